This design comes from an exercise in tuning for small area, a short achievable clock period and few clock cycles per item on the open sky130 flow, not from production work.
Only simulation tests tie the RTL to the original design; equivalence was not proved.
Runs are listed by start time; runs that overlapped did not see each other's results, and the first one shown may already differ from the original design.
Some runs may be left out. An edit can pass the tests and still lose a function that they never use.
No activity file was given, so power comes from the tool's default toggle rates.

==> flow/design.v <==
`default_nettype none
package hba_pkg;
   localparam int DATA_W      = 32;
   localparam int WIDE_W      = 64;
   localparam int CNT_W       = 5;
   localparam int CSR_IDX_W   = 3;
   localparam int REQ_TDATA_W = 72;
   localparam int REQ_TUSER_W = 3;
   localparam int RSP_TDATA_W = 72;
   localparam logic [WIDE_W-1:0] ONE_Q16   = 64'd65536;
   localparam logic [33:0]       STEP_CAP  = 34'h2_0000_0000;
   localparam logic [DATA_W-1:0] Q_MAX     = 32'h7fff_ffff;
   localparam logic [DATA_W-1:0] Q_MIN     = 32'h8000_0000;
   localparam logic [CNT_W-1:0]  CNT_LAST  = 5'd31;
   typedef enum logic [2:0] {
      CMD_SPIKE      = 3'd0,
      CMD_RATE_EVENT = 3'd1,
      CMD_TOGGLE     = 3'd2,
      CMD_TICK       = 3'd3,
      CMD_SET_ACTIVE = 3'd4,
      CMD_RESET      = 3'd5
   } hba_cmd_type;
   typedef enum logic [CSR_IDX_W-1:0] {
      REG_BIAS_RATE    = 3'd0,
      REG_TARGET_GAIN  = 3'd1,
      REG_RATE_SCALE   = 3'd2,
      REG_THRESHOLD    = 3'd3,
      REG_BIAS_FLOOR   = 3'd4,
      REG_BIAS_CEILING = 3'd5,
      REG_BIAS_INITIAL = 3'd6
   } hba_reg_type;
   typedef struct packed {
      logic [DATA_W-1:0] bias_rate;
      logic [DATA_W-1:0] target_rate_gain;
      logic [DATA_W-1:0] rate_scale;
      logic [DATA_W-1:0] potential_threshold;
      logic [DATA_W-1:0] bias_floor;
      logic [DATA_W-1:0] bias_ceiling;
      logic [DATA_W-1:0] bias_initial;
   } hba_cfg_type;
   localparam hba_cfg_type CFG_RESET = {
      32'd0,
      32'd0,
      32'd65536,
      32'd0,
      32'h8000_0000,
      32'h7fff_ffff,
      32'd0
   };
   typedef struct packed {
      logic busy;
      logic neg;
   } hba_unit_status_type;
   typedef enum logic [1:0] {
      UNIT_IDLE,
      UNIT_MUL1,
      UNIT_MAG,
      UNIT_MUL2
   } hba_unit_state_type;
   typedef enum logic [1:0] {
      ST_IDLE,
      ST_RUN,
      ST_UPDATE,
      ST_OUTPUT
   } hba_state_type;
endpackage
`default_nettype wire
`default_nettype none
import hba_pkg::*;
module hba_csr_regs
(
   input  logic                 clock,
   input  logic                 reset,
   input  logic                 csr_wr_en,
   input  logic [CSR_IDX_W-1:0] csr_index,
   input  logic [DATA_W-1:0]    csr_wdata,
   output hba_pkg::hba_cfg_type          cfg
);
   hba_pkg::hba_cfg_type cfg_ff, cfg_in;
   always_comb begin
      cfg_in = cfg_ff;
      if (csr_wr_en) begin
         unique case (csr_index)
            REG_BIAS_RATE:    cfg_in.bias_rate           = csr_wdata;
            REG_TARGET_GAIN:  cfg_in.target_rate_gain    = csr_wdata;
            REG_RATE_SCALE:   cfg_in.rate_scale          = csr_wdata;
            REG_THRESHOLD:    cfg_in.potential_threshold = csr_wdata;
            REG_BIAS_FLOOR:   cfg_in.bias_floor          = csr_wdata;
            REG_BIAS_CEILING: cfg_in.bias_ceiling        = csr_wdata;
            REG_BIAS_INITIAL: cfg_in.bias_initial        = csr_wdata;
            default:          cfg_in = cfg_ff;
         endcase
      end
   end
   always_ff @(posedge clock) begin
      if (reset) begin
         cfg_ff <= CFG_RESET;
      end else begin
         cfg_ff <= cfg_in;
      end
   end
   assign cfg = cfg_ff;
endmodule
`default_nettype wire
`default_nettype none
import hba_pkg::*;
module hba_scaler
(
   input  logic                    clock,
   input  logic                    reset,
   input  logic                    start,
   input  logic signed [DATA_W:0]  operand,
   input  logic [DATA_W-1:0]       elapsed,
   input  logic                    offset_en,
   input  logic [DATA_W-1:0]       gain,
   output hba_pkg::hba_unit_status_type     status,
   output logic [WIDE_W-1:0]       magnitude
);
   hba_pkg::hba_unit_state_type state_ff, state_in;
   logic [WIDE_W-1:0]  acc_ff, acc_in;
   logic [DATA_W-1:0]  low_ff, low_in;
   logic [WIDE_W-1:0]  mcand_ff, mcand_in;
   logic [DATA_W-1:0]  mult_ff, mult_in;
   logic [CNT_W-1:0]   cnt_ff, cnt_in;
   logic               sign_ff, sign_in;
   logic               off_ff, off_in;
   logic               neg_ff, neg_in;
   logic [WIDE_W:0]    sum;
   logic [WIDE_W-1:0]  prod;
   logic [WIDE_W:0]    diff;
   logic [DATA_W:0]    op_mag;
   always_comb begin
      state_in = state_ff;
      unique case (state_ff)
         UNIT_IDLE: if (start) state_in = UNIT_MUL1;
         UNIT_MUL1: if (cnt_ff == CNT_LAST) state_in = UNIT_MAG;
         UNIT_MAG:  state_in = UNIT_MUL2;
         UNIT_MUL2: if (cnt_ff == CNT_LAST) state_in = UNIT_IDLE;
         default:   state_in = UNIT_IDLE;
      endcase
   end
   always_comb begin
      sum    = {1'b0, acc_ff} + (mult_ff[0] ? {1'b0, mcand_ff} : {(WIDE_W+1){1'b0}});
      prod   = {acc_ff[DATA_W-1:0], low_ff};
      diff   = {1'b0, prod} - {1'b0, ONE_Q16};
      op_mag = operand[DATA_W] ? (~$unsigned(operand) + 33'd1) : $unsigned(operand);
      acc_in   = acc_ff;
      low_in   = low_ff;
      mcand_in = mcand_ff;
      mult_in  = mult_ff;
      cnt_in   = cnt_ff;
      sign_in  = sign_ff;
      off_in   = off_ff;
      neg_in   = neg_ff;
      unique case (state_ff)
         UNIT_IDLE: begin
            if (start) begin
               acc_in   = '0;
               low_in   = '0;
               mcand_in = {{(WIDE_W-DATA_W-1){1'b0}}, op_mag};
               mult_in  = elapsed;
               cnt_in   = '0;
               sign_in  = operand[DATA_W];
               off_in   = offset_en;
            end
         end
         UNIT_MUL1, UNIT_MUL2: begin
            acc_in  = sum[WIDE_W:1];
            low_in  = {sum[0], low_ff[DATA_W-1:1]};
            mult_in = {1'b0, mult_ff[DATA_W-1:1]};
            cnt_in  = cnt_ff + 5'd1;
         end
         UNIT_MAG: begin
            acc_in  = '0;
            low_in  = '0;
            mult_in = gain;
            cnt_in  = '0;
            if (!off_ff) begin
               mcand_in = prod;
               neg_in   = sign_ff;
            end else if (sign_ff) begin
               mcand_in = prod + ONE_Q16;
               neg_in   = 1'b1;
            end else if (diff[WIDE_W]) begin
               mcand_in = ONE_Q16 - prod;
               neg_in   = 1'b1;
            end else begin
               mcand_in = diff[WIDE_W-1:0];
               neg_in   = 1'b0;
            end
         end
         default: begin
            acc_in = acc_ff;
         end
      endcase
   end
   always_ff @(posedge clock) begin
      if (reset) begin
         state_ff <= UNIT_IDLE;
         cnt_ff   <= '0;
      end else begin
         state_ff <= state_in;
         cnt_ff   <= cnt_in;
      end
   end
   always_ff @(posedge clock) begin
      acc_ff   <= acc_in;
      low_ff   <= low_in;
      mcand_ff <= mcand_in;
      mult_ff  <= mult_in;
      sign_ff  <= sign_in;
      off_ff   <= off_in;
      neg_ff   <= neg_in;
   end
   assign status.busy = (state_ff != UNIT_IDLE);
   assign status.neg  = neg_ff;
   assign magnitude   = acc_ff;
endmodule
`default_nettype wire
`default_nettype none
import hba_pkg::*;
module homeostatic_bias_adaptation_unit
(
   input  logic                   clock,
   input  logic                   reset,
   input  logic                   req_tvalid,
   output logic                   req_tready,
   input  logic [REQ_TDATA_W-1:0] req_tdata,
   input  logic [REQ_TUSER_W-1:0] req_tuser,
   output logic                   rsp_tvalid,
   input  logic                   rsp_tready,
   output logic [RSP_TDATA_W-1:0] rsp_tdata,
   input  logic                   csr_wr_en,
   input  logic [CSR_IDX_W-1:0]   csr_index,
   input  logic [DATA_W-1:0]      csr_wdata
);
   hba_pkg::hba_cfg_type         cfg;
   hba_pkg::hba_unit_status_type bias_st, target_st;
   logic [WIDE_W-1:0]   bias_mag, target_mag;
   hba_pkg::hba_state_type     state_ff, state_in;
   logic [2:0]        cmd_ff, cmd_in;    
   logic [DATA_W-1:0] ts_ff, ts_in;
   logic [DATA_W-1:0] vm_ff, vm_in;
   logic              flag_ff, flag_in;
   logic [DATA_W-1:0] bias_ff, bias_in;
   logic [DATA_W-1:0] target_ff, target_in;
   logic [DATA_W-1:0] last_bias_ff, last_bias_in;
   logic [DATA_W-1:0] last_rate_ff, last_rate_in;
   logic              prev_above_ff, prev_above_in;
   logic              active_ff, active_in;
   logic                   rsp_valid_ff, rsp_valid_in;
   logic [RSP_TDATA_W-1:0] rsp_data_ff, rsp_data_in;
   logic [2:0]        req_cmd;           
   logic [DATA_W-1:0] req_ts;
   logic              accept, needs_unit, start, rsp_load;
   logic [DATA_W:0]   bias_operand, target_operand, drive;
   logic [DATA_W-1:0] bias_elapsed, target_elapsed;
   logic [33:0]       step_cap;
   logic [35:0]       step_b, nb, floor_x, ceil_x;
   logic [DATA_W-1:0] bias_new;
   logic [WIDE_W-1:0] step_t, t_sum;
   logic [DATA_W-1:0] target_new;
   logic              above;
   hba_csr_regs u_csr (
      .clock     (clock),
      .reset     (reset),
      .csr_wr_en (csr_wr_en),
      .csr_index (csr_index),
      .csr_wdata (csr_wdata),
      .cfg       (cfg)
   );
   assign req_cmd    = req_tuser;
   assign req_ts     = req_tdata[DATA_W-1:0];
   assign accept     = req_tvalid && req_tready;
   assign needs_unit = active_ff && (req_cmd == CMD_SPIKE || req_cmd == CMD_RATE_EVENT ||
                                     req_cmd == CMD_TICK);
   assign start      = accept && needs_unit;
   assign bias_operand   = {target_ff[DATA_W-1], target_ff};
   assign bias_elapsed   = req_ts - last_bias_ff;
   assign drive          = prev_above_ff ? {cfg.rate_scale[DATA_W-1], cfg.rate_scale}
                                         : {(DATA_W+1){1'b0}};
   assign target_operand = drive - {target_ff[DATA_W-1], target_ff};
   assign target_elapsed = req_ts - last_rate_ff;
   hba_scaler u_bias_scaler (
      .clock     (clock),
      .reset     (reset),
      .start     (start),
      .operand   (bias_operand),
      .elapsed   (bias_elapsed),
      .offset_en (req_cmd == CMD_SPIKE),
      .gain      (cfg.bias_rate),
      .status    (bias_st),
      .magnitude (bias_mag)
   );
   hba_scaler u_target_scaler (
      .clock     (clock),
      .reset     (reset),
      .start     (start),
      .operand   (target_operand),
      .elapsed   (target_elapsed),
      .offset_en (1'b0),
      .gain      (cfg.target_rate_gain),
      .status    (target_st),
      .magnitude (target_mag)
   );
   always_comb begin
      state_in = state_ff;
      unique case (state_ff)
         ST_IDLE:   if (req_tvalid) state_in = needs_unit ? ST_RUN : ST_UPDATE;
         ST_RUN:    if (!bias_st.busy && !target_st.busy) state_in = ST_UPDATE;
         ST_UPDATE: state_in = ST_OUTPUT;
         ST_OUTPUT: if (!rsp_valid_ff || rsp_tready) state_in = ST_IDLE;
         default:   state_in = ST_IDLE;
      endcase
   end
   always_comb begin
      req_tready = 1'b0;
      rsp_load   = 1'b0;
      unique case (state_ff)
         ST_IDLE:   req_tready = 1'b1;
         ST_OUTPUT: rsp_load   = !rsp_valid_ff || rsp_tready;
         default:   req_tready = 1'b0;
      endcase
   end
   always_comb begin
      step_cap = (bias_mag > {{(WIDE_W-34){1'b0}}, STEP_CAP}) ? STEP_CAP : bias_mag[33:0];
      step_b   = bias_st.neg ? (~{2'b00, step_cap} + 36'd1) : {2'b00, step_cap};
      nb       = {{4{bias_ff[DATA_W-1]}}, bias_ff} + step_b;
      floor_x  = {{4{cfg.bias_floor[DATA_W-1]}}, cfg.bias_floor};
      ceil_x   = {{4{cfg.bias_ceiling[DATA_W-1]}}, cfg.bias_ceiling};
      if ($signed(nb) <= $signed(floor_x)) begin
         bias_new = cfg.bias_floor;
      end else if ($signed(nb) >= $signed(ceil_x)) begin
         bias_new = cfg.bias_ceiling;
      end else begin
         bias_new = nb[DATA_W-1:0];
      end
      step_t = target_st.neg ? (~target_mag + 64'd1) : target_mag;
      t_sum  = {{(WIDE_W-DATA_W){target_ff[DATA_W-1]}}, target_ff} + step_t;
      if ((t_sum[WIDE_W-1:DATA_W-1] == '0) || (t_sum[WIDE_W-1:DATA_W-1] == '1)) begin
         target_new = t_sum[DATA_W-1:0];
      end else begin
         target_new = t_sum[WIDE_W-1] ? Q_MIN : Q_MAX;
      end
      above = $signed(vm_ff) > $signed(cfg.potential_threshold);
   end
   always_comb begin
      cmd_in        = cmd_ff;
      ts_in         = ts_ff;
      vm_in         = vm_ff;
      flag_in       = flag_ff;
      bias_in       = bias_ff;
      target_in     = target_ff;
      last_bias_in  = last_bias_ff;
      last_rate_in  = last_rate_ff;
      prev_above_in = prev_above_ff;
      active_in     = active_ff;
      if (accept) begin
         cmd_in  = req_cmd;
         ts_in   = req_ts;
         vm_in   = req_tdata[2*DATA_W-1:DATA_W];
         flag_in = req_tdata[2*DATA_W];
      end
      if (state_ff == ST_UPDATE) begin
         unique case (cmd_ff)
            CMD_SPIKE: begin
               if (active_ff) begin
                  bias_in      = bias_new;
                  last_bias_in = ts_ff;
               end
            end
            CMD_RATE_EVENT, CMD_TICK: begin
               if (active_ff) begin
                  if (cmd_ff == CMD_RATE_EVENT) begin
                     bias_in      = bias_new;
                     last_bias_in = ts_ff;
                  end
                  target_in     = target_new;
                  last_rate_in  = ts_ff;
                  prev_above_in = above;
               end
            end
            CMD_TOGGLE: begin
               active_in = !active_ff;
               if (!active_ff) begin
                  last_bias_in  = ts_ff;
                  last_rate_in  = ts_ff;
                  prev_above_in = above;
               end
            end
            CMD_SET_ACTIVE: begin
               active_in = flag_ff;
               if (flag_ff) begin
                  last_bias_in  = ts_ff;
                  last_rate_in  = ts_ff;
                  prev_above_in = above;
               end
            end
            CMD_RESET: begin
               bias_in       = cfg.bias_initial;
               target_in     = '0;
               last_bias_in  = '0;
               last_rate_in  = '0;
               prev_above_in = above;
            end
            default: begin
               bias_in = bias_ff;
            end
         endcase
      end
   end
   always_comb begin
      rsp_valid_in = rsp_valid_ff && !rsp_tready;
      rsp_data_in  = rsp_data_ff;
      if (rsp_load) begin
         rsp_valid_in = 1'b1;
         rsp_data_in  = {{(RSP_TDATA_W-2*DATA_W-1){1'b0}}, active_ff, target_ff, bias_ff};
      end
   end
   always_ff @(posedge clock) begin
      if (reset) begin
         state_ff      <= ST_IDLE;
         rsp_valid_ff  <= 1'b0;
         bias_ff       <= CFG_RESET[DATA_W-1:0];   
         target_ff     <= '0;
         last_bias_ff  <= '0;
         last_rate_ff  <= '0;
         prev_above_ff <= 1'b0;
         active_ff     <= 1'b0;
      end else begin
         state_ff      <= state_in;
         rsp_valid_ff  <= rsp_valid_in;
         bias_ff       <= bias_in;
         target_ff     <= target_in;
         last_bias_ff  <= last_bias_in;
         last_rate_ff  <= last_rate_in;
         prev_above_ff <= prev_above_in;
         active_ff     <= active_in;
      end
   end
   always_ff @(posedge clock) begin
      cmd_ff      <= cmd_in;
      ts_ff       <= ts_in;
      vm_ff       <= vm_in;
      flag_ff     <= flag_in;
      rsp_data_ff <= rsp_data_in;
   end
   assign rsp_tvalid = rsp_valid_ff;
   assign rsp_tdata  = rsp_data_ff;
endmodule
`default_nettype wire
==> flow/run.sh <==
#!/bin/bash
# synth_recipe.tcl (not shown) runs the flow's synth.tcl, then flattens the netlist and writes it again
# the make line also repeats each setting of config.mk as NAME=value (left out here)
make -C /OpenROAD-flow-scripts/flow DESIGN_CONFIG=/design/flow/config.mk WORK_HOME=/design/flow/orfs CLKGATE_MAP_FILE= SYNTH_SCRIPT=/design/flow/synth_recipe.tcl finish
==> flow/config.mk <==
export PLATFORM = sky130hd
export DESIGN_NAME = homeostatic_bias_adaptation_unit
export DESIGN_NICKNAME = homeostatic_bias_adaptation_unit
export VERILOG_FILES = /design/flow/design.v
export SDC_FILE = /design/flow/constraint.sdc
export NUM_CORES = 4
export LEC_CHECK = 0
export CAP_MARGIN = 20
export CORE_MARGIN = 2
export CORE_UTILIZATION = 40
export SLEW_MARGIN = 20
==> flow/constraint.sdc <==
create_clock -name core_clock -period 9.0 [get_ports {clock}]
set_input_delay 1.8000 -clock core_clock [delete_from_list [all_inputs] [get_ports {clock}]]
set_output_delay 1.8000 -clock core_clock [all_outputs]
set_load 0.01 [all_outputs]
==> results of run 1 <==
-- worst min path at each step --
stage                                                 start                               end  slack [ps]
after global routing      u_target_scaler.sign_ff$_DFFE_PP_  u_target_scaler.neg_ff$_DFFE_PN_         450
after CTS                 u_target_scaler.sign_ff$_DFFE_PP_  u_target_scaler.neg_ff$_DFFE_PN_         430
after detailed placement  u_target_scaler.sign_ff$_DFFE_PP_  u_target_scaler.neg_ff$_DFFE_PN_         420
after floorplan           u_target_scaler.sign_ff$_DFFE_PP_  u_target_scaler.neg_ff$_DFFE_PN_         400
after global placement    u_target_scaler.sign_ff$_DFFE_PP_  u_target_scaler.neg_ff$_DFFE_PN_         410
final                     u_target_scaler.sign_ff$_DFFE_PP_  u_target_scaler.neg_ff$_DFFE_PN_         430
-- logic make-up (layout without fill, tap and decap cells) --
logic type                 Yosys count  in the layout  share of synthesized area, %
AOI/OAI and AO/OA                 1898           1898                          20.0
xor gates and xnor gates           452            452                          6.62
adders and majority gates          460            460                          9.70
buffers and inverters              657            802                          4.21
DFF                                893            893                          38.6
muxes                               41             41                         0.735
other                                1              8                       0.00626
and+or+nand+nor                   2521           2521                          20.1
-- power breakdown --
group	leakage, uW	total [uW]	switching (uW)	internal, uW
registers	0.00792	5800	468	5330
clock network	0.00176	4460	1870	2590
logic	0.0161	6570	4120	2450
total	0.0257	16800	6460	10400
-- layer usage --
metal	track usage, %	share of wire [%]	vias to the layer above
met4	8.29	3.6	0
met5	0	0	-
li1	-	-	25100
met3	3.26	5.9	286
met2	38.0	44	1593
met1	33.7	46	24900
-- registers in the layout (all words and copies together), names as in the netlist, 2 cells and up --
name / count
u_bias_scaler.low_ff: 32
u_bias_scaler.cnt_ff: 5
u_bias_scaler.mcand_ff: 64
last_bias_ff: 32
bias_ff: 32
u_target_scaler.acc_ff: 64
vm_ff: 32
u_bias_scaler.acc_ff: 64
u_csr.cfg_ff: 224
u_target_scaler.low_ff: 32
target_ff: 32
cmd_ff: 3
u_bias_scaler.mult_ff: 32
rsp_data_ff: 65
last_rate_ff: 32
u_bias_scaler.state_ff: 2
state_ff: 2
u_target_scaler.mult_ff: 32
u_target_scaler.cnt_ff: 5
u_target_scaler.mcand_ff: 64
ts_ff: 32
u_target_scaler.state_ff: 2
-- Yosys cell counts, drive strengths merged (33+ instances only) --
cell / number
o21bai: 42
o221ai: 35
o31ai: 60
a221oi: 109
or3: 65
nor2: 459
and2: 317
edfxtp: 522
a211oi: 72
xor2: 163
nand2b: 60
nor2b: 56
nor3: 89
inv: 322
nand3: 191
a21oi: 751
o211ai: 39
nor4: 41
clkbuf: 307
nand3b: 41
nand4: 85
a21o: 159
or4: 33
dfxtp: 371
nand2: 966
and3: 51
o21ai: 346
ha: 453
xnor2: 289
a31oi: 44
o21a: 56
-- area by class of cell --
class	count	area (sq um)	area share (%)
multi-input cells	5379	34500	51.1
flip-flops and latches	893	23100	34.2
clock buffers	131	2820	4.18
repair buffers	284	2610	3.87
well taps	1944	2430	3.60
inverters	324	1230	1.82
clock inverters	63	779	1.15
diodes	1	2.50	0.00371
-- worst max-delay path: stages (launching register included) --
cell	delay, ps
edfxtp_1	480
or4_1	610
or4_4	490
nor3_2	230
nand4b_1	230
or3b_1	490
or4_1	480
or2_1	310
o41ai_1	360
xnor2_1	250
ha_1	340
a21oi_1	190
o21ai_0	210
a221oi_1	260
o21ai_0	110
a221oi_1	280
o21ai_1	120
xor2_1	210
or4_1	510
or4_1	510
or4_1	530
or4b_4	580
o31ai_4	230
buf_12	230
a221oi_1	110
-- timing repair --
item / CTS / global route
setup endpoints to repair: 21 / 61
pin swaps: 0 / 1
gates cloned: 0 / 0
setup buffers: 0 / 2
resized for setup: 1 / 18
hold buffers: 0 / 0
-- per-stage QoR --
stage,cells,total power (uW)
6_report,9019,16800
3_3_place_gp,8822,12200
5_1_grt,9018,17800
4_1_cts,9016,16800
3_5_place_dp,8822,12300
2_1_floorplan,6929,10500
-- layout by cell type, fill, tap and decap left out, drive strengths merged, types with 42 or more instances in the layout --
| cell | count |
|---|---|
| ha | 453 |
| xor2 | 163 |
| a221oi | 109 |
| o21a | 56 |
| and2 | 317 |
| nand2b | 60 |
| inv | 329 |
| edfxtp | 522 |
| nor2 | 459 |
| buf | 111 |
| nand3 | 191 |
| nor2b | 56 |
| xnor2 | 289 |
| and3 | 51 |
| dfxtp | 371 |
| or3 | 65 |
| nor3 | 89 |
| a21o | 159 |
| a21oi | 751 |
| a211oi | 72 |
| nand4 | 85 |
| a31oi | 44 |
| clkbuf | 131 |
| o21ai | 346 |
| o21bai | 42 |
| nand2 | 966 |
| clkdlybuf4s50 | 173 |
| o31ai | 60 |
==> results.txt, run 1 <==
- Violation count after the first detailed-route iteration: 4558
- Cell Area, Synth: 59900 sq um
- Core Box Area: about 150000 sq um
- Max Cap Viol: 0
- DR vias/cell: 5.76
- Synthesis Warnings: 3
- Slew @ Worst Pin: 1030 ps
- Skew final: 56.7 ps
- CP startpoint kind: flop
- Initial antenna violation count: 3
- Final core occ: between 40% and 50%
- Final nets: 7559
- PortBufs: 174
- Slack of the worst reg-to-reg path: 410 ps
- Fraction of layout cells with a size suffix above 1: around 5.8%
- Ys async rst share: 0%
- Clock buffer depth: 3
- HP Class: flop to flop
- Worst hold slack: 428 ps
- Crit end category: flop
- Final setup fails: 0
- Largest net degree at the start of global routing: 114
- CTS Root Cell: clkbuf_16
- Relative max-transition margin: 31.7%
- Syn avg cell area: 8.65 sq um
- Rows: 142
- Area Growth Syn to Fin: 12.7%
- Post-synth EDFFs: 522
- Status: complete, no violations
- Seq/Total Area, Yosys: between 30% and 40%
- Cell variety after synth: 95
- DR WL/cell: around 21 microns
- HPWL Detailed: between 100000 and 150000 microns
- Post-Syn Instances: 6923
- P per Cell Area: 249 nW/um^2
- DR vias: 51.9k
- CTS buffer count: 102
- Final critical-path required period: 8590 ps
- Vias in the first global route: 48.8k
- Final Hold Fails: 0
- TNS Setup: 0 ps
- Gpl congestion: 0.956
- Crit Path Max Fanout: 29
- Hold Crit Depth: 0
- Final Cell Area: 67500 sq um
- Total Routed Length: 189000 microns
- Prevailing post-synth register cell: edfxtp_1
- Filler cell count: ~14k
- Final WS setup: 413 ps
- Crit Reg-Reg Startpoint: u_target_scaler.acc_ff[13]$_SDFFCE_PP0N_
- H-tree levels: 3
- Clock latency at the later pin of the worst-skew pair: about 760 ps
- FF-to-FF path depth: 24
- Top cell type's share of synthesized area: 26.2%
- I/O pins: 189
- Worst vdd ir: between 0.15 and 0.2 mV
- Clock sink count: 893
- Area leader, netlist: edfxtp_1
- CP Data Required Time: between 9000 and 10000 ps
- Peak Freq: 116 MHz
- Slew Viols, Final: 0
- Die height: 391 microns
- Routed Antenna Nets: 0
- Die W: between 300 and 400 microns
- Remaining Overflow, GRT: 0
- Crit. Startpoint: u_target_scaler.acc_ff[13]$_SDFFCE_PP0N_
- GRT Total Usage: 24.1%
- CTS clock-pin slew for the worst setup and hold paths: around 70 ps
- Pleak: 0.0257 uW
- Yosys reg bits: 893
- Worst EP arrival: 9140 ps
- Initial DRT Pass Iterations: 8
- Critical R2R Capture: target_ff[20]$_SDFFE_PP0P_
- Kind of critical path: flop to flop
- Ranking of synthesized cells by area: edfxtp_1 26%, dfxtp_1 12%, ha_1 9.5%
- Period utilisation layout: 95.4%
- CTS tree: done
- Area after DPL: 63800 sq um
- Setup WS pre-CTS: between 4 and 5 ps
- First-pass GRT wire length: 289000 microns
- Die area: between 150000 and 200000 sq um
- CP endpoint: target_ff[20]$_SDFFE_PP0P_
- Residual DRC: 0
- Starting Density: 40.1%
Testbench counts, summed over its fixed seeds: cycles 161,306, items 3,840.
==> run 2: changes to the inputs <==
==> flow/design.v (replaced) <==
`default_nettype none
package hba_pkg;
   localparam int DATA_W      = 32;
   localparam int WIDE_W      = 64;
   localparam int CNT_W       = 5;
   localparam int CSR_IDX_W   = 3;
   localparam int REQ_TDATA_W = 72;
   localparam int REQ_TUSER_W = 3;
   localparam int RSP_TDATA_W = 72;
   localparam logic [WIDE_W-1:0] ONE_Q16   = 64'd65536;
   localparam logic [33:0]       STEP_CAP  = 34'h2_0000_0000;
   localparam logic [DATA_W-1:0] Q_MAX     = 32'h7fff_ffff;
   localparam logic [DATA_W-1:0] Q_MIN     = 32'h8000_0000;
   localparam logic [CNT_W-1:0]  CNT_LAST  = 5'd31;
   typedef enum logic [2:0] {
      CMD_SPIKE      = 3'd0,
      CMD_RATE_EVENT = 3'd1,
      CMD_TOGGLE     = 3'd2,
      CMD_TICK       = 3'd3,
      CMD_SET_ACTIVE = 3'd4,
      CMD_RESET      = 3'd5
   } hba_cmd_type;
   typedef enum logic [CSR_IDX_W-1:0] {
      REG_BIAS_RATE    = 3'd0,
      REG_TARGET_GAIN  = 3'd1,
      REG_RATE_SCALE   = 3'd2,
      REG_THRESHOLD    = 3'd3,
      REG_BIAS_FLOOR   = 3'd4,
      REG_BIAS_CEILING = 3'd5,
      REG_BIAS_INITIAL = 3'd6
   } hba_reg_type;
   typedef struct packed {
      logic [DATA_W-1:0] bias_rate;
      logic [DATA_W-1:0] target_rate_gain;
      logic [DATA_W-1:0] rate_scale;
      logic [DATA_W-1:0] potential_threshold;
      logic [DATA_W-1:0] bias_floor;
      logic [DATA_W-1:0] bias_ceiling;
      logic [DATA_W-1:0] bias_initial;
   } hba_cfg_type;
   localparam hba_cfg_type CFG_RESET = {
      32'd0,
      32'd0,
      32'd65536,
      32'd0,
      32'h8000_0000,
      32'h7fff_ffff,
      32'd0
   };
   typedef struct packed {
      logic busy;
      logic neg;
   } hba_unit_status_type;
   typedef enum logic [1:0] {
      UNIT_IDLE,
      UNIT_MUL1,
      UNIT_MAG,
      UNIT_MUL2
   } hba_unit_state_type;
   typedef enum logic [1:0] {
      ST_IDLE,
      ST_RUN,
      ST_UPDATE,
      ST_OUTPUT
   } hba_state_type;
endpackage
`default_nettype wire
`default_nettype none
import hba_pkg::*;
module hba_csr_regs
(
   input  logic                 clock,
   input  logic                 reset,
   input  logic                 csr_wr_en,
   input  logic [CSR_IDX_W-1:0] csr_index,
   input  logic [DATA_W-1:0]    csr_wdata,
   output hba_pkg::hba_cfg_type          cfg
);
   logic [DATA_W-1:0] wd0, wd1;
   logic [6:0]        load;
   hba_pkg::hba_cfg_type cfg_ff, cfg_d;
   assign wd0 = csr_wdata & {DATA_W{~reset}};
   assign wd1 = csr_wdata | {DATA_W{reset}};
   always_comb begin
      for (int i = 0; i < 7; i++)
         load[i] = reset || (csr_wr_en && (csr_index == i));
      cfg_d.bias_rate           = wd0;
      cfg_d.target_rate_gain    = wd0;
      cfg_d.rate_scale          = {wd0[31:17], wd1[16], wd0[15:0]};
      cfg_d.potential_threshold = wd0;
      cfg_d.bias_floor          = {wd1[31], wd0[30:0]};
      cfg_d.bias_ceiling        = {wd0[31], wd1[30:0]};
      cfg_d.bias_initial        = wd0;
   end
   always_ff @(posedge clock) begin
      if (load[0]) cfg_ff.bias_rate           <= cfg_d.bias_rate;
      if (load[1]) cfg_ff.target_rate_gain    <= cfg_d.target_rate_gain;
      if (load[2]) cfg_ff.rate_scale          <= cfg_d.rate_scale;
      if (load[3]) cfg_ff.potential_threshold <= cfg_d.potential_threshold;
      if (load[4]) cfg_ff.bias_floor          <= cfg_d.bias_floor;
      if (load[5]) cfg_ff.bias_ceiling        <= cfg_d.bias_ceiling;
      if (load[6]) cfg_ff.bias_initial        <= cfg_d.bias_initial;
   end
   assign cfg = cfg_ff;
endmodule
`default_nettype wire
`default_nettype none
import hba_pkg::*;
module hba_scaler
(
   input  logic                 pass1,
   input  logic [WIDE_W-1:0]    acc,
   input  logic [WIDE_W-1:0]    mcand,
   input  logic [7:0]           digit,
   input  logic [WIDE_W-1:0]    offset,
   output logic [WIDE_W+7:0]    sum
);
   localparam int W = WIDE_W + 8;
   logic [W-1:0] op [0:9];
   logic [W-1:0] s1a, c1a, s1b, c1b, s1c, c1c;
   logic [W-1:0] s2a, c2a, s2b, c2b;
   logic [W-1:0] s3, c3, s4, c4, s5, c5;
   function automatic logic [2*W-1:0] csa(input logic [W-1:0] a,
                                          input logic [W-1:0] b,
                                          input logic [W-1:0] c);
      logic [W-1:0] s, k;
      s = a ^ b ^ c;
      k = (a & b) | (a & c) | (b & c);
      csa = {k[W-2:0], 1'b0, s};
   endfunction
   always_comb begin
      for (int j = 0; j < 8; j++)
         op[j] = {8'd0, mcand & {WIDE_W{digit[j]}}} << j;
      op[8] = pass1 ? {8'd0, acc[WIDE_W-9:0], 8'd0} : {8'd0, acc};
      op[9] = {{8{offset[WIDE_W-1]}}, offset};
      {c1a, s1a} = csa(op[0], op[1], op[2]);
      {c1b, s1b} = csa(op[3], op[4], op[5]);
      {c1c, s1c} = csa(op[6], op[7], op[8]);
      {c2a, s2a} = csa(s1a, c1a, s1b);
      {c2b, s2b} = csa(c1b, s1c, c1c);
      {c3, s3}   = csa(s2a, c2a, s2b);
      {c4, s4}   = csa(c2b, op[9], s3);
      {c5, s5}   = csa(c3, c4, s4);
      sum = s5 + c5;
   end
endmodule
`default_nettype wire
`default_nettype none
import hba_pkg::*;
module homeostatic_bias_adaptation_unit
(
   input  logic                   clock,
   input  logic                   reset,
   input  logic                   req_tvalid,
   output logic                   req_tready,
   input  logic [REQ_TDATA_W-1:0] req_tdata,
   input  logic [REQ_TUSER_W-1:0] req_tuser,
   output logic                   rsp_tvalid,
   input  logic                   rsp_tready,
   output logic [RSP_TDATA_W-1:0] rsp_tdata,
   input  logic                   csr_wr_en,
   input  logic [CSR_IDX_W-1:0]   csr_index,
   input  logic [DATA_W-1:0]      csr_wdata
);
   localparam logic [2:0] E_IDLE = 3'd0, E_P1 = 3'd1, E_P2 = 3'd2, E_ADD = 3'd3, E_DONE = 3'd4;
   function automatic logic [5:0] bitlen32(input logic [31:0] v);
      logic [5:0] n;
      n = 6'd0;
      for (int i = 0; i < 32; i++)
         if (v[i]) n = i + 1;
      bitlen32 = n;
   endfunction
   function automatic logic [1:0] top_byte(input logic [31:0] v);
      logic [1:0] n;
      n = 2'd0;
      for (int i = 1; i < 4; i++)
         if (v[8*i +: 8] != 8'd0) n = i;
      top_byte = n;
   endfunction
   function automatic logic [31:0] ge_mask(input logic signed [7:0] k);
      logic [31:0] m;
      logic signed [7:0] j;
      for (int i = 0; i < 32; i++) begin
         j = i + 1;
         m[i] = j >= k;
      end
      ge_mask = m;
   endfunction
   function automatic logic [17:0] tclass(input logic [DATA_W-1:0] tv,
                                          input logic [DATA_W-1:0] dv,
                                          input logic [5:0]        blg);
      logic [DATA_W:0]   dd, om;
      logic signed [7:0] s;
      dd = {dv[DATA_W-1], dv} - {tv[DATA_W-1], tv};
      om = dd[DATA_W] ? ~dd : dd;
      s  = $signed({2'b00, bitlen32(om[DATA_W-1:0])}) + $signed({2'b00, blg});
      tclass = {dv == tv, dd[DATA_W], 8'sd67 - s, 8'sd94 - s};
   endfunction
   function automatic logic [DATA_W-1:0] clamp_b(input logic [35:0] v,
                                                 input logic [DATA_W-1:0] lo,
                                                 input logic [DATA_W-1:0] hi);
      if ($signed(v) <= $signed({{4{lo[DATA_W-1]}}, lo}))
         clamp_b = lo;
      else if ($signed(v) >= $signed({{4{hi[DATA_W-1]}}, hi}))
         clamp_b = hi;
      else
         clamp_b = v[DATA_W-1:0];
   endfunction
   hba_pkg::hba_cfg_type cfg;
   hba_csr_regs u_csr (
      .clock     (clock),
      .reset     (reset),
      .csr_wr_en (csr_wr_en),
      .csr_index (csr_index),
      .csr_wdata (csr_wdata),
      .cfg       (cfg)
   );
   logic [DATA_W-1:0] bias_ff, target_ff, lb_ff, lr_ff;
   logic              above_ff, active_ff, rsp_valid_ff;
   logic              stale_ff;
   logic signed [7:0] kb_ff, k1_ff, k2_ff;
   logic              dz_ff, dn_ff;
   logic              hv_ff, hspike_ff, hrate_ff, habove_ff, hengt_ff, hbzc_ff, htzc_ff, bdone_ff;
   logic [DATA_W-1:0] hts_ff;
   logic [2:0]        est_ff;
   logic              ejob_ff;           
   logic [WIDE_W-1:0] acc_ff, x_ff;
   logic [DATA_W-1:0] e_ff;
   logic [7:0]        digit_ff;
   logic [1:0]        cnt_ff;
   logic              neg_ff, off_ff;
   logic [2:0]        cmd;
   logic [DATA_W-1:0] ts, vm, dtb, dt;
   logic              flag, above_in, above;
   logic              is_spike, is_rate, is_tick;
   logic              need_b, need_t;
   assign vm       = req_tdata[2*DATA_W-1:DATA_W];
   assign flag     = req_tdata[2*DATA_W];
   assign above_in = $signed(vm) > $signed(cfg.potential_threshold);
   assign ts       = hv_ff ? hts_ff : req_tdata[DATA_W-1:0];
   assign above    = hv_ff ? habove_ff : above_in;
   assign cmd      = req_tuser;
   assign is_spike = hv_ff ? hspike_ff : (cmd == CMD_SPIKE);
   assign is_rate  = hv_ff ? hrate_ff : (cmd == CMD_RATE_EVENT);
   assign is_tick  = hv_ff ? (!hspike_ff && !hrate_ff) : (cmd == CMD_TICK);
   assign dtb      = ts - lb_ff;
   assign dt       = ts - lr_ff;
   assign need_b   = active_ff && (is_spike || is_rate) && !bdone_ff;
   assign need_t   = active_ff && (is_rate || is_tick);
   logic              t_zero, t_neg, br_zero, g_zero;
   logic [DATA_W-1:0] t_om, t_abs;
   logic [5:0]        bl_t, bl_br, bl_g;
   logic [DATA_W:0]   d_rs, d_abs;
   assign t_zero  = (target_ff == '0);
   assign t_neg   = target_ff[DATA_W-1];
   assign t_om    = t_neg ? ~target_ff : target_ff;
   assign t_abs   = t_neg ? (~target_ff + 32'd1) : target_ff;
   assign br_zero = (cfg.bias_rate == '0);
   assign g_zero  = (cfg.target_rate_gain == '0);
   assign bl_t    = bitlen32(t_om);
   assign bl_br   = bitlen32(cfg.bias_rate);
   assign bl_g    = bitlen32(cfg.target_rate_gain);
   assign d_rs    = {cfg.rate_scale[DATA_W-1], cfg.rate_scale} - {target_ff[DATA_W-1], target_ff};
   assign d_abs   = above_ff ? (d_rs[DATA_W] ? (~d_rs + 33'd1) : d_rs) : {1'b0, t_abs};
   logic [31:0]       maskb;
   logic              sat_b, b_zc, b_fast;
   assign maskb  = ge_mask(kb_ff);
   assign sat_b  = (is_spike && !t_neg) ? |(dtb & {maskb[30:0], 1'b0}) : |(dtb & maskb);
   assign b_zc   = br_zero || t_zero || (dtb == '0);
   assign b_fast = b_zc || sat_b;
   logic              sat_t, t_zc, t_fast;
   assign sat_t  = (|(dt & ge_mask(k1_ff))) && !(|(dt & ge_mask(k2_ff)));
   assign t_zc   = dz_ff || g_zero || (dt == '0);
   assign t_fast = t_zc || sat_t;
   logic go, accept, eng_b, eng_t, fast_done, fin, early_b, apply;
   logic edone_b, edone_t, busy;
   logic bzc_i, tzc_i;
   assign go         = !rsp_valid_ff || rsp_tready;
   assign req_tready = go && !stale_ff && !hv_ff;
   assign accept     = req_tvalid && req_tready;
   assign eng_b      = need_b && !b_fast;
   assign eng_t      = need_t && !t_fast;
   assign fast_done  = accept && !eng_b && !eng_t;
   assign edone_b    = (est_ff == E_DONE) && !ejob_ff;
   assign edone_t    = (est_ff == E_DONE) && ejob_ff;
   assign early_b    = hv_ff && go && edone_b && hengt_ff;
   assign fin        = hv_ff && go && ((edone_b && !hengt_ff) || edone_t);
   assign apply      = fast_done || fin;
   assign bzc_i      = hv_ff ? hbzc_ff : b_zc;
   assign tzc_i      = hv_ff ? htzc_ff : t_zc;
   logic [33:0]       r_b;
   logic [35:0]       r_sel, nb, b_ext, cl_in;
   logic              r_neg;
   logic [36:0]       nb_c;
   logic [DATA_W-1:0] bias_step, bias_keep, bias_new, target_new;
   logic [WIDE_W:0]   t_sum_c;
   logic [WIDE_W-1:0] t_sum;
   logic [DATA_W-1:0] target_e;
   assign r_b    = (acc_ff[WIDE_W-1:33] != '0) ? STEP_CAP : acc_ff[33:0];
   assign b_ext  = {{4{bias_ff[DATA_W-1]}}, bias_ff};
   assign r_sel  = (est_ff == E_ADD) ? {2'b00, r_b} : {20'd0, cfg.bias_rate[DATA_W-1:16]};
   assign r_neg  = (est_ff == E_ADD) ? neg_ff : 1'b1;
   assign nb_c   = {b_ext, 1'b1} + {r_sel ^ {36{r_neg}}, r_neg};
   assign nb     = nb_c[36:1];
   assign cl_in  = edone_b ? acc_ff[35:0] : nb;
   assign bias_step = clamp_b(cl_in, cfg.bias_floor, cfg.bias_ceiling);
   assign bias_keep = clamp_b(b_ext, cfg.bias_floor, cfg.bias_ceiling);
   assign t_sum_c = {{(WIDE_W-DATA_W){target_ff[DATA_W-1]}}, target_ff, 1'b1} +
                    {acc_ff ^ {WIDE_W{neg_ff}}, neg_ff};
   assign t_sum   = t_sum_c[WIDE_W:1];
   assign target_e = ((t_sum[WIDE_W-1:DATA_W-1] == '0) || (t_sum[WIDE_W-1:DATA_W-1] == '1))
                     ? t_sum[DATA_W-1:0] : (t_sum[WIDE_W-1] ? Q_MIN : Q_MAX);
   always_comb begin
      if (edone_b || (bzc_i && is_spike)) bias_new = bias_step;
      else if (bzc_i)                     bias_new = bias_keep;
      else                                bias_new = t_neg ? cfg.bias_floor : cfg.bias_ceiling;
      if (edone_t)    target_new = target_e;
      else if (tzc_i) target_new = target_ff;
      else            target_new = dn_ff ? Q_MIN : Q_MAX;
   end
   logic        t_to_rail, t_to_zero, t_to_eng, above_next;
   logic [17:0] c_t1, c_t0, c_min1, c_max1, c_z1, c_min0, c_max0, c_next;
   logic signed [7:0] kb_cur, kb_rail, kb_next;
   assign t_to_rail  = apply && need_t && !edone_t && !tzc_i;
   assign t_to_zero  = fast_done && (cmd == CMD_RESET);
   assign t_to_eng   = fin && edone_t;
   assign above_next = ((fin && need_t) || (fast_done && (need_t ||
                                              (cmd == CMD_TOGGLE && !active_ff) ||
                                              (cmd == CMD_SET_ACTIVE && flag) ||
                                              (cmd == CMD_RESET)))) ? above : above_ff;
   assign c_t0   = {t_zero, !t_neg && !t_zero,
                    8'sd67 - $signed({2'b00, bl_t}) - $signed({2'b00, bl_g}),
                    8'sd94 - $signed({2'b00, bl_t}) - $signed({2'b00, bl_g})};
   assign c_t1   = tclass(target_ff, cfg.rate_scale, bl_g);
   assign c_min1 = tclass(Q_MIN, cfg.rate_scale, bl_g);
   assign c_max1 = tclass(Q_MAX, cfg.rate_scale, bl_g);
   assign c_z1   = tclass('0, cfg.rate_scale, bl_g);
   assign c_min0 = {1'b0, 1'b0, 8'sd36 - $signed({2'b00, bl_g}), 8'sd63 - $signed({2'b00, bl_g})};
   assign c_max0 = {1'b0, 1'b1, 8'sd36 - $signed({2'b00, bl_g}), 8'sd63 - $signed({2'b00, bl_g})};
   assign kb_cur  = 8'sd68 - $signed({2'b00, bl_t}) - $signed({2'b00, bl_br});
   assign kb_rail = 8'sd37 - $signed({2'b00, bl_br});
   always_comb begin
      if (t_to_rail) begin
         c_next  = above_next ? (dn_ff ? c_min1 : c_max1) : (dn_ff ? c_min0 : c_max0);
         kb_next = kb_rail;
      end else if (t_to_zero) begin
         c_next  = above_next ? c_z1 : {1'b1, 17'd0};
         kb_next = kb_cur;
      end else begin
         c_next  = above_next ? c_t1 : c_t0;
         kb_next = kb_cur;
      end
   end
   always_ff @(posedge clock) begin
      stale_ff <= reset || csr_wr_en || t_to_eng;
      kb_ff    <= kb_next;
      {dz_ff, dn_ff, k1_ff, k2_ff} <= c_next;
   end
   logic              pass1, last1, start_b, start_t, fix;
   logic [DATA_W-1:0] gsel, e_new;
   logic [WIDE_W-1:0] offset;
   logic [WIDE_W+7:0] sum;
   logic [1:0]        top_new;
   assign start_b = accept && eng_b;
   assign start_t = (accept && !eng_b && eng_t) || early_b;
   assign pass1   = (est_ff == E_P1);
   assign last1   = pass1 && (cnt_ff == 2'd0);
   assign gsel    = ejob_ff ? cfg.target_rate_gain : cfg.bias_rate;
   assign offset  = (last1 && off_ff) ? (neg_ff ? ONE_Q16 : (~ONE_Q16 + 64'd1)) : '0;
   assign fix     = (est_ff == E_P2) && (cnt_ff == 2'd0) && off_ff && !neg_ff && x_ff[WIDE_W-1];
   assign e_new   = start_b ? dtb : dt;
   assign top_new = top_byte(e_new);
   assign busy    = hv_ff;
   hba_scaler u_scaler (
      .pass1  (pass1),
      .acc    (acc_ff),
      .mcand  (x_ff),
      .digit  (digit_ff),
      .offset (offset),
      .sum    (sum)
   );
   always_ff @(posedge clock) begin
      if (reset) begin
         est_ff <= E_IDLE;
      end else begin
         unique case (est_ff)
            E_IDLE: if (start_b || start_t) est_ff <= E_P1;
            E_P1:   if (cnt_ff == 2'd0) est_ff <= E_P2;
            E_P2:   if (cnt_ff == 2'd3 && !fix) est_ff <= ejob_ff ? E_DONE : E_ADD;
            E_ADD:  est_ff <= E_DONE;
            default: begin
               if (start_t)  est_ff <= E_P1;
               else if (fin) est_ff <= E_IDLE;
            end
         endcase
      end
   end
   always_ff @(posedge clock) begin
      if (start_b || start_t) begin
         ejob_ff  <= start_t;
         x_ff     <= start_t ? {31'd0, d_abs} : {32'd0, t_abs};
         e_ff     <= e_new;
         cnt_ff   <= top_new;
         digit_ff <= e_new[8*top_new +: 8];
         acc_ff   <= '0;
         neg_ff   <= start_t ? (above_ff ? d_rs[DATA_W] : !t_neg && !t_zero) : t_neg;
         off_ff   <= start_b && is_spike;
      end else if (pass1) begin
         if (cnt_ff == 2'd0) begin
            x_ff     <= sum[WIDE_W-1:0];
            acc_ff   <= '0;
            digit_ff <= gsel[7:0];
         end else begin
            cnt_ff   <= cnt_ff - 2'd1;
            digit_ff <= e_ff[8*(cnt_ff-2'd1) +: 8];
            acc_ff   <= sum[WIDE_W-1:0];
         end
      end else if (fix) begin
         x_ff   <= ~x_ff;
         acc_ff <= {32'd0, gsel};
         neg_ff <= 1'b1;
         off_ff <= 1'b0;
      end else if (est_ff == E_P2) begin
         cnt_ff   <= cnt_ff + 2'd1;
         digit_ff <= gsel[8*(cnt_ff+2'd1) +: 8];
         acc_ff   <= sum[WIDE_W+7:8];
      end else if (est_ff == E_ADD) begin
         acc_ff   <= {28'd0, nb};
      end
   end
   always_ff @(posedge clock) begin
      if (reset) begin
         hv_ff    <= 1'b0;
         bdone_ff <= 1'b0;
      end else begin
         if (accept && (eng_b || eng_t)) begin
            hv_ff    <= 1'b1;
            bdone_ff <= 1'b0;
         end else if (fin) begin
            hv_ff    <= 1'b0;
            bdone_ff <= 1'b0;
         end else if (early_b) begin
            bdone_ff <= 1'b1;
         end
      end
   end
   always_ff @(posedge clock) begin
      if (accept) begin
         hts_ff    <= ts;
         hspike_ff <= is_spike;
         hrate_ff  <= is_rate;
         habove_ff <= above;
         hengt_ff  <= eng_b && eng_t;
         hbzc_ff   <= b_zc;
         htzc_ff   <= t_zc;
      end
   end
   always_ff @(posedge clock) begin
      if (reset) begin
         bias_ff      <= CFG_RESET[DATA_W-1:0];   
         target_ff    <= '0;
         lb_ff        <= '0;
         lr_ff        <= '0;
         above_ff     <= 1'b0;
         active_ff    <= 1'b0;
         rsp_valid_ff <= 1'b0;
      end else begin
         rsp_valid_ff <= apply || (rsp_valid_ff && !rsp_tready);
         above_ff     <= above_next;
         if (early_b) bias_ff <= bias_new;
         if (fin) begin
            if (need_b) bias_ff <= bias_new;
            if (!is_tick) lb_ff <= ts;
            if (need_t) begin
               target_ff <= target_new;
               lr_ff     <= ts;
            end
         end
         if (fast_done) begin
            unique case (cmd)
               CMD_SPIKE, CMD_RATE_EVENT, CMD_TICK: begin
                  if (need_b) bias_ff <= bias_new;
                  if (active_ff && !is_tick) lb_ff <= ts;
                  if (need_t) begin
                     target_ff <= target_new;
                     lr_ff     <= ts;
                  end
               end
               CMD_TOGGLE: begin
                  active_ff <= !active_ff;
                  if (!active_ff) begin
                     lb_ff <= ts;
                     lr_ff <= ts;
                  end
               end
               CMD_SET_ACTIVE: begin
                  active_ff <= flag;
                  if (flag) begin
                     lb_ff <= ts;
                     lr_ff <= ts;
                  end
               end
               CMD_RESET: begin
                  bias_ff   <= cfg.bias_initial;
                  target_ff <= '0;
                  lb_ff     <= '0;
                  lr_ff     <= '0;
               end
               default: ;
            endcase
         end
      end
   end
   assign rsp_tvalid = rsp_valid_ff;
   assign rsp_tdata  = {{(RSP_TDATA_W-2*DATA_W-1){1'b0}}, active_ff, target_ff, bias_ff};
endmodule
`default_nettype wire
==> run 2 against run 1 <==
Design area up 23%. Core utilization down 0.63 points. Highest routed layer unchanged. Critical path type unchanged. Largest cell class unchanged. Critical endpoint is now bias_ff[24]$_SDFF_PP0_. Critical path depth up 11. Die area up 25%.
==> results.txt, run 2 <==
- Status: complete, no violations
- Total Routed Length: 291000 microns (+54%)
- Clock latency at the later pin of the worst-skew pair: 760 ps (about the same)
- HP Class: flop to flop
- DR vias: 70.2k (+35%)
- CP Data Required Time: 9630 ps (+80 ps)
- Post-synthesis adder-cell area fraction: 22.3% (+13 points)
- Final setup fails: 0 (unchanged)
- Area leader, netlist: edfxtp_1
- Violation count after the first detailed-route iteration: 7440 (+63%)
- Relative max-transition margin: 21.3% (-10 points)
- Area Growth Syn to Fin: 10.6%
- Kind of critical path: flop to flop
- Clock buffer depth: 3 (unchanged)
- TNS Setup: 0 ps (unchanged)
- Setup bufs post-CTS: 0 (unchanged)
- First-pass GRT wire length: 435000 microns (+51%)
- Skew final: 74.3 ps (+17.6 ps)
- Post-Syn Instances: 9093 (+31%)
- Post-synth EDFFs: 371 (-29%)
- Post-CTS Hold Fix Bufs: 0 (unchanged)
- Yosys reg bits: 598 (-33%)
- CTS clock-pin slew for the worst setup and hold paths: 60 ps (about the same)
- Final core occ: 44.6% (-0.63 points)
- Fraction of layout cells with a size suffix above 1: 7.36% (+1.5 points)
- Worst path top cell family by delay: compound AO/OA/AOI/OAI gates
- Peak Freq: 115 MHz (-1.5%)
- Remaining Overflow, GRT: 0 (unchanged)
- CP startpoint kind: flop
- Cell variety after synth: 115 (+21%)
- CTS Root Cell: clkbuf_16
- Hold Crit Depth: 1 (+1)
- CTS tree: done
- Crit path top cell by count: a21oi_1
- Hold Crit Start: u_csr.cfg_ff[1]$_DFFE_PP_
- Prevailing post-synth register cell: edfxtp_1
- Post_cts resized: 0 (-1)
- Crit Path Max Fanout: 15 (-48%)
- WP buf/inv: 3 (+2)
- Clock sink count: 598 (-33%)
- Post-synthesis simple-gate area fraction: 18.8% (-1.4 points)
- Crit Reg-Reg Startpoint: acc_ff[59]$_SDFFE_PN0P_
- Final WS setup: 284 ps (-129 ps)
- Slack of the worst reg-to-reg path: 280 ps (-130 ps)
- WHS Endpoint: bias_ff[1]$_SDFF_PP0_
- I/O pins: 189 (unchanged)
- Residual DRC: 0 (unchanged)
- Worst path slowest cell: o41a_2
- Seq/Total Area, Yosys: 20.9% (-18 points)
- Gpl congestion: 0.979 (+2.4%)
- Starting Density: 40.3% (+0.19 points)
- Syn avg cell area: 8.24 sq um (-4.8%)
- Most frequent cells after synthesis: 1014 x nand2_1, 844 x inv_1, 652 x nor2_1
- Max Cap Viol: 0 (unchanged)
- Die area: 191000 sq um (+25%)
- FF-to-FF path depth: 35 (+46%)
- Final critical-path required period: 8720 ps (+129 ps)
- Crit end category: flop
- Die W: 437 microns (+12%)
- Slowest stage delay, CP: 620 ps (about the same)
- Synthesis Warnings: 4 (+1)
- HPWL Detailed: 231000 microns (+66%)
- Largest net degree at the start of global routing: 93 (-18%)
- Final nets: 10.3k (+36%)
- Slew Viols, Final: 0 (unchanged)
- Top cell type's share of synthesized area: 14.9% (-11 points)
- Ranking of synthesized cells by area: edfxtp_1 15%, fa_1 13%, ha_1 9.0%
- Compound-Gate Fraction of Synth Area: 21.4% (+1.3 points)
- Die height: 437 microns (+12%)
- Initial DRT Pass Iterations: 6 (-2)
- Worst EP arrival: 9350 ps (+210 ps)
- Placed cells: 11.5k (+30%)
- Largest register by flop count: u_csr.cfg_ff
- Most common cell after layout, fill and taps aside: nand2_1
- Largest family of logic cells by synthesized area: adder cells
- H-tree levels: 3 (unchanged)
- Cell Area, Synth: 74900 sq um (+25%)
- DR vias/cell: 6.02 (+4.5%)
- Fin cells: 11.7k (+29%)
- Biggest regs: u_csr.cfg_ff x224, acc_ff x64, x_ff x64
- Critical R2R Capture: bias_ff[24]$_SDFF_PP0_
- CTS buffer count: 78 (-24%)
- Ys async rst share: 0% (unchanged)
- Routed Antenna Nets: 0 (unchanged)
- Slew @ Worst Pin: 1170 ps (+150 ps)
- Final Hold Fails: 0 (unchanged)
- PortBufs: 174 (unchanged)
- Setup WS pre-CTS: 243 ps (+239 ps)
- XOR/XNOR Fraction of Synth Area: 5.32% (-1.3 points)
- GRT Total Usage: 29.7% (+5.6 points)
- Period utilisation layout: 96.8% (+1.4 points)
- DR WL/cell: 24.9 microns (+19%)
- Mux share of post-synthesis cell area: 4.29% (+3.6 points)
- Rows: 158 (+11%)
- Core Box Area: 186000 sq um (+25%)
- Most common cell in the netlist: nand2_1
- Vias in the first global route: 68.0k (+39%)
- Most frequent cells in the layout: 1009 x nand2_1, 843 x inv_1, 644 x nor2_1, 573 x a21oi_1, 536 x ha_1
- Largest register FFs: 224 (unchanged)
- Initial antenna violation count: 5 (+2)
run 2: changes by cell type after synthesis, sizes merged, moves of 98 or more:
cell | previous run | this run
mux2i | 17 | 191
a211oi | 72 | 174
a21oi | 751 | 577
buf | 26 | 124
dfxtp | 371 | 227
nor2 | 459 | 653
inv | 322 | 845
fa | 7 | 499
edfxtp | 522 | 371
run 2: layout make-up:
cell class | instances | area, sq um
Clock inverter | 48 | 564
Clock buffer | 98 | 2080
Fill cell | 18400 | 103000
Inverter | 846 | 3180
Sequential cell | 598 | 15700
Multi-Input combinational cell | 7128 | 54200
Timing Repair Buffer | 458 | 4020
Tap cell | 2480 | 3100
Antenna cell | 7 | 17.5
run 2: worst max-delay path by stage:
stage,start,end,slack [ps],cells after the start
floorplan,cnt_ff[0]$_DFFE_PP_,acc_ff[63]$_SDFFE_PN0P_,60,28
global placement,acc_ff[57]$_SDFFE_PN0P_,bias_ff[30]$_SDFF_PP0_,270,36
detailed placement,acc_ff[59]$_SDFFE_PN0P_,bias_ff[30]$_SDFF_PP0_,240,36
CTS,acc_ff[59]$_SDFFE_PN0P_,bias_ff[30]$_SDFF_PP0_,170,36
global route,est_ff[1]$_SDFFE_PP0P_,acc_ff[62]$_SDFFE_PN0P_,-0.9,32
finish,acc_ff[59]$_SDFFE_PN0P_,bias_ff[24]$_SDFF_PP0_,280,35
run 2: metal layers:
layer	track usage, %	routed length [microns]	vias up
met1	37.5	117000	34400
met5	0	0	-
met2	49.2	136000	2933
li1	-	-	32200
met4	16.9	19200	0
met3	3.47	18600	677
run 2: kinds of logic (layout without fill, tap and decap cells):
| kind of cell | count (synthesis) | in the layout |
|---|---|---|
| AOI/OAI and AO/OA | 2389 | 2389 |
| muxes | 291 | 291 |
| and+or+nand+nor | 2951 | 2951 |
| buffers and inverters | 1373 | 1450 |
| xor gates and xnor gates | 455 | 455 |
| DFF | 598 | 598 |
| adders and majority gates | 1035 | 1035 |
| other | 1 | 14 |
run 2: per-stage QoR:
stage	hold WS, ps	area (sq um)
floorplan	418	75000
detailed placement	435	80200
CTS	456	82800
global route	463	82900
finish	454	82900
global placement	433	80200
Testbench counts for the RTL of run 2, summed over its fixed seeds: cycles 7,711, items 3,840.
Power of run 2 is not shown: default switching activity piles up to over one toggle a cycle in this logic, so the estimate is an artifact.
==> run 3: changes to the inputs <==
--- a/flow/design.v
+++ b/flow/design.v
@@ -172,2 +172,9 @@
    endfunction
+   function automatic logic [6:0] bitlen64(input logic [63:0] v);
+      logic [6:0] n;
+      n = 7'd0;
+      for (int i = 0; i < 64; i++)
+         if (v[i]) n = i + 1;
+      bitlen64 = n;
+   endfunction
    function automatic logic [1:0] top_byte(input logic [31:0] v);
@@ -227,3 +234,2 @@
    logic [WIDE_W-1:0] acc_ff, x_ff;
-   logic [DATA_W-1:0] e_ff;
    logic [7:0]        digit_ff;
@@ -323,2 +329,4 @@
    logic signed [7:0] kb_cur, kb_rail, kb_next;
+   logic              rs_neg;
+   logic [5:0]        bl_rl, bl_rh, bl_min, bl_max, bl_z;
    assign t_to_rail  = apply && need_t && !edone_t && !tzc_i;
@@ -334,5 +342,17 @@
    assign c_t1   = tclass(target_ff, cfg.rate_scale, bl_g);
-   assign c_min1 = tclass(Q_MIN, cfg.rate_scale, bl_g);
-   assign c_max1 = tclass(Q_MAX, cfg.rate_scale, bl_g);
-   assign c_z1   = tclass('0, cfg.rate_scale, bl_g);
+   assign rs_neg = cfg.rate_scale[DATA_W-1];
+   assign bl_rl  = bitlen32({1'b0, cfg.rate_scale[DATA_W-2:0]});
+   assign bl_rh  = bitlen32({1'b0, ~cfg.rate_scale[DATA_W-2:0]});
+   assign bl_min = rs_neg ? bl_rl : 6'd32;
+   assign bl_max = rs_neg ? 6'd32 : bl_rh;
+   assign bl_z   = rs_neg ? bl_rh : bl_rl;
+   assign c_min1 = {cfg.rate_scale == Q_MIN, 1'b0,
+                    8'sd67 - $signed({2'b00, bl_min}) - $signed({2'b00, bl_g}),
+                    8'sd94 - $signed({2'b00, bl_min}) - $signed({2'b00, bl_g})};
+   assign c_max1 = {cfg.rate_scale == Q_MAX, cfg.rate_scale != Q_MAX,
+                    8'sd67 - $signed({2'b00, bl_max}) - $signed({2'b00, bl_g}),
+                    8'sd94 - $signed({2'b00, bl_max}) - $signed({2'b00, bl_g})};
+   assign c_z1   = {cfg.rate_scale == '0, rs_neg,
+                    8'sd67 - $signed({2'b00, bl_z}) - $signed({2'b00, bl_g}),
+                    8'sd94 - $signed({2'b00, bl_z}) - $signed({2'b00, bl_g})};
    assign c_min0 = {1'b0, 1'b0, 8'sd36 - $signed({2'b00, bl_g}), 8'sd63 - $signed({2'b00, bl_g})};
@@ -358,4 +378,5 @@
    end
-   logic              pass1, last1, start_b, start_t, fix;
-   logic [DATA_W-1:0] gsel, e_new;
+   logic              pass1, last1, start_b, start_t, fix, sat1;
+   logic [6:0]        s_m;
+   logic [DATA_W-1:0] gsel, e_new, e_run;
    logic [WIDE_W-1:0] offset;
@@ -370,3 +391,7 @@
    assign fix     = (est_ff == E_P2) && (cnt_ff == 2'd0) && off_ff && !neg_ff && x_ff[WIDE_W-1];
+   assign s_m     = bitlen64(x_ff) + {1'b0, (ejob_ff ? bl_g : bl_br)};
+   assign sat1    = (est_ff == E_P2) && (cnt_ff == 2'd0) && !fix &&
+                    (ejob_ff ? (s_m >= 7'd66 && s_m <= 7'd94) : (s_m >= 7'd67));
    assign e_new   = start_b ? dtb : dt;
+   assign e_run   = ejob_ff ? dt : dtb;
    assign top_new = top_byte(e_new);
@@ -388,3 +413,3 @@
             E_P1:   if (cnt_ff == 2'd0) est_ff <= E_P2;
-            E_P2:   if (cnt_ff == 2'd3 && !fix) est_ff <= ejob_ff ? E_DONE : E_ADD;
+            E_P2:   if ((cnt_ff == 2'd3 && !fix) || sat1) est_ff <= ejob_ff ? E_DONE : E_ADD;
             E_ADD:  est_ff <= E_DONE;
@@ -401,3 +426,2 @@
          x_ff     <= start_t ? {31'd0, d_abs} : {32'd0, t_abs};
-         e_ff     <= e_new;
          cnt_ff   <= top_new;
@@ -414,3 +438,3 @@
             cnt_ff   <= cnt_ff - 2'd1;
-            digit_ff <= e_ff[8*(cnt_ff-2'd1) +: 8];
+            digit_ff <= e_run[8*(cnt_ff-2'd1) +: 8];
             acc_ff   <= sum[WIDE_W-1:0];
@@ -422,2 +446,4 @@
          off_ff <= 1'b0;
+      end else if (sat1) begin
+         acc_ff   <= 64'd1 << 40;
       end else if (est_ff == E_P2) begin
--- a/flow/config.mk
+++ b/flow/config.mk
@@ -10,2 +10,3 @@
 export CORE_UTILIZATION = 40
+export SETUP_SLACK_MARGIN = 2.5
 export SLEW_MARGIN = 20
==> run 3 against run 2 <==
Still clean. Core utilization up 6.5 points. Via count up 6.0%. Flip-flop and latch count down 32. Synthesized area down 1.4%. Non-clock buffer count up 485. Global-route usage up 3.3 points. Design area up 13%. Routed wire length up 10%. Maximum frequency up 19%. Die area down 1.4%. Cell count up 3.3%. Clock skew down 16 ps. Highest routed layer is now met5.
==> results.txt, run 3 <==
- Die W: 434 microns (-0.71%)
- FF+latch area: 14800 sq um (-5.9%)
- Slowest stage delay, CP: 550 ps (-70 ps)
- CTS tree: done
- RSZ-0062 raised after global routing: true
- Fraction of layout cells with a size suffix above 1: 20.5% (+13 points)
- Prevailing post-synth register cell: edfxtp_1
- Slew @ Worst Pin: 1210 ps (+32.7 ps)
- Violation count after the first detailed-route iteration: 8464 (+14%)
- Post-CTS Hold Fix Bufs: 0 (unchanged)
- Top Metal Used: met5
- Initial antenna violation count: 9 (+4)
- Area Growth Syn to Fin: 26.7%
- Area leader, netlist: edfxtp_1
- GRT Total Usage: 33.0% (+3.3 points)
- Die height: 434 microns (-0.71%)
- Crit Path Max Fanout: 6 (-9)
- Core Box Area: 183000 sq um (-1.4%)
- Remaining Overflow, GRT: 0 (unchanged)
- Period utilisation layout: 81.2% (-16 points)
- Initial DRT Pass Iterations: 10 (+4)
- WL met3: 29200 microns (+57%)
- Worst path slowest cell: fa_2
- Most frequent cells after synthesis: 862 x inv_1, 861 x nand2_1, 742 x nor2_1
- Peak Freq: 137 MHz (+19%)
- Syn avg cell area: 8.21 sq um (-0.33%)
- TNS Setup: 0 ps (unchanged)
- Seq/Total Area, Yosys: 19.9% (-1.0 points)
- Kind of critical path: flop to flop
- Worst EP arrival: 7890 ps (-1460 ps)
- Most frequent cells in the layout: 846 x inv_1, 840 x nand2_1, 662 x nor2_1, 517 x a21oi_1, 515 x ha_1
- M1 WL: 123000 microns (+5.0%)
- Clock latency at the later pin of the worst-skew pair: 720 ps (-40 ps)
- Yosys reg bits: 566 (-5.4%)
- Final nets: 10.7k (+4.3%)
- Top cell type's share of synthesized area: 13.8% (-1.1 points)
- Most common cell in the netlist: inv_1
- Slew Viols, Final: 0 (unchanged)
- Starting Density: 40.3% (about the same)
- Routed Antenna Nets: 0 (unchanged)
- CTS buffer count: 73 (-6.4%)
- Post-Syn Instances: 8994 (-1.1%)
- Post-synth EDFFs: 339 (-8.6%)
- HPWL Detailed: 234000 microns (+1.4%)
- Largest register FFs: 224 (unchanged)
- H-tree levels: 3 (unchanged)
- Crit end category: flop
- Die area: 188000 sq um (-1.4%)
- Area occupied by multi-input gates: 59600 sq um (+9.9%)
- Cell variety after synth: 118 (+2.6%)
- I/O pins: 189 (unchanged)
- CTS clock-pin slew for the worst setup and hold paths: 60 ps (about the same)
- Relative max-transition margin: 19.1% (-2.3 points)
- CP Data Required Time: 9580 ps (-50 ps)
- Biggest regs: u_csr.cfg_ff x224, acc_ff x64, x_ff x64
- CP startpoint kind: flop
- CTS Root Cell: clkbuf_16
- Final setup fails: 0 (unchanged)
- Cell Area, Synth: 73900 sq um (-1.4%)
- Ys async rst share: 0% (unchanged)
- Clock buffer depth: 3 (unchanged)
- Residual DRC: 0 (unchanged)
- Status: complete, no violations
- Final Hold Fails: 0 (unchanged)
- DR WL/cell: 26.7 microns (+6.8%)
- HP Class: flop to flop
- Met2 Routed Length: 141000 microns (+3.9%)
- Max Cap Viol: 0 (unchanged)
- Largest net degree at the start of global routing: 72 (-23%)
- Final critical-path required period: 7310 ps (-1410 ps)
- Largest register by flop count: u_csr.cfg_ff
- Skew final: 58.0 ps (-16.4 ps)
- Total Routed Length: 321000 microns (+10%)
- Clock sink count: 566 (-5.4%)
- Rows: 157 (-0.63%)
- Synthesis Warnings: 4 (unchanged)
- Vias in the first global route: 71.8k (+5.6%)
- Gpl congestion: 1.02 (+4.1%)
- Most common cell after layout, fill and taps aside: inv_1
- Ranking of synthesized cells by area: edfxtp_1 14%, fa_1 14%, ha_1 9.6%
- PortBufs: 174 (unchanged)
- DR vias: 74.4k (+6.0%)
- DR vias/cell: 6.17 (+2.6%)
- Filler cell count: 16.9k (-8.3%)
- First-pass GRT wire length: 468000 microns (+7.6%)
==> run 3: layer usage <==
metal | global-route usage [%] | vias to the layer above
met5 | 0 | -
met4 | 23.6 | 2
met3 | 6.10 | 1089
met2 | 51.2 | 4121
met1 | 41.3 | 36400
li1 | - | 32800
==> run 3: metrics by stage <==
step	instance area, sq um	util, %	std cells	hold slack [ps]	setup slack (ps)
global route	93600	51.1	12000	475	1520
floorplan	74500	-	9000	429	445
finish	93600	51.1	12100	452	1690
detailed placement	79500	43.4	11400	441	281
CTS	90400	49.3	11900	454	1810
global placement	79500	43.4	11400	436	306
==> run 3: final cells by class <==
| class | instances | share of cell area, % |
|---|---|---|
| Sequential cell | 566 | 15.8 |
| Antenna cell | 8 | 0.0214 |
| Timing Repair Buffer | 943 | 10.9 |
| Tap cell | 2464 | 3.29 |
| Multi-Input combinational cell | 7068 | 63.7 |
| Clock buffer | 86 | 2.03 |
| Clock inverter | 49 | 0.798 |
| Inverter | 866 | 3.51 |
==> run 3: worst paths after layout <==
check                                           startpoint                       to  slack (ps)  depth (start not counted)
worst max-delay path                est_ff[2]$_SDFFE_PP0P_  acc_ff[58]$_SDFFE_PN0P_        1690                         32
worst min-delay path            u_csr.cfg_ff[21]$_DFFE_PP_   bias_ff[21]$_SDFF_PP0_         450                          1
worst max register to register      est_ff[2]$_SDFFE_PP0P_  acc_ff[58]$_SDFFE_PN0P_        1690                         32
worst min register to register  u_csr.cfg_ff[21]$_DFFE_PP_   bias_ff[21]$_SDFF_PP0_         450                          1
==> run 3: cell families after synthesis <==
group / share of synthesized area (%)
flip-flops: 19.9
other: 0.00508
adder cells (fa/ha/maj): 23.3
multiplexers: 4.28
AND/OR/NAND/NOR: 18.9
buffers and inverters: 7.24
XOR/XNOR: 5.19
AO/OA/AOI/OAI: 21.2
==> run 3: what timing repair did <==
action                     CTS  global route
setup buffers              296           115
setup endpoints to repair  379           376
gates cloned                57            10
pin swaps                  439           292
resized for setup          968           447
==> run 3: critical path: cells and delay by family, from the launching register on <==
family / cells / cell delay [ps]
AOI/OAI and AO/OA: 11 / 2080
DFF: 1 / 350
adders and majority gates: 6 / 2680
xor gates and xnor gates: 1 / 170
and+or+nand+nor: 5 / 810
muxes: 1 / 180
buffers and inverters: 8 / 880
Testbench counts for the RTL of run 3, summed over its fixed seeds: cycles 7,366, items 3,840.
Power of run 3 is not shown: the default activity estimate is doubtful for this run.
==> run 4: changes to the inputs <==
--- a/flow/config.mk
+++ b/flow/config.mk
@@ -10,3 +10,3 @@
 export CORE_UTILIZATION = 40
-export SETUP_SLACK_MARGIN = 2.5
+export SETUP_SLACK_MARGIN = 1.0
 export SLEW_MARGIN = 20
==> run 4 against run 3 <==
Sequential share of layout area grew 2.2 points. Design area is 12% lower. Synthesized cell count unchanged. Flip-flop and latch count is the same. Routed wire length down 8.6%. Count of clock-buffer cells in the layout shrank 1. Critical path depth is 10 lower. Still clean on timing, DRC and antenna. Maximum frequency decreased by 7.8%.
==> results.txt, run 4 <==
- Status: complete, no violations
- Crit path top cell by count: a21o_1
- Relative max-transition margin: 10.2% (-8.8 points)
- Worst EP arrival: 8520 ps (+630 ps)
- Remaining Overflow, GRT: 0 (unchanged)
- Max Cap Viol: 0 (unchanged)
- Post-CTS Hold Fix Bufs: 0 (unchanged)
- HPWL Detailed: 231000 microns (-1.4%)
- Die area: 188000 sq um (unchanged)
- Largest net degree at the start of global routing: 68 (-5.6%)
- Clock latency at the later pin of the worst-skew pair: 700 ps (-20 ps)
- Most frequent cells after synthesis: 862 x inv_1, 861 x nand2_1, 742 x nor2_1
- Clock buffer depth: 3 (unchanged)
- Worst path slowest cell: or4_1
- Routed Antenna Nets: 0 (unchanged)
- Most common cell in the netlist: inv_1
- Cell variety after synth: 118 (unchanged)
- Fraction of layout cells with a size suffix above 1: 8.25% (-12 points)
- Initial antenna violation count: 13 (+4)
- Post-synth EDFFs: 339 (unchanged)
- Kind of critical path: primary input to flop
- Starting Density: 40.3% (unchanged)
- CTS clock-pin slew for the worst setup and hold paths: 60 ps (about the same)
- Initial DRT Pass Iterations: 8 (-2)
- Ys async rst share: 0% (unchanged)
- Largest register by flop count: u_csr.cfg_ff
- CP Data Required Time: 9590 ps (about the same)
- Crit Reg-Reg Startpoint: est_ff[1]$_SDFFE_PP0P_
- Die W: 434 microns (unchanged)
- Rows: 157 (unchanged)
- PortBufs: 174 (unchanged)
- DR WL/cell: 25.3 microns (-5.1%)
- Crit end category: flop
- GRT Total Usage: 30.5% (-2.5 points)
- Post-Syn Instances: 8994 (unchanged)
- Cell Area, Synth: 73900 sq um (unchanged)
- HP Class: flop to flop
- RSZ-0062 raised after global routing: true
- Die height: 434 microns (unchanged)
- Skew final: 32.5 ps (-25.5 ps)
- Largest register FFs: 224 (unchanged)
- CTS tree: done
- Area leader, netlist: edfxtp_1
- Period utilisation layout: 88.1% (+6.9 points)
- Yosys reg bits: 566 (unchanged)
- I/O pins: 189 (unchanged)
- DR vias/cell: 6.06 (-1.9%)
- Final Hold Fails: 0 (unchanged)
- Most frequent cells in the layout: 859 x nand2_1, 858 x inv_1, 737 x nor2_1, 625 x a21oi_1, 565 x ha_1
- DR vias: 70.3k (-5.5%)
- Residual DRC: 0 (unchanged)
- Prevailing post-synth register cell: edfxtp_1
- WP buf/inv: 3 (-5)
- Hold Crit Start: u_csr.cfg_ff[21]$_DFFE_PP_
- Clock sink count: 566 (unchanged)
- Slew @ Worst Pin: 1340 ps (+136 ps)
- Peak Freq: 126 MHz (-7.8%)
- Area Growth Syn to Fin: 11.3%
- Gpl congestion: 0.989 (-2.9%)
- CTS Root Cell: clkbuf_16
- Final setup fails: 0 (unchanged)
- Violation count after the first detailed-route iteration: 7399 (-13%)
- Syn avg cell area: 8.21 sq um (unchanged)
- Ranking of synthesized cells by area: edfxtp_1 14%, fa_1 14%, ha_1 9.6%
- Most common cell after layout, fill and taps aside: nand2_1
- Final critical-path required period: 7930 ps (+619 ps)
- Slew Viols, Final: 0 (unchanged)
- Seq/Total Area, Yosys: 19.9% (unchanged)
- CP Cell Sequence: clkdlybuf4s50_1, mux2_4, inv_4, ha_1, inv_1, fa_1, a21o_1, a21o_1, a211o_1, a21o_1, a22o_1, o21ai_4, o221a_2, nor2_1, a2111oi_0, nor4bb_1, o211a_1, o41ai_1, a221oi_4, mux2i_1, or4_1, a31oi_1
- Crit. Startpoint: req_tdata[0]
- Slowest stage delay, CP: 580 ps (+30 ps)
- Final nets: 10.3k (-4.2%)
- Top cell type's share of synthesized area: 13.8% (unchanged)
- Core Box Area: 183000 sq um (unchanged)
- Worst path top cell family by delay: compound AO/OA/AOI/OAI gates
- Total Routed Length: 293000 microns (-8.6%)
- TNS Setup: 0 ps (unchanged)
- CP startpoint kind: primary input
- Crit Path Max Fanout: 7 (+1)
- H-tree levels: 3 (unchanged)
- CTS buffer count: 70 (-4.1%)
- First-pass GRT wire length: 436000 microns (-6.8%)
- Vias in the first global route: 67.5k (-5.9%)
- Synthesis Warnings: 4 (unchanged)
- Biggest regs: u_csr.cfg_ff x224, acc_ff x64, x_ff x64
## run 4: cell counts after synthesis
No cell type changed its count.
## run 4: cell families (layout without fill, tap and decap cells)
logic type | Yosys count | after routing | share of synthesized area, %
other cells | 1 | 17 | 0.00508
flops | 566 | 566 | 19.9
simple gates | 2890 | 2892 | 18.9
xor+xnor | 438 | 438 | 5.19
mux | 283 | 283 | 4.28
compound gates | 2370 | 2370 | 21.2
buf+inv | 1373 | 1499 | 7.24
fa+ha+maj | 1073 | 1073 | 23.3
## run 4: stage by stage
| step | instances | hold WS, ps | setup slack, ps | utilization [%] | instance area [sq um] |
|---|---|---|---|---|---|
| after floorplan | 9000 | 429 | 445 | - | 74000 |
| after detailed placement | 11400 | 444 | 396 | 43.2 | 79200 |
| final | 11600 | 452 | 1080 | 44.9 | 82200 |
| after global placement | 11400 | 436 | 446 | 43.2 | 79200 |
| after global routing | 11600 | 476 | 939 | 44.9 | 82200 |
| after CTS | 11600 | 458 | 995 | 44.6 | 81700 |
## run 4: layout make-up
class,count,area [sq um]
diodes,10,25.0
clock buffers,85,1860
clock inverters,45,509
fillers,18100,101000
inverters,866,3260
multi-input cells,7063,54300
flip-flops and latches,566,14700
well taps,2464,3080
repair buffers,503,4450
## run 4: worst paths after layout
kind                             endpoint  slack [ps]  cells after the start
hold / removal     bias_ff[21]$_SDFF_PP0_         450                      1
setup reg to reg  acc_ff[60]$_SDFFE_PN0P_        1290                     27
setup / recovery         k1_ff[7]$_DFF_P_        1080                     22
hold reg to reg    bias_ff[21]$_SDFF_PP0_         450                      1
## run 4: timing repair
action                                  in CTS  in global routing
hold endpoints to repair                     0                  0
endpoints found under the setup margin      98                245
gates resized for setup                     10                 60
cloned                                       2                  0
setup buffers                                7                 22
pin swaps                                    3                 14
## run 4: metal layers
layer | GRT usage, % | vias up | wire length, microns
met3 | 4.42 | 662 | 24600
li1 | - | 31900 | -
met2 | 47.9 | 3402 | 131000
met1 | 40.4 | 34400 | 120000
met5 | 0 | - | 74
met4 | 16.7 | 12 | 18200
Power of run 4 is not shown: the default activity estimate is doubtful for this run.
==> run 5: changes to the inputs <==
--- a/flow/config.mk
+++ b/flow/config.mk
@@ -9,4 +9,4 @@
 export CORE_MARGIN = 2
-export CORE_UTILIZATION = 40
-export SETUP_SLACK_MARGIN = 1.0
+export CORE_UTILIZATION = 55
+export SETUP_SLACK_MARGIN = 1.5
 export SLEW_MARGIN = 20
==> run 5 against run 4 <==
Sequential share of layout area shrank 0.30 points. Non-clock buffer count is 90 higher. Still clean. Register-to-register slack improved by 230 ps.
==> results.txt, run 5 <==
- Final Hold Fails: 0 (unchanged)
- Crit Path Max Fanout: 8 (+1)
- Final core occ: 62.7% (+18 points)
- Area Growth Syn to Fin: 13.4%
- CTS tree: done
- Final nets: 10.4k (+0.95%)
- Status: complete, no violations
- Ys async rst share: 0% (unchanged)
- H-tree levels: 3 (unchanged)
- CP Data Required Time: 9410 ps (-180 ps)
- Slack of the worst reg-to-reg path: 1520 ps (+230 ps)
- CTS Root Cell: clkbuf_16
- Initial antenna violation count: 9 (-4)
- Cell Area, Synth: 73900 sq um (unchanged)
- Fraction of layout cells with a size suffix above 1: 11.0% (+2.8 points)
- Period utilisation layout: 83.1% (-4.9 points)
- Most frequent cells after synthesis: 862 x inv_1, 861 x nand2_1, 742 x nor2_1
- DR vias/cell: 6.50 (+7.2%)
- Peak Freq: 134 MHz (+5.9%)
- Most frequent cells in the layout: 857 x inv_1, 855 x nand2_1, 730 x nor2_1, 610 x a21oi_1, 546 x ha_1
- Starting Density: 55.3% (+15 points)
- Seq/Total Area, Yosys: 19.9% (unchanged)
- Die height: 370 microns (-15%)
- Top cell type's share of synthesized area: 13.8% (unchanged)
- Crit. Startpoint: req_tdata[0]
- Skew final: 50.0 ps (+17.6 ps)
- Prevailing post-synth register cell: edfxtp_1
- Area leader, netlist: edfxtp_1
- Cell variety after synth: 118 (unchanged)
- Die W: 370 microns (-15%)
- Placed cells: 10.7k (-6.2%)
- RSZ-0062 raised after global routing: true
- DR vias: 71.5k (+1.7%)
- Relative max-transition margin: 10.7% (+0.46 points)
- HP Class: flop to flop
- Remaining Overflow, GRT: 0 (unchanged)
- Final setup fails: 0 (unchanged)
- CTS buffer count: 72 (+2.9%)
- Rows: 134 (-15%)
- Clock buffer depth: 3 (unchanged)
- Worst EP arrival: 7890 ps (-630 ps)
- TNS Setup: 0 ps (unchanged)
- Routed Antenna Nets: 0 (unchanged)
- Ranking of synthesized cells by area: edfxtp_1 14%, fa_1 14%, ha_1 9.6%
- Gpl congestion: 1.02 (+3.3%)
- Worst hold slack: 455 ps (+3.54 ps)
- Critical R2R Capture: bias_ff[17]$_SDFF_PP0_
- Post-synth EDFFs: 339 (unchanged)
- Largest register FFs: 224 (unchanged)
- Crit end category: flop
- Initial DRT Pass Iterations: 12 (+4)
- Biggest regs: u_csr.cfg_ff x224, acc_ff x64, x_ff x64
- FF-to-FF path depth: 38 (+41%)
- Die area: 137000 sq um (-27%)
- Total Routed Length: 290000 microns (-1.2%)
- Residual DRC: 0 (unchanged)
- Yosys reg bits: 566 (unchanged)
- Slew @ Worst Pin: 1340 ps (-6.91 ps)
- Most common cell in the netlist: inv_1
- Violation count after the first detailed-route iteration: 8452 (+14%)
- Slew Viols, Final: 0 (unchanged)
- Crit Reg-Reg Startpoint: acc_ff[35]$_SDFFE_PN0P_
- CP endpoint: digit_ff[6]$_DFFE_PP_
- Largest register by flop count: u_csr.cfg_ff
- I/O pins: 189 (unchanged)
- Final critical-path required period: 7480 ps (-442 ps)
- Synthesis Warnings: 4 (unchanged)
- DR WL/cell: 26.3 microns (+4.2%)
- Clock latency at the later pin of the worst-skew pair: 720 ps (+20 ps)
- Syn avg cell area: 8.21 sq um (unchanged)
- Vias in the first global route: 67.4k (-0.22%)
- CP startpoint kind: primary input
- Kind of critical path: primary input to flop
- Core Box Area: 133000 sq um (-27%)
- Post-Syn Instances: 8994 (unchanged)
- Max Cap Viol: 0 (unchanged)
- HPWL Detailed: 225000 microns (-2.6%)
- GRT Total Usage: 40.8% (+10 points)
- Fin cells: 11.0k (-5.1%)
- Largest net degree at the start of global routing: 99 (+46%)
- First-pass GRT wire length: 425000 microns (-2.5%)
- Most common cell after layout, fill and taps aside: inv_1
- PortBufs: 174 (unchanged)
- Clock sink count: 566 (unchanged)
- CTS clock-pin slew for the worst setup and hold paths: 70 ps (about the same)
- Post-CTS Hold Fix Bufs: 0 (unchanged)
==> run 5: cell types whose count changed in the layout (fill, tap and decap cells not counted), sizes merged, moves of 2 or more <==
cell,before,now
o41a,5,7
clkbuf,85,98
clkinvlp,6,8
buf,331,412
inv,872,867
bufinv,5,8
==> run 5: per-stage QoR <==
stage                     instance area [sq um]  setup slack (ps)
after global routing                      83700              1320
after detailed placement                  78200               505
final                                     83700              1520
after floorplan                           74000               445
after global placement                    78200               516
after CTS                                 81300              1450
==> run 5: critical path, stage by stage <==
cell	delay (ps)
clkdlybuf4s50_1	390
mux2_4	360
inv_4	90
ha_4	130
inv_2	40
fa_2	380
a21o_1	220
a21oi_4	240
o21a_1	210
nor2_1	150
o31ai_4	380
o21ai_0	160
mux2i_1	180
o2111ai_1	210
or4_1	540
nor4_2	320
nand4b_1	210
buf_4	210
a211oi_4	280
buf_4	160
buf_4	170
o31a_1	210
nor2_1	40
or4_1	470
a31o_1	310
==> run 5: area by class of cell <==
class / instances / area, sq um
Inverter: 866 / 3260
Tap cell: 1768 / 2210
Sequential cell: 566 / 14700
Antenna cell: 11 / 27.5
Fill cell: 11700 / 49700
Timing Repair Buffer: 593 / 5410
Multi-Input combinational cell: 7068 / 55500
Clock inverter: 45 / 641
Clock buffer: 89 / 1930
==> run 5: logic make-up after synthesis <==
kind of cell	count (synthesis)	synth area share [%]
simple gates	2890	18.9
compound gates	2370	21.2
buf+inv	1373	7.24
fa+ha+maj	1073	23.3
flops	566	19.9
xor+xnor	438	5.19
mux	283	4.28
other cells	1	0.00508
==> run 5: routing by layer <==
metal	GRT usage [%]	vias to the layer above	share of wire, %
met4	25.4	6	7.7
met3	7.42	907	9.8
met2	62.8	4014	44
li1	-	32100	-
met1	53.2	34500	39
met5	0	-	0.014
==> run 5: repair_timing <==
item                       4_1_cts  5_1_grt
resized for setup               58      266
setup endpoints to repair      202      338
pin swaps                        9      132
setup buffers                   22      104
cloned                           3       13
==> run 5: how the worst min path moves through the flow <==
stage                                          start                     end  slack, ps  depth (start not counted)
after global routing      u_csr.cfg_ff[19]$_DFFE_PP_  bias_ff[19]$_SDFF_PP0_        480                          2
final                     u_csr.cfg_ff[19]$_DFFE_PP_  bias_ff[19]$_SDFF_PP0_        460                          2
after global placement    u_csr.cfg_ff[21]$_DFFE_PP_  bias_ff[21]$_SDFF_PP0_        430                          1
after detailed placement  u_csr.cfg_ff[19]$_DFFE_PP_  bias_ff[19]$_SDFF_PP0_        450                          2
after floorplan           u_csr.cfg_ff[21]$_DFFE_PP_  bias_ff[21]$_SDFF_PP0_        430                          1
after CTS                 u_csr.cfg_ff[19]$_DFFE_PP_  bias_ff[19]$_SDFF_PP0_        460                          2
Power of run 5 is not shown: the default activity estimate is doubtful for this run.
==> run 6: changes to the inputs <==
--- a/flow/config.mk
+++ b/flow/config.mk
@@ -9,4 +9,4 @@
 export CORE_MARGIN = 2
-export CORE_UTILIZATION = 55
-export SETUP_SLACK_MARGIN = 1.5
+export CORE_UTILIZATION = 40
+export SETUP_SLACK_MARGIN = 1.6
 export SLEW_MARGIN = 20
==> run 6 against run 5 <==
Cell count grew 6.6%. Die area grew 37%. Global-route usage fell by 9.8 points. Synthesized area did not move. Register-to-register slack barely moved. Routed wire length is 3.8% higher. Sequential share of layout area is 0.30 points lower. Non-clock buffer count grew 31. Worst setup slack worse by 4.5 ps. Count of clock-buffer cells in the layout shrank 3. Design area increased by 1.7%. Maximum frequency about the same. Largest cell class unchanged.
==> results.txt, run 6 <==
- Violation count after the first detailed-route iteration: 6996 (-17%)
- Starting Density: 40.3% (-15 points)
- Relative max-transition margin: 14.3% (+3.6 points)
- HP Class: flop to flop
- Residual DRC: 0 (unchanged)
- Final nets: 10.4k (+0.28%)
- Slack of the worst reg-to-reg path: 1510 ps (about the same)
- Prevailing post-synth register cell: edfxtp_1
- Gpl congestion: 0.991 (-3.0%)
- Die W: 434 microns (+17%)
- HPWL Detailed: 234000 microns (+4.2%)
- CP Data Required Time: 9580 ps (+170 ps)
- TNS Setup: 0 ps (unchanged)
- Final setup fails: 0 (unchanged)
- Largest register FFs: 224 (unchanged)
- Worst path top cell family by delay: compound AO/OA/AOI/OAI gates
- Yosys reg bits: 566 (unchanged)
- CTS Root Cell: clkbuf_16
- Skew final: 37.8 ps (-12.3 ps)
- Post-synth EDFFs: 339 (unchanged)
- Post-Syn Instances: 8994 (unchanged)
- WP buf/inv: 4 (-2)
- Kind of critical path: flop to flop
- Area leader, netlist: edfxtp_1
- I/O pins: 189 (unchanged)
- Crit Path Max Fanout: 10 (+2)
- Clock latency at the later pin of the worst-skew pair: 710 ps (about the same)
- Clock sink count: 566 (unchanged)
- Final critical-path required period: 7490 ps (+4.45 ps)
- Total Routed Length: 301000 microns (+3.8%)
- Biggest regs: u_csr.cfg_ff x224, acc_ff x64, x_ff x64
- PortBufs: 174 (unchanged)
- Max Cap Viol: 0 (unchanged)
- Syn avg cell area: 8.21 sq um (unchanged)
- Worst path slowest cell: o41a_4
- Most frequent cells after synthesis: 862 x inv_1, 861 x nand2_1, 742 x nor2_1
- Total stage count of the critical path: 39 (+56%)
- Slew @ Worst Pin: 1280 ps (-53.4 ps)
- Critical R2R Capture: bias_ff[10]$_SDFF_PP0_
- Crit. Startpoint: acc_ff[35]$_SDFFE_PN0P_
- CP startpoint kind: flop
- Top cell type's share of synthesized area: 13.8% (unchanged)
- Routed Antenna Nets: 0 (unchanged)
- Initial antenna violation count: 10 (+1)
- Crit end category: flop
- GRT Total Usage: 31.0% (-9.8 points)
- Seq/Total Area, Yosys: 19.9% (unchanged)
- DR vias: 71.2k (-0.38%)
- Largest net degree at the start of global routing: 86 (-13%)
- Status: complete, no violations
- Initial DRT Pass Iterations: 8 (-4)
- Crit path top cell by count: a21o_1
- Die height: 434 microns (+17%)
- DR WL/cell: 25.6 microns (-2.7%)
- Core Box Area: 183000 sq um (+37%)
- Synthesis Warnings: 4 (unchanged)
- CP endpoint: bias_ff[10]$_SDFF_PP0_
- Post-CTS Hold Fix Bufs: 0 (unchanged)
- Cell Area, Synth: 73900 sq um (unchanged)
- Worst EP arrival: 8070 ps (+180 ps)
- RSZ-0062 raised after global routing: true
- Peak Freq: 134 MHz (about the same)
- Ranking of synthesized cells by area: edfxtp_1 14%, fa_1 14%, ha_1 9.6%
- Final Hold Fails: 0 (unchanged)
- Hold Crit Start: u_csr.cfg_ff[10]$_DFFE_PP_
- Most frequent cells in the layout: 856 x nand2_1, 855 x inv_1, 727 x nor2_1, 604 x a21oi_1, 545 x ha_1
- H-tree levels: 3 (unchanged)
- Vias in the first global route: 67.9k (+0.77%)
- CTS clock-pin slew for the worst setup and hold paths: 60 ps (about the same)
- Fraction of layout cells with a size suffix above 1: 11.7% (+0.71 points)
- Most common cell in the netlist: inv_1
- DR vias/cell: 6.07 (-6.6%)
- Most common cell after layout, fill and taps aside: nand2_1
- Clock buffer depth: 3 (unchanged)
- Area after DPL: 79400 sq um (+1.5%)
- CTS tree: done
- Ys async rst share: 0% (unchanged)
- FF-to-FF path depth: 39 (+2.6%)
- Area Growth Syn to Fin: 15.3%
- Slew Viols, Final: 0 (unchanged)
- Cell variety after synth: 118 (unchanged)
- Largest register by flop count: u_csr.cfg_ff
- Die area: 188000 sq um (+37%)
- Crit Reg-Reg Startpoint: acc_ff[35]$_SDFFE_PN0P_
- Slowest stage delay, CP: 550 ps (about the same)
- Period utilisation layout: 83.2% (about the same)
- First-pass GRT wire length: 441000 microns (+3.9%)
- Final Cell Area: 85200 sq um (+1.7%)
- CTS buffer count: 72 (unchanged)
- Rows: 157 (+17%)
- Remaining Overflow, GRT: 0 (unchanged)
[run 6: worst min-delay path by stage]
| stage | end | depth (start not counted) |
|---|---|---|
| floorplan | bias_ff[21]$_SDFF_PP0_ | 1 |
| global placement | bias_ff[10]$_SDFF_PP0_ | 1 |
| detailed placement | bias_ff[10]$_SDFF_PP0_ | 1 |
| CTS | bias_ff[10]$_SDFF_PP0_ | 1 |
| global route | bias_ff[10]$_SDFF_PP0_ | 1 |
| finish | bias_ff[10]$_SDFF_PP0_ | 1 |
[run 6: timing repair]
action | CTS | global route
gates cloned | 7 | 12
setup buffers | 33 | 91
resized for setup | 125 | 250
setup endpoints to repair | 321 | 368
pin swaps | 43 | 108
[run 6: metal layers]
metal | routed length, microns | track usage (%) | share of wire, %
met2 | 134000 | 48.7 | 44
met5 | 75 | 0 | 0.025
met1 | 123000 | 40.7 | 41
met3 | 24400 | 4.73 | 8.1
met4 | 19500 | 17.2 | 6.5
[run 6: final cells by class]
cell class,count,area (sq um)
flip-flops and latches,566,14800
repair buffers,624,5820
fillers,18000,98100
well taps,2464,3080
clock inverters,48,574
multi-input cells,7066,55800
clock buffers,86,1910
diodes,13,32.5
inverters,866,3260
[run 6: cells by family after synthesis]
kind of cell / count (synthesis) / share of synthesized area, %
fa+ha+maj: 1073 / 23.3
buf+inv: 1373 / 7.24
mux: 283 / 4.28
compound gates: 2370 / 21.2
simple gates: 2890 / 18.9
other cells: 1 / 0.00508
flops: 566 / 19.9
xor+xnor: 438 / 5.19
[run 6: stage by stage]
step	hold slack (ps)	setup WS [ps]	util (%)	cells
after CTS	452	1550	45.2	11600
after detailed placement	438	563	43.3	11400
final	452	1510	46.5	11700
after global routing	463	1200	46.5	11700
after floorplan	429	445	-	9000
after global placement	435	599	43.3	11400
Power of run 6 is not shown: the default activity estimate is doubtful for this run.
==> run 7: changes to the inputs <==
--- a/flow/design.v
+++ b/flow/design.v
@@ -114,2 +114,3 @@
    input  logic [7:0]           digit,
+   input  logic [7:0]           low,
    input  logic [WIDE_W-1:0]    offset,
@@ -133,3 +134,3 @@
          op[j] = {8'd0, mcand & {WIDE_W{digit[j]}}} << j;
-      op[8] = pass1 ? {8'd0, acc[WIDE_W-9:0], 8'd0} : {8'd0, acc};
+      op[8] = pass1 ? {8'd0, acc[WIDE_W-9:0], low} : {8'd0, acc};
       op[9] = {{8{offset[WIDE_W-1]}}, offset};
@@ -227,3 +228,4 @@
    logic              stale_ff;
-   logic signed [7:0] kb_ff, k1_ff, k2_ff;
+   logic signed [7:0] kb_ff, k1_ff;
+   logic              hiok_ff;
    logic              dz_ff, dn_ff;
@@ -236,3 +238,3 @@
    logic [1:0]        cnt_ff;
-   logic              neg_ff, off_ff;
+   logic              neg_ff, off_ff, corr_ff;
    logic [2:0]        cmd;
@@ -256,5 +258,6 @@
    logic              t_zero, t_neg, br_zero, g_zero;
-   logic [DATA_W-1:0] t_om, t_abs;
+   logic [DATA_W-1:0] t_om;
    logic [5:0]        bl_t, bl_br, bl_g;
-   logic [DATA_W:0]   d_rs, d_abs;
+   logic [DATA_W:0]   d_rs, d_om;
+   logic              d_corr;
    assign t_zero  = (target_ff == '0);
@@ -262,3 +265,2 @@
    assign t_om    = t_neg ? ~target_ff : target_ff;
-   assign t_abs   = t_neg ? (~target_ff + 32'd1) : target_ff;
    assign br_zero = (cfg.bias_rate == '0);
@@ -269,3 +271,4 @@
    assign d_rs    = {cfg.rate_scale[DATA_W-1], cfg.rate_scale} - {target_ff[DATA_W-1], target_ff};
-   assign d_abs   = above_ff ? (d_rs[DATA_W] ? (~d_rs + 33'd1) : d_rs) : {1'b0, t_abs};
+   assign d_om    = above_ff ? (d_rs[DATA_W] ? ~d_rs : d_rs) : {1'b0, t_om};
+   assign d_corr  = above_ff ? d_rs[DATA_W] : t_neg;
    logic [31:0]       maskb;
@@ -277,3 +280,3 @@
    logic              sat_t, t_zc, t_fast;
-   assign sat_t  = (|(dt & ge_mask(k1_ff))) && !(|(dt & ge_mask(k2_ff)));
+   assign sat_t  = (|(dt & ge_mask(k1_ff))) && hiok_ff;
    assign t_zc   = dz_ff || g_zero || (dt == '0);
@@ -376,3 +379,4 @@
       kb_ff    <= kb_next;
-      {dz_ff, dn_ff, k1_ff, k2_ff} <= c_next;
+      {dz_ff, dn_ff, k1_ff} <= c_next[17:8];
+      hiok_ff  <= $signed(c_next[7:0]) >= 8'sd33;
    end
@@ -403,2 +407,3 @@
       .digit  (digit_ff),
+      .low    (corr_ff ? digit_ff : 8'd0),
       .offset (offset),
@@ -425,3 +430,4 @@
          ejob_ff  <= start_t;
-         x_ff     <= start_t ? {31'd0, d_abs} : {32'd0, t_abs};
+         x_ff     <= start_t ? {31'd0, d_om} : {32'd0, t_om};
+         corr_ff  <= start_t ? d_corr : t_neg;
          cnt_ff   <= top_new;
==> run 7 against run 6 <==
Still clean on timing, DRC and antenna. Register-to-register slack worse by 90 ps. First-iteration DRC count is 19% higher. Via count is 0.55% higher. Global-route usage is 1.6 points higher. Flip-flop and latch count is 6 lower. Sequential share of layout area hardly changed. Critical path depth is 10 lower. Non-clock buffer count is 35 higher. Cell count is 1.1% lower. Core utilization is 0.30 points higher. Synthesized area is 1.7% lower.
==> results.txt, run 7 <==
- Initial DRT Pass Iterations: 8 (unchanged)
- Ys async rst share: 0% (unchanged)
- Clock sink count: 560 (-1.1%)
- Status: complete, no violations
- RSZ-0062 raised after global routing: true
- HPWL Detailed: 240000 microns (+2.6%)
- Residual DRC: 0 (unchanged)
- DR vias: 71.6k (+0.55%)
- DR WL/cell: 27.0 microns (+5.1%)
- Period utilisation layout: 84.2% (+0.98 points)
- CTS buffer count: 71 (-1.4%)
- CTS clock-pin slew for the worst setup and hold paths: 60 ps (about the same)
- Clock buffer depth: 3 (unchanged)
- Initial antenna violation count: 10 (unchanged)
- CTS Root Cell: clkbuf_16
- Syn avg cell area: 8.13 sq um (-0.95%)
- Most frequent cells in the layout: 930 x nand2_1, 872 x inv_1, 669 x nor2_1, 630 x a21oi_1, 532 x ha_1
- Remaining Overflow, GRT: 0 (unchanged)
- Starting Density: 40.2% (-0.092 points)
- Post-synth EDFFs: 340 (+0.29%)
- Core Box Area: 181000 sq um (-1.5%)
- Kind of critical path: flop to flop
- Most common cell in the netlist: nand2_1
- I/O pins: 189 (unchanged)
- Largest net degree at the start of global routing: 94 (+9.3%)
- Crit path top cell by count: fa_1
- Cell Area, Synth: 72600 sq um (-1.7%)
- Synthesis Warnings: 4 (unchanged)
- Slew @ Worst Pin: 1320 ps (+33.1 ps)
- Cell variety after synth: 105 (-11%)
- Slack of the worst reg-to-reg path: 1420 ps (-90 ps)
- Violation count after the first detailed-route iteration: 8321 (+19%)
- PortBufs: 174 (unchanged)
- Skew final: 73.0 ps (+35.2 ps)
- CTS tree: done
- Worst EP arrival: 8150 ps (+80 ps)
- Crit end category: flop
- Prevailing post-synth register cell: edfxtp_1
- Area Growth Syn to Fin: 16.3%
- Crit. Startpoint: est_ff[0]$_SDFFE_PP0P_
- Relative max-transition margin: 11.3% (-3.0 points)
- Largest register FFs: 224 (unchanged)
- Clock latency at the later pin of the worst-skew pair: 730 ps (+20 ps)
- Most frequent cells after synthesis: 940 x nand2_1, 884 x inv_1, 692 x nor2_1
- GRT Total Usage: 32.5% (+1.6 points)
- HP Class: flop to flop
- Final critical-path required period: 7580 ps (+88.1 ps)
- Post-Syn Instances: 8925 (-0.77%)
- Biggest regs: u_csr.cfg_ff x224, acc_ff x64, x_ff x64
- H-tree levels: 3 (unchanged)
- Peak Freq: 132 MHz (-1.2%)
- Total Routed Length: 313000 microns (+4.0%)
- Vias in the first global route: 67.7k (-0.38%)
- CP startpoint kind: flop
- Post-CTS Hold Fix Bufs: 0 (unchanged)
- Most common cell after layout, fill and taps aside: nand2_1
- Rows: 156 (-0.64%)
- CP Data Required Time: 9580 ps (about the same)
- Crit Reg-Reg Startpoint: est_ff[0]$_SDFFE_PP0P_
- Yosys reg bits: 560 (-1.1%)
- Final setup fails: 0 (unchanged)
- Slew Viols, Final: 0 (unchanged)
- Ranking of synthesized cells by area: edfxtp_1 14%, fa_1 14%, ha_1 9.8%
- Die height: 430 microns (-0.85%)
- Final Hold Fails: 0 (unchanged)
- Slowest stage delay, CP: 610 ps (+60 ps)
- TNS Setup: 0 ps (unchanged)
- Gpl congestion: 1.02 (+3.3%)
- Hold Crit Start: lr_ff[4]$_SDFF_PP0_
- Largest register by flop count: u_csr.cfg_ff
- Max Cap Viol: 0 (unchanged)
- Routed Antenna Nets: 0 (unchanged)
- Area leader, netlist: edfxtp_1
- First-pass GRT wire length: 451000 microns (+2.2%)
- Crit Path Max Fanout: 5 (-5)
- Die W: 430 microns (-0.85%)
- Fraction of layout cells with a size suffix above 1: 11.9% (+0.15 points)
- DR vias/cell: 6.17 (+1.6%)
- Top cell type's share of synthesized area: 14.1% (+0.28 points)
- Seq/Total Area, Yosys: 20.1% (+0.20 points)
- Worst path slowest cell: fa_2
- Final nets: 10.4k (-0.26%)
- Die area: 185000 sq um (-1.7%)
run 7: repair_timing:
action,4_1_cts,5_1_grt
cloned,6,8
setup endpoints to repair,230,317
gates resized for setup,146,321
pin swaps,85,156
setup buffers,43,94
run 7: critical path: cells and delay by family (launching register included):
kind / cells / cell delay [ps]
fa+ha+maj: 6 / 2850
compound gates: 13 / 2670
simple gates: 4 / 830
flops: 1 / 400
buf+inv: 4 / 320
mux: 1 / 210
xor+xnor: 1 / 150
run 7: metrics by stage:
stage	instance area (sq um)	utilization, %	setup WS, ps	hold WS, ps	cells
floorplan	72800	-	1450	445	8931
global placement	78400	43.4	618	480	11300
detailed placement	78400	43.4	622	497	11300
CTS	82000	45.4	1500	510	11500
global route	84400	46.8	1180	535	11600
finish	84500	46.8	1420	513	11600
run 7: final timing paths:
kind,end,cells past startpoint
worst max-delay path,acc_ff[60]$_SDFFE_PN0P_,29
worst min-delay path,lr_ff[4]$_SDFF_PP0_,2
worst max register to register,acc_ff[60]$_SDFFE_PN0P_,29
worst min register to register,lr_ff[4]$_SDFF_PP0_,2
run 7: kinds of logic after synthesis:
| kind of cell | Yosys count | share of synthesized area (%) |
|---|---|---|
| simple gates | 2874 | 18.9 |
| compound gates | 2399 | 21.5 |
| buf+inv | 1382 | 7.32 |
| fa+ha+maj | 1071 | 23.7 |
| flops | 560 | 20.1 |
| xor+xnor | 405 | 4.89 |
| mux | 233 | 3.65 |
| other cells | 1 | 0.00517 |
run 7: layer usage:
layer / global-route usage (%) / up-vias / routed length [microns]
met5: 0 / - / 0
met4: 17.7 / 0 / 19600
met3: 4.61 / 707 / 27700
met2: 50.3 / 3703 / 136000
met1: 43.9 / 35200 / 129000
li1: - / 32000 / -
run 7: layout make-up:
class,instances,area (sq um)
clock inverter,39,536
timing repair buffer,659,6170
clock buffer,93,1970
inverter,886,3330
fill,17600,96100
antenna,7,17.5
multi-input combinational,6993,54800
sequential,560,14600
tap,2370,2970
Testbench counts for the RTL of run 7, summed over its fixed seeds: cycles 7,366, items 3,840.
Power of run 7 is left out: the tool's default activity adds up to more than one toggle a clock period on the data nets, which glitch-free logic cannot reach.
==> run 8: changes to the inputs <==
--- a/flow/design.v
+++ b/flow/design.v
@@ -300,3 +300,3 @@
    logic [33:0]       r_b;
-   logic [35:0]       r_sel, nb, b_ext, cl_in;
+   logic [35:0]       r_sel, nb, nb_z, b_ext, cl_in;
    logic              r_neg;
@@ -309,7 +309,8 @@
    assign b_ext  = {{4{bias_ff[DATA_W-1]}}, bias_ff};
-   assign r_sel  = (est_ff == E_ADD) ? {2'b00, r_b} : {20'd0, cfg.bias_rate[DATA_W-1:16]};
-   assign r_neg  = (est_ff == E_ADD) ? neg_ff : 1'b1;
+   assign r_sel  = {2'b00, r_b};
+   assign r_neg  = neg_ff;
    assign nb_c   = {b_ext, 1'b1} + {r_sel ^ {36{r_neg}}, r_neg};
    assign nb     = nb_c[36:1];
-   assign cl_in  = edone_b ? acc_ff[35:0] : nb;
+   assign nb_z   = b_ext - {20'd0, cfg.bias_rate[DATA_W-1:16]};
+   assign cl_in  = edone_b ? acc_ff[35:0] : nb_z;
    assign bias_step = clamp_b(cl_in, cfg.bias_floor, cfg.bias_ceiling);
--- a/flow/config.mk
+++ b/flow/config.mk
@@ -9,3 +9,3 @@
 export CORE_MARGIN = 2
-export CORE_UTILIZATION = 40
+export CORE_UTILIZATION = 55
 export SETUP_SLACK_MARGIN = 1.6
==> run 8 against run 7 <==
Routed wire length decreased by 8.5%. Design area shrank 4.3%. Non-clock buffer count fell by 216. Synthesized cell count down 0.97%. Highest routed layer is now met5.
==> results.txt, run 8 <==
- Starting Density: 55.4% (+15 points)
- Area leader, netlist: edfxtp_1
- Die area: 135000 sq um (-27%)
- Cell variety after synth: 115 (+9.5%)
- CP Data Required Time: 9570 ps (about the same)
- Final WS setup: 1640 ps (+217 ps)
- Most common cell after layout, fill and taps aside: inv_1
- Core Box Area: 131000 sq um (-27%)
- Clock buffer depth: 3 (unchanged)
- I/O pins: 189 (unchanged)
- CTS clock-pin slew for the worst setup and hold paths: 70 ps (about the same)
- XOR/XNOR Fraction of Synth Area: 5.30% (+0.42 points)
- Gpl congestion: 1.06 (+3.0%)
- Biggest regs: u_csr.cfg_ff x224, acc_ff x64, x_ff x64
- Period utilisation layout: 81.8% (-2.4 points)
- Post-synthesis adder-cell area fraction: 23.9% (+0.22 points)
- Die height: 368 microns (-14%)
- Ys async rst share: 0% (unchanged)
- Largest net degree at the start of global routing: 96 (+2.1%)
- Vias in the first global route: 66.7k (-1.4%)
- GRT Total Usage: 41.0% (+8.4 points)
- Relative max-transition margin: 8.49% (-2.8 points)
- Clock sink count: 560 (unchanged)
- Post-Syn Instances: 8838 (-0.97%)
- Yosys reg bits: 560 (unchanged)
- DR vias: 69.9k (-2.4%)
- Routed Antenna Nets: 0 (unchanged)
- CTS Root Cell: clkbuf_16
- Kind of critical path: flop to flop
- First-pass GRT wire length: 422000 microns (-6.5%)
- Most common cell in the netlist: inv_1
- Slew Viols, Final: 0 (unchanged)
- TNS Setup: 0 ps (unchanged)
- Syn avg cell area: 8.24 sq um (+1.3%)
- Largest family of logic cells by synthesized area: adder cells
- Rows: 133 (-15%)
- Top cell type's share of synthesized area: 14.0% (-0.049 points)
- Final setup fails: 0 (unchanged)
- Most frequent cells in the layout: 874 x inv_1, 868 x nand2_1, 680 x nor2_1, 591 x a21oi_1, 565 x ha_1
- HPWL Detailed: 223000 microns (-7.2%)
- Ranking of synthesized cells by area: edfxtp_1 14%, fa_1 14%, ha_1 10%
- Violation count after the first detailed-route iteration: 8064 (-3.1%)
- Max Cap Viol: 0 (unchanged)
- HP Class: flop to flop
- Prevailing post-synth register cell: edfxtp_1
- PortBufs: 174 (unchanged)
- CTS buffer count: 67 (-5.6%)
- Residual DRC: 0 (unchanged)
- Setup WS pre-CTS: 348 ps (-274 ps)
- Status: complete, no violations
- Area after DPL: 76900 sq um (-1.9%)
- Synthesis Warnings: 4 (unchanged)
- Remaining Overflow, GRT: 0 (unchanged)
- Crit end category: flop
- Final Hold Fails: 0 (unchanged)
- Post-synth EDFFs: 340 (unchanged)
- Initial DRT Pass Iterations: 9 (+1)
- Initial antenna violation count: 8 (-2)
- Worst hold slack: 444 ps (-69.2 ps)
- Fraction of layout cells with a size suffix above 1: 8.24% (-3.6 points)
- H-tree levels: 3 (unchanged)
- Area occupied by multi-input gates: 54100 sq um (-1.4%)
- Skew final: 45.0 ps (-28.0 ps)
- CP startpoint kind: flop
- DR vias/cell: 6.53 (+5.9%)
- Total Routed Length: 286000 microns (-8.5%)
- Mux share of post-synthesis cell area: 3.55% (-0.095 points)
- Area Growth Syn to Fin: 10.9%
- Post-synthesis simple-gate area fraction: 18.3% (-0.54 points)
- RSZ-0062 raised after global routing: true
- Filler cell count: 11.8k (-33%)
- Compound-Gate Fraction of Synth Area: 21.7% (+0.24 points)
- Worst EP arrival: 7930 ps (-220 ps)
- Slew @ Worst Pin: 1360 ps (+41.9 ps)
- Final Cell Area: 80800 sq um (-4.3%)
- Final critical-path required period: 7360 ps (-217 ps)
- Seq/Total Area, Yosys: 20.1% (-0.070 points)
- Die W: 368 microns (-14%)
- Crit Path Max Fanout: 13 (+8)
- CTS tree: done
- Cell Area, Synth: 72900 sq um (+0.35%)
- Peak Freq: 136 MHz (+2.9%)
- FF+latch area: 14600 sq um (-0.13%)
- Clock latency at the later pin of the worst-skew pair: 710 ps (-20 ps)
- Final nets: 10.1k (-2.6%)
- Largest register by flop count: u_csr.cfg_ff
- DR WL/cell: 26.7 microns (-0.76%)
- Largest register FFs: 224 (unchanged)
- Most frequent cells after synthesis: 880 x inv_1, 874 x nand2_1, 691 x nor2_1
==> run 8: cell count changes in the layout (fill, tap and decap cells not counted), moves of 25 or more <==
cell and change:
a22oi_1 +34, o211ai_1 +31, o21ai_1 -25, xor2_1 +25, buf_4 -181, nor3_1 -26, o22ai_1 -37, a21oi_1 -39
nor2b_1 +32, xnor2_1 +33, nand2_1 -62, nand3_1 -28, ha_1 +33, a222oi_1 -40
==> run 8: cell families after synthesis <==
group	Yosys count
other	1
and+or+nand+nor	2790
xor gates and xnor gates	441
AOI/OAI and AO/OA	2368
DFF	560
buffers and inverters	1357
muxes	233
adders and majority gates	1088
==> run 8: final timing paths <==
| kind | endpoint | slack (ps) | depth (start not counted) | from |
|---|---|---|---|---|
| worst min-delay path | bias_ff[30]$_SDFF_PP0_ | 440 | 2 | u_csr.cfg_ff[30]$_DFFE_PP_ |
| worst max-delay path | acc_ff[62]$_SDFFE_PN0P_ | 1640 | 27 | est_ff[1]$_SDFFE_PP0P_ |
| worst min register to register | bias_ff[30]$_SDFF_PP0_ | 440 | 2 | u_csr.cfg_ff[30]$_DFFE_PP_ |
| worst max register to register | acc_ff[62]$_SDFFE_PN0P_ | 1640 | 27 | est_ff[1]$_SDFFE_PP0P_ |
==> run 8: timing repair <==
item                                    4_1_cts  5_1_grt
pin swaps                                     8       31
setup buffers                                18       33
hold buffers                                  0        0
cloned                                        1        5
hold endpoints to repair                      0        0
gates resized for setup                      47      149
endpoints found under the setup margin      279      352
==> run 8: through the flow <==
step / instances / util [%]
finish: 10700 / 61.5
global route: 10700 / 61.5
CTS: 10700 / 60.6
detailed placement: 10500 / 58.5
global placement: 10500 / 58.5
floorplan: 8844 / -
==> run 8: final cells by class <==
cell class / instances / area share [%]
Inverter: 885 / 4.11
Sequential cell: 560 / 18.1
Clock buffer: 81 / 2.23
Tap cell: 1755 / 2.72
Multi-Input combinational cell: 6928 / 66.9
Timing Repair Buffer: 443 / 5.18
Antenna cell: 3 / 0.00929
Clock inverter: 42 / 0.726
==> run 8: routing by layer <==
layer	global-route usage [%]	up-vias	routed length [microns]
li1	-	31300	-
met1	54.3	34000	113000
met2	62.4	3811	123000
met3	8.18	772	29900
met4	23.3	6	19800
met5	0	-	45
==> run 8: worst max-delay path, stage by stage (launching register included) <==
cell	delay, ps
dfxtp_4	370
or3b_4	430
buf_12	180
clkbuf_16	180
buf_4	190
nand2_1	80
nand2_1	110
fa_1	490
fa_1	510
inv_1	50
fa_1	480
inv_1	60
fa_1	540
fa_1	460
ha_4	310
and3_1	220
nand4_1	270
or3_4	490
o32a_1	230
o2111ai_4	200
nand2_2	120
o21ai_4	230
a2111oi_4	110
o21bai_1	150
a21o_1	170
nand2_1	80
mux2_4	310
a311oi_1	210
Testbench counts for the RTL of run 8, summed over its fixed seeds: cycles 7,366, items 3,840.
Power of run 8 is left out for the same reason.
==> run 9: changes to the inputs <==
--- a/flow/config.mk
+++ b/flow/config.mk
@@ -7,3 +7,3 @@
 export LEC_CHECK = 0
-export CAP_MARGIN = 20
+export CAP_MARGIN = 10
 export CORE_MARGIN = 2
@@ -11,2 +11,2 @@
 export SETUP_SLACK_MARGIN = 1.6
-export SLEW_MARGIN = 20
+export SLEW_MARGIN = 10
==> run 9 against run 8 <==
Still clean on timing, DRC and antenna. Critical path depth decreased by 2. Sequential share of layout area about the same. Die area unchanged. Core utilization about the same. Register-to-register slack improved by 90 ps. Non-clock buffer count increased by 3. Clock skew increased by 17 ps. Maximum frequency increased by 1.2%. Synthesized area unchanged. First-iteration DRC count increased by 4.3%. Routed wire length decreased by 0.54%. Critical path type unchanged. Critical endpoint is now x_ff[63]$_SDFFCE_PN0P_.
==> results.txt, run 9 <==
- Remaining Overflow, GRT: 0 (unchanged)
- Final Cell Area: 80800 sq um (about the same)
- Cell Area, Synth: 72900 sq um (unchanged)
- Largest register by flop count: u_csr.cfg_ff
- Kind of critical path: flop to flop
- Largest net degree at the start of global routing: 96 (unchanged)
- Syn avg cell area: 8.24 sq um (unchanged)
- RSZ-0062 raised after global routing: true
- Most common cell in the netlist: inv_1
- Clock buffer depth: 3 (unchanged)
- HPWL Detailed: 223000 microns (about the same)
- Most common cell after layout, fill and taps aside: inv_1
- Final Hold Fails: 0 (unchanged)
- Die W: 368 microns (unchanged)
- Die height: 368 microns (unchanged)
- PortBufs: 174 (unchanged)
- Residual DRC: 0 (unchanged)
- Area after DPL: 76900 sq um (about the same)
- CTS clock-pin slew for the worst setup and hold paths: 60 ps (about the same)
- Post-CTS Hold Fix Bufs: 0 (unchanged)
- Post-synth EDFFs: 340 (unchanged)
- Ys async rst share: 0% (unchanged)
- Most frequent cells after synthesis: 880 x inv_1, 874 x nand2_1, 691 x nor2_1
- HP Class: flop to flop
- Max Cap Viol: 0 (unchanged)
- Initial antenna violation count: 7 (-1)
- GRT Total Usage: 41.1% (+0.097 points)
- Filler cell count: 11.7k (-0.28%)
- Total Routed Length: 285000 microns (-0.54%)
- Fraction of layout cells with a size suffix above 1: 8.27% (+0.030 points)
- Crit end category: flop
- Final core occ: 61.4% (about the same)
- Area Growth Syn to Fin: 10.9% (about the same)
- Clock latency at the later pin of the worst-skew pair: 740 ps (+30 ps)
- Crit Path Max Fanout: 8 (-5)
- Core Box Area: 131000 sq um (unchanged)
- Initial DRT Pass Iterations: 7 (-2)
- Final setup fails: 0 (unchanged)
- DR vias: 69.7k (-0.29%)
- Relative max-transition margin: 7.35% (-1.1 points)
- Period utilisation layout: 80.8% (-0.97 points)
- Final WS setup: 1730 ps (+87.3 ps)
- Cell variety after synth: 115 (unchanged)
- Clock sink count: 560 (unchanged)
- Yosys reg bits: 560 (unchanged)
- TNS Setup: 0 ps (unchanged)
- Biggest regs: u_csr.cfg_ff x224, acc_ff x64, x_ff x64
- Area occupied by multi-input gates: 54100 sq um (about the same)
- Die area: 135000 sq um (unchanged)
- Largest register FFs: 224 (unchanged)
- DR WL/cell: 26.6 microns (-0.56%)
- Rows: 133 (unchanged)
- Final critical-path required period: 7270 ps (-87.3 ps)
- Gpl congestion: 1.06 (unchanged)
- CP Data Required Time: 9410 ps (-160 ps)
- CTS buffer count: 67 (unchanged)
- Seq/Total Area, Yosys: 20.1% (unchanged)
- I/O pins: 189 (unchanged)
- Vias in the first global route: 67.0k (+0.45%)
- CTS tree: done
- Slew @ Worst Pin: 1380 ps (+16.8 ps)
- H-tree levels: 3 (unchanged)
- CP startpoint kind: flop
- Slew Viols, Final: 0 (unchanged)
- Setup WS pre-CTS: 343 ps (-5.31 ps)
- Worst EP arrival: 7680 ps (-250 ps)
- Status: complete, no violations
- CTS Root Cell: clkbuf_16
- Violation count after the first detailed-route iteration: 8408 (+4.3%)
- First-pass GRT wire length: 422000 microns (+0.11%)
- Most frequent cells in the layout: 877 x inv_1, 870 x nand2_1, 678 x nor2_1, 590 x a21oi_1, 564 x ha_1
- Synthesis Warnings: 4 (unchanged)
- FF+latch area: 14600 sq um (unchanged)
- Area leader, netlist: edfxtp_1
- Routed Antenna Nets: 0 (unchanged)
- Top cell type's share of synthesized area: 14.0% (unchanged)
- Starting Density: 55.4% (unchanged)
- Ranking of synthesized cells by area: edfxtp_1 14%, fa_1 14%, ha_1 10%
- Peak Freq: 138 MHz (+1.2%)
- DR vias/cell: 6.51 (-0.31%)
- Post-Syn Instances: 8838 (unchanged)
- Slack of the worst reg-to-reg path: 1730 ps (+90 ps)
- Skew final: 62.1 ps (+17.1 ps)
- Prevailing post-synth register cell: edfxtp_1
- Final nets: 10.1k (+0.030%)
[run 9: cell counts after synthesis]
No cell type changed its count.
[run 9: path summary, 6_finish.rpt]
check,from,endpoint,cells past startpoint
min,u_csr.cfg_ff[30]$_DFFE_PP_,bias_ff[30]$_SDFF_PP0_,2
min reg2reg,u_csr.cfg_ff[30]$_DFFE_PP_,bias_ff[30]$_SDFF_PP0_,2
max reg2reg,est_ff[1]$_SDFFE_PP0P_,x_ff[63]$_SDFFCE_PN0P_,25
max,est_ff[1]$_SDFFE_PP0P_,x_ff[63]$_SDFFCE_PN0P_,25
[run 9: repair_timing]
action | CTS | global route
gates resized for setup | 44 | 153
gates cloned | 1 | 3
setup endpoints to repair | 268 | 363
pin swaps | 9 | 34
setup buffers | 24 | 35
[run 9: stage by stage]
step                instances  hold WS (ps)
finish                  10700           448
global route            10700           466
CTS                     10700           440
detailed placement      10500           420
global placement        10500           421
floorplan                8844           408
[run 9: layer usage]
layer / share of wire, % / global-route usage (%) / vias up
met5: 0.0088 / 0 / -
met4: 7.1 / 24.8 / 4
met3: 10 / 7.96 / 780
met2: 43 / 62.1 / 3795
met1: 40 / 54.4 / 33800
li1: - / - / 31300
[run 9: area by class of cell]
| type | instances | share of cell area (%) |
|---|---|---|
| flip-flops and latches | 560 | 18.1 |
| inverters | 885 | 4.11 |
| clock buffers | 84 | 2.27 |
| well taps | 1755 | 2.72 |
| multi-input cells | 6928 | 67.0 |
| repair buffers | 446 | 5.18 |
| clock inverters | 40 | 0.620 |
| diodes | 1 | 0.00310 |
[run 9: kinds of logic (layout without fill, tap and decap cells)]
group / count (synthesis) / count (layout) / share of synthesized area (%)
AOI/OAI and AO/OA: 2368 / 2369 / 21.7
DFF: 560 / 560 / 20.1
and+or+nand+nor: 2790 / 2790 / 18.3
xor gates and xnor gates: 441 / 441 / 5.30
adders and majority gates: 1088 / 1088 / 23.9
other: 1 / 8 / 0.00515
muxes: 233 / 233 / 3.55
buffers and inverters: 1357 / 1455 / 7.15
[run 9: worst max-delay path: stages (launching register included)]
cell,delay (ps)
dfxtp_4,370
or3b_4,530
buf_12,210
mux2i_1,130
fa_1,520
inv_1,50
fa_1,510
fa_1,430
ha_1,300
fa_1,450
ha_1,360
a21o_1,200
a21oi_1,180
o211ai_1,150
a221o_2,420
a211oi_4,320
buf_4,190
nor3_4,50
o31ai_4,350
a211oi_4,150
a221o_1,420
and3_1,240
nor2_2,160
xnor2_2,110
nor2_1,110
a211oi_1,50
Power of run 9 is left out for the same reason.
==> run 10: changes to the inputs <==
--- a/flow/config.mk
+++ b/flow/config.mk
@@ -7,6 +7,6 @@
 export LEC_CHECK = 0
-export CAP_MARGIN = 10
+export CAP_MARGIN = 20
 export CORE_MARGIN = 2
-export CORE_UTILIZATION = 55
-export SETUP_SLACK_MARGIN = 1.6
-export SLEW_MARGIN = 10
+export CORE_UTILIZATION = 60
+export SETUP_SLACK_MARGIN = 2.0
+export SLEW_MARGIN = 20
==> run 10 against run 9 <==
Still clean. Global-route usage increased by 3.6 points. Core utilization increased by 7.8 points. Non-clock buffer count increased by 104. Die area decreased by 8.2%. Hold slack improved by 7.9 ps. Via count increased by 3.3%. Register-to-register slack got worse by 60 ps. Largest cell class unchanged. Highest routed layer unchanged.
==> results.txt, run 10 <==
- Largest family of logic cells by synthesized area: adder cells
- Syn avg cell area: 8.24 sq um (unchanged)
- Final Cell Area: 83200 sq um (+3.0%)
- Die height: 352 microns (-4.2%)
- Area leader, netlist: edfxtp_1
- Residual DRC: 0 (unchanged)
- Worst EP arrival: 7920 ps (+240 ps)
- Worst path slowest cell: or3b_4
- PortBufs: 174 (unchanged)
- HPWL Detailed: 218000 microns (-2.3%)
- Final setup fails: 0 (unchanged)
- Total Routed Length: 288000 microns (+1.3%)
- DR WL/cell: 27.0 microns (+1.5%)
- Final nets: 10.2k (+1.1%)
- Vias in the first global route: 68.3k (+2.0%)
- Largest register FFs: 224 (unchanged)
- CP Data Required Time: 9590 ps (+180 ps)
- Clock latency at the later pin of the worst-skew pair: 740 ps (about the same)
- FF-to-FF path depth: 27 (+8.0%)
- Cell Area, Synth: 72900 sq um (unchanged)
- CTS Root Cell: clkbuf_16
- Die W: 352 microns (-4.2%)
- Crit Path Max Fanout: 12 (+4)
- Ys async rst share: 0% (unchanged)
- Yosys reg bits: 560 (unchanged)
- Critical R2R Capture: acc_ff[62]$_SDFFE_PN0P_
- Crit Reg-Reg Startpoint: est_ff[1]$_SDFFE_PP0P_
- Max Cap Viol: 0 (unchanged)
- Crit path top cell by count: fa_1
- CTS tree: done
- Largest net degree at the start of global routing: 65 (-32%)
- Clock sink count: 560 (unchanged)
- Most frequent cells after synthesis: 880 x inv_1, 874 x nand2_1, 691 x nor2_1
- WP buf/inv: 6 (+3)
- Post-CTS Hold Fix Bufs: 0 (unchanged)
- Worst path top cell family by delay: adder cells
- Final core occ: 69.3% (+7.8 points)
- Most common cell after layout, fill and taps aside: nand2_1
- Cell variety after synth: 115 (unchanged)
- Slew Viols, Final: 0 (unchanged)
- Slowest stage delay, CP: 530 ps (about the same)
- Core Box Area: 120000 sq um (-8.6%)
- GRT Total Usage: 44.7% (+3.6 points)
- Post-synth EDFFs: 340 (unchanged)
- Routed Antenna Nets: 0 (unchanged)
- Final critical-path required period: 7330 ps (+56.0 ps)
- Seq/Total Area, Yosys: 20.1% (unchanged)
- XOR/XNOR Fraction of Synth Area: 5.30% (unchanged)
- I/O pins: 189 (unchanged)
- Slack of the worst reg-to-reg path: 1670 ps (-60 ps)
- Gpl congestion: 1.09 (+2.9%)
- RSZ-0062 raised after global routing: true
- CTS buffer count: 68 (+1.5%)
- Peak Freq: 136 MHz (-0.76%)
- Rows: 127 (-4.5%)
- Final Hold Fails: 0 (unchanged)
- Die area: 124000 sq um (-8.2%)
- DR vias/cell: 6.75 (+3.6%)
- Post-Syn Instances: 8838 (unchanged)
- Biggest regs: u_csr.cfg_ff x224, acc_ff x64, x_ff x64
- Most frequent cells in the layout: 869 x nand2_1, 864 x inv_1, 675 x nor2_1, 566 x a21oi_1, 528 x ha_1
- TNS Setup: 0 ps (unchanged)
- Area after DPL: 76600 sq um (-0.36%)
- Hold Crit Start: u_csr.cfg_ff[30]$_DFFE_PP_
- Remaining Overflow, GRT: 0 (unchanged)
- Violation count after the first detailed-route iteration: 9494 (+13%)
- First-pass GRT wire length: 425000 microns (+0.57%)
- H-tree levels: 3 (unchanged)
- Status: complete, no violations
- Skew final: 62.7 ps (+0.628 ps)
- Compound-Gate Fraction of Synth Area: 21.7% (unchanged)
- Post-synthesis simple-gate area fraction: 18.3% (unchanged)
- CTS clock-pin slew for the worst setup and hold paths: 60 ps (about the same)
- Area Growth Syn to Fin: 14.2%
- Starting Density: 60.6% (+5.2 points)
- Hold Crit Depth: 2 (unchanged)
- Ranking of synthesized cells by area: edfxtp_1 14%, fa_1 14%, ha_1 10%
- Most common cell in the netlist: inv_1
- Post-synthesis adder-cell area fraction: 23.9% (unchanged)
- Largest register by flop count: u_csr.cfg_ff
- CP startpoint kind: flop
- WHS Endpoint: bias_ff[30]$_SDFF_PP0_
- Period utilisation layout: 81.4% (+0.62 points)
- HP Class: flop to flop
- Initial DRT Pass Iterations: 9 (+2)
- DR vias: 72.0k (+3.3%)
- Crit end category: flop
- Fraction of layout cells with a size suffix above 1: 11.8% (+3.6 points)
- Prevailing post-synth register cell: edfxtp_1
- Slew @ Worst Pin: 1260 ps (-114 ps)
- Synthesis Warnings: 4 (unchanged)
- Mux share of post-synthesis cell area: 3.55% (unchanged)
- Kind of critical path: flop to flop
- Top cell type's share of synthesized area: 14.0% (unchanged)
- Relative max-transition margin: 15.0% (+7.7 points)
- Initial antenna violation count: 8 (+1)
- Clock buffer depth: 3 (unchanged)
-- run 10: area by class of cell --
class | instances | area, sq um
Fill cell | 9622 | 36900
Antenna cell | 8 | 20.0
Sequential cell | 560 | 14600
Clock inverter | 41 | 505
Tap cell | 1612 | 2020
Clock buffer | 83 | 1790
Multi-Input combinational cell | 6933 | 55800
Timing Repair Buffer | 550 | 5140
Inverter | 885 | 3330
-- run 10: routing by layer --
layer,up-vias,wire length [microns],global-route usage (%)
met1,34600,107000,57.6
met2,4736,122000,67.2
li1,31500,-,-
met5,-,39,0
met3,1158,35400,10.6
met4,8,23600,29.2
-- run 10: what timing repair did --
action	in CTS	in global routing
hold endpoints to repair	0	0
resized for setup	186	355
endpoints found under the setup margin	364	367
setup buffers	104	52
cloned	8	6
pin swaps	76	97
-- run 10: worst min-delay path, delay by kind of cell, from the launching register on --
kind / cells / cell delay, ps
AND/OR/NAND/NOR: 2 / 100
flip-flops: 1 / 320
-- run 10: per-stage QoR --
stage,worst slack (ps),cells,hold WS [ps]
after global routing,1490,10700,483
after global placement,666,10400,418
after floorplan,1900,8844,408
after detailed placement,541,10400,424
after CTS,1860,10600,445
final,1670,10700,455
-- run 10: cells by family (layout without fill, tap and decap cells) --
family          count (synthesis)  in the layout
simple gates                 2790           2794
compound gates               2368           2370
buf+inv                      1357           1559
fa+ha+maj                    1088           1088
flops                         560            560
xor+xnor                      441            441
mux                           233            233
other cells                     1             15
-- run 10: worst max path at each step --
stage                                 from                      end  slack [ps]  depth (start not counted)
floorplan           est_ff[0]$_SDFFE_PP0P_  acc_ff[62]$_SDFFE_PN0P_        1900                         29
global placement              req_tdata[8]   bias_ff[18]$_SDFF_PP0_         670                         20
detailed placement            req_tdata[8]   bias_ff[18]$_SDFF_PP0_         540                         20
CTS                 est_ff[0]$_SDFFE_PP0P_  acc_ff[62]$_SDFFE_PN0P_        1860                         29
global route        est_ff[2]$_SDFFE_PP0P_  acc_ff[62]$_SDFFE_PN0P_        1490                         28
finish              est_ff[1]$_SDFFE_PP0P_  acc_ff[62]$_SDFFE_PN0P_        1670                         27
Power of run 10 is left out for the same reason.

==> afterwards: timing with drivers on the ports <==
In the flow no input, the clock included, has a driving cell. The finished layouts below were timed again as built, in two steps.
Step 1, drivers: a clkbuf_16 drives clock and a buf_2 each remaining input, both assumed.
Step 2 times the ports against the registers' clock, not the clock port: input delays grow and output delays shrink by t, the midpoint of the rising clock arrivals with the driver on.
a / b / c = ideal / step 1 / step 2; a / b = the first two.
| run | t (ns) | slack for setup (ns) | worst setup path after step 2 |
|---|---|---|---|
| run 1 | 0.816 | 0.413 / 0.413 / 0.413 | register to register |
| run 2 | 0.804 | 0.284 / 0.284 / 0.242 | input to register |
| run 3 | 0.779 | 1.694 / 1.694 / 1.159 | input to register |
| run 4 | 0.762 | 1.075 / 1.135 / 0.373 | input to register |
| run 5 | 0.779 | 1.517 / 1.523 / 0.797 | input to register |
| run 6 | 0.774 | 1.512 / 1.512 / 1.024 | input to register |
| run 7 | 0.777 | 1.424 / 1.424 / 1.027 | input to register |
| run 8 | 0.764 | 1.641 / 1.641 / 0.990 | input to register |
| run 9 | 0.794 | 1.729 / 1.729 / 1.028 | input to register |
| run 10 | 0.781 | 1.673 / 1.673 / 1.342 | input to register |
After both steps every run listed still meets setup and hold. The setup slack of run 5, which loses most, moves by +0.006 ns with the drivers and by -0.720 ns with both steps.
